Source: an optimization exercise on an open RTL-to-GDS flow (aim: small area, a short achievable clock period and few clock cycles per item). Production flows keep margins and buffers that such runs may drop.
Only simulation tests tie the RTL to the original design; equivalence was not proved.
Runs are listed by start time; runs that overlapped did not see each other's results, and the first one shown may already differ from the original design.
The series may have gaps, and a smaller design here may also do less where the tests do not look.
Power figures rest on the tool's default switching activity, not on a simulated workload.

**design/flow/design.v**
```verilog
`timescale 1ns/10ps
`default_nettype none
module register_bank_array #(
  parameter int warp_count = 4,
  localparam int words     = warp_count * 32,
  localparam int src_slots = 3
) (
  input  wire logic                              clk,
  input  wire logic                              rst_n,
  input  wire logic [warp_count-1:0]             rd_warp,
  input  wire logic [src_slots-1:0][31:0]        rd_sel,
  output logic [src_slots-1:0][31:0]             rd_data,
  input  wire logic [words-1:0]                  wr_en,
  input  wire logic [31:0]                       wr_data
);
  logic [warp_count-1:0][31:0][31:0] mem;
  logic [warp_count-1:0][31:0]       written;
  logic [31:0][31:0]                 warp_data;
  always_ff @(posedge clk or negedge rst_n) begin
    if (!rst_n) written <= '0;
    else        written <= written | wr_en;
  end
  always_ff @(posedge clk) begin
    for (int w = 0; w < words; w++)
      if (wr_en[w]) mem[w / 32][w % 32] <= wr_data;
  end
  logic [31:0] warp_written;
  always_comb begin
    for (int r = 0; r < 32; r++) begin
      warp_data[r]    = '0;
      warp_written[r] = 1'b0;
      for (int w = 0; w < warp_count; w++) begin
        warp_data[r]    = warp_data[r] | ({32{rd_warp[w]}} & mem[w][r]);
        warp_written[r] = warp_written[r] | (rd_warp[w] & written[w][r]);
      end
    end
    for (int k = 0; k < src_slots; k++) begin
      rd_data[k] = '0;
      for (int r = 0; r < 32; r++)
        rd_data[k] = rd_data[k] | ({32{rd_sel[k][r] & warp_written[r]}} & warp_data[r]);
    end
  end
endmodule
`default_nettype wire
`timescale 1ns/10ps
`default_nettype none
module register_file_arbiter #(
  parameter int warp_count = 4,
  localparam int warp_w    = (warp_count > 1) ? $clog2(warp_count) : 1,
  localparam int words     = warp_count * 32
) (
  input  wire logic              wb_valid,
  input  wire logic [warp_w-1:0] wb_warp,
  input  wire logic [4:0]        wb_reg,
  output logic [words-1:0]       wr_en
);
  always_comb begin
    for (int w = 0; w < words; w++)
      wr_en[w] = wb_valid && ({wb_warp, wb_reg} == (warp_w + 5)'(w));
  end
endmodule
`default_nettype wire
`timescale 1ns/10ps
`default_nettype none
module operand_collector #(
  parameter int warp_count     = 4,
  localparam int warp_w        = (warp_count > 1) ? $clog2(warp_count) : 1,
  localparam int src_slots     = 3
) (
  input  wire logic                              clk,
  input  wire logic                              rst_n,
  input  wire logic                              issue_valid,
  input  wire logic [warp_w-1:0]                 issue_warp,
  input  wire logic [src_slots-1:0][4:0]         issue_src,
  input  wire logic [src_slots-1:0]              issue_src_used,
  input  wire logic [7:0]                        issue_tag,
  output logic                                   issue_ready,
  output logic                                   dispatch_valid,
  output logic [7:0]                             dispatch_tag,
  output logic [src_slots-1:0][31:0]             dispatch_operands,
  output logic [warp_count-1:0]                  rd_warp,
  output logic [src_slots-1:0][31:0]             rd_sel,
  input  wire logic [src_slots-1:0][31:0]        rd_data
);
  assign issue_ready = 1'b1;
  always_comb begin
    for (int w = 0; w < warp_count; w++)
      rd_warp[w] = (issue_warp == warp_w'(w));
    for (int k = 0; k < src_slots; k++) begin
      for (int r = 0; r < 32; r++)
        rd_sel[k][r] = issue_src_used[k] && (issue_src[k] == 5'(r));
    end
  end
  always_ff @(posedge clk or negedge rst_n) begin
    if (!rst_n) dispatch_valid <= 1'b0;
    else        dispatch_valid <= issue_valid;
  end
  always_ff @(posedge clk) begin
    dispatch_tag      <= issue_tag;
    dispatch_operands <= rd_data;
  end
endmodule
`default_nettype wire
`timescale 1ns/10ps
`default_nettype none
module operand_stage_top #(
  parameter int collector_size = 2,
  parameter int warp_count     = 4,
  localparam int warp_w        = (warp_count > 1) ? $clog2(warp_count) : 1,
  localparam int idx_w         = (collector_size > 1) ? $clog2(collector_size) : 1,
  localparam int bank_num      = 4,
  localparam int src_slots     = 3
) (
  input  wire logic                           clk,
  input  wire logic                           rst_n,
  input  wire logic                           issue_valid,
  input  wire logic [warp_w-1:0]              issue_warp,
  input  wire logic [src_slots-1:0][4:0]      issue_src,
  input  wire logic [src_slots-1:0]           issue_src_used,
  input  wire logic [7:0]                     issue_tag,
  output logic                                issue_ready,
  input  wire logic                           wb_valid,
  input  wire logic [warp_w-1:0]              wb_warp,
  input  wire logic [4:0]                     wb_reg,
  input  wire logic [31:0]                    wb_data,
  output logic                                dispatch_valid,
  output logic [7:0]                          dispatch_tag,
  output logic [src_slots-1:0][31:0]          dispatch_operands
);
  localparam int words = warp_count * 32;
  logic [warp_count-1:0]            rd_warp;
  logic [src_slots-1:0][31:0]       rd_sel;
  logic [src_slots-1:0][31:0]       rd_data;
  logic [words-1:0]                 wr_en;
  operand_collector #(
    .warp_count (warp_count)
  ) collector0 (
    .clk               (clk),
    .rst_n             (rst_n),
    .issue_valid       (issue_valid),
    .issue_warp        (issue_warp),
    .issue_src         (issue_src),
    .issue_src_used    (issue_src_used),
    .issue_tag         (issue_tag),
    .issue_ready       (issue_ready),
    .dispatch_valid    (dispatch_valid),
    .dispatch_tag      (dispatch_tag),
    .dispatch_operands (dispatch_operands),
    .rd_warp           (rd_warp),
    .rd_sel            (rd_sel),
    .rd_data           (rd_data)
  );
  register_file_arbiter #(
    .warp_count (warp_count)
  ) arbiter0 (
    .wb_valid (wb_valid),
    .wb_warp  (wb_warp),
    .wb_reg   (wb_reg),
    .wr_en    (wr_en)
  );
  register_bank_array #(
    .warp_count (warp_count)
  ) banks0 (
    .clk     (clk),
    .rst_n   (rst_n),
    .rd_warp (rd_warp),
    .rd_sel  (rd_sel),
    .rd_data (rd_data),
    .wr_en   (wr_en),
    .wr_data (wb_data)
  );
endmodule
`default_nettype wire
```
**design/flow/run.sh**
```bash
#!/bin/bash
# synth_recipe.tcl (not shown) runs the flow's synth.tcl, then flattens the netlist and writes it again
# the make line also repeats each setting of config.mk as NAME=value (left out here)
make -C /OpenROAD-flow-scripts/flow DESIGN_CONFIG=/design/flow/config.mk WORK_HOME=/design/flow/orfs CLKGATE_MAP_FILE= SYNTH_SCRIPT=/design/flow/synth_recipe.tcl finish
```
**design/flow/config.mk**
```make
export PLATFORM = sky130hd
export DESIGN_NAME = operand_stage_top
export DESIGN_NICKNAME = operand_stage_top
export VERILOG_FILES = /design/flow/design.v
export SDC_FILE = /design/flow/constraint.sdc
export NUM_CORES = 4
export LEC_CHECK = 0
export CAP_MARGIN = 20
export CORE_MARGIN = 2
export CORE_UTILIZATION = 40
export MIN_ROUTING_LAYER = met2
export SETUP_SLACK_MARGIN = 4.5
export SLEW_MARGIN = 20
export TNS_END_PERCENT = 100
```
**design/flow/constraint.sdc**
```tcl
create_clock -name core_clock -period 8.0 [get_ports {clk}]
set_input_delay 1.6000 -clock core_clock [delete_from_list [all_inputs] [get_ports {clk}]]
set_output_delay 1.6000 -clock core_clock [all_outputs]
set_load 0.01 [all_outputs]
```
==> results of run 1 <==
==> per-stage QoR <==
step                      hold slack [ns]  worst slack (ns)
after detailed placement            0.449              1.76
after CTS                           0.404              4.38
after floorplan                     0.434              4.18
after global placement              0.445              1.86
==> cells in the mapped netlist (7+ instances only) <==
cell                        instances
sky130_fd_sc_hd__a22o_1             8
sky130_fd_sc_hd__a22oi_1         1491
sky130_fd_sc_hd__and3_1            96
sky130_fd_sc_hd__and4_1            12
sky130_fd_sc_hd__and4b_1           10
sky130_fd_sc_hd__buf_1             61
sky130_fd_sc_hd__buf_2            117
sky130_fd_sc_hd__buf_4             29
sky130_fd_sc_hd__buf_6             53
sky130_fd_sc_hd__clkbuf_1         387
sky130_fd_sc_hd__dfrtp_1          129
sky130_fd_sc_hd__dfxtp_1          104
sky130_fd_sc_hd__edfxtp_1        4096
sky130_fd_sc_hd__mux4_2          1056
sky130_fd_sc_hd__nand2_1           58
sky130_fd_sc_hd__nand3_1           16
sky130_fd_sc_hd__nand4_1          400
sky130_fd_sc_hd__nor2_1           136
sky130_fd_sc_hd__nor2b_1           14
sky130_fd_sc_hd__nor4bb_1          10
sky130_fd_sc_hd__o22ai_1            7
sky130_fd_sc_hd__o2bb2ai_1          7
sky130_fd_sc_hd__or2_2            128
sky130_fd_sc_hd__or4_1             93
==> power by group through the flow <==
stage	Sequential [uW]	Combinational, uW	Clock [uW]
2_1_floorplan	25500	1230	0
3_3_place_gp	25600	2620	0
3_5_place_dp	25600	2640	0
4_1_cts	25100	3020	21400
==> logic make-up after synthesis <==
family,share of synthesized area (%)
DFF,74.3
AOI/OAI and AO/OA,6.66
muxes,13.8
and+or+nand+nor,3.44
buffers and inverters,1.80
other,0.00217
==> metal layers <==
layer  global-route usage, %  overflow
met1                       -         -
met2                    78.0        12
met3                    82.4       368
met4                    49.7         7
met5                    63.7        44
==> timing repair <==
| item | in CTS |
|---|---|
| endpoints found under the setup margin | 4276 |
| gates resized for setup | 628 |
| pin swaps | 138 |
| setup buffers | 410 |
| gates cloned | 64 |
==> worst max path at each step <==
stage | startpoint | endpoint | slack [ns]
CTS | issue_warp[1] | collector0.dispatch_operands[85] | 4.38
detailed placement | wb_reg[3] | banks0.mem[2417] | 1.76
global placement | wb_reg[1] | banks0.mem[3018] | 1.86
floorplan | wb_valid | banks0.mem[512] | 4.18
==> results_dict.tcl, run 1 <==
set metrics [dict create \
    syn-num-nets 8629 \
    tritoncts.num_buffers 455 \
    cts_hold_buffers 0 \
    row_count 241 \
    placedCellCount 14200 \
    seq_area_frac_synth_pct 74.3 \
    grt_max_degree 128 \
    synthesis.area_per_instance_um2 20.2 \
    die-height_um 661 \
    run_status "stopped before the end" \
    cell_types_occupying_the_most_area_after_synthesis "sky130_fd_sc_hd__edfxtp_1, sky130_fd_sc_hd__mux4_2, sky130_fd_sc_hd__a22oi_1, sky130_fd_sc_hd__dfrtp_1, sky130_fd_sc_hd__nand4_1" \
    post-synth-top-area-fraction_pct 71.2 \
    tritoncts_num_sinks 4329 \
    effective_utilization_at_floorplan_pct 40.1 \
    top_level_ports 177 \
    placedInstanceArea_mm2 0.184 \
    stop_stage "global routing (5_1_grt)" \
    number_of_cells_produced_by_synthesis 8558 \
    number_of_global_route_vias_before_repair 162000 \
    dieWidth_um 661 \
    postSynth.topFlopCell "sky130_fd_sc_hd__edfxtp_1" \
    yosysUniqueCellTypes 44 \
    dp_hpwl_um 614000 \
    grt_first_pass_wirelength_um 1380000 \
    cts.path.max_buffers 4 \
    final_gp_congestion 1.07 \
    synth.ff_latch_count 4329 \
    input_output_buffers 175 \
    synth_top_cell_by_area "sky130_fd_sc_hd__edfxtp_1" \
    gr-usage-all-layers_pct 73.2 \
    synth.cell_area_mm2 0.173 \
    first-error "[ERROR GRT-0116] Global routing finished with congestion. Check the congestion regions in the DRC Viewer." \
    synth_enable_flop_cells 4096 \
    grt-ovfl-total 431 \
    htree_num_levels 5 \
    synth-warning-count 3 \
    clock-root-buffer "sky130_fd_sc_hd__clkbuf_16" \
    async_flop_share_pct 2.98 \
]
Testbench counts, summed over its fixed seeds: cycles 2,637, items 2,048.
==> run 2: changes to the inputs <==
--- a/design/flow/design.v
+++ b/design/flow/design.v
@@ -24,7 +24,9 @@
     for (int w = 0; w < words; w++)
       if (wr_en[w]) mem[w / 32][w % 32] <= wr_data;
   end
-  logic [31:0] warp_written;
+  logic [31:0]                 warp_written;
+  logic [src_slots-1:0]        src_written;
+  logic [src_slots-1:0][31:0]  src_data;
   always_comb begin
     for (int r = 0; r < 32; r++) begin
       warp_data[r]    = '0;
@@ -35,9 +37,13 @@
       end
     end
     for (int k = 0; k < src_slots; k++) begin
-      rd_data[k] = '0;
-      for (int r = 0; r < 32; r++)
-        rd_data[k] = rd_data[k] | ({32{rd_sel[k][r] & warp_written[r]}} & warp_data[r]);
+      src_data[k]    = '0;
+      src_written[k] = 1'b0;
+      for (int r = 0; r < 32; r++) begin
+        src_data[k]    = src_data[k] | ({32{rd_sel[k][r]}} & warp_data[r]);
+        src_written[k] = src_written[k] | (rd_sel[k][r] & warp_written[r]);
+      end
+      rd_data[k] = {32{src_written[k]}} & src_data[k];
     end
   end
 endmodule
==> design/flow/flow/run.sh (new file) <==
#!/bin/bash
# The standard layout, with a global routing layer adjustment that keeps
# more of met1 free for pin access. make's output goes to make.log.
set -euo pipefail
export FASTROUTE_TCL="$PWD/flow/fastroute.tcl"
bash standard.sh > make.log 2>&1
==> design/flow/flow/fastroute.tcl (new file) <==
# Less global routing on met1, where pin access needs room
set_global_routing_layer_adjustment met1 0.5
set_global_routing_layer_adjustment met2-$::env(MAX_ROUTING_LAYER) 0.2

set_routing_layers -clock $::env(MIN_CLK_ROUTING_LAYER)-$::env(MAX_ROUTING_LAYER)
set_routing_layers -signal $::env(MIN_ROUTING_LAYER)-$::env(MAX_ROUTING_LAYER)
==> design/flow/standard.sh (new file) <==
#!/bin/bash
# synth_recipe.tcl (not shown) runs the flow's synth.tcl, then flattens the netlist and writes it again
# the make line also repeats each setting of config.mk as NAME=value (left out here)
make -C /OpenROAD-flow-scripts/flow DESIGN_CONFIG=/design/flow/config.mk WORK_HOME=/design/flow/orfs CLKGATE_MAP_FILE= SYNTH_SCRIPT=/design/flow/synth_recipe.tcl "${@:-finish}"
--- a/design/flow/config.mk
+++ b/design/flow/config.mk
@@ -6,9 +6,10 @@
 export NUM_CORES = 4
 export LEC_CHECK = 0
 export CAP_MARGIN = 20
+export CELL_PAD_IN_SITES_DETAIL_PLACEMENT = 1
+export CELL_PAD_IN_SITES_GLOBAL_PLACEMENT = 2
 export CORE_MARGIN = 2
-export CORE_UTILIZATION = 40
-export MIN_ROUTING_LAYER = met2
+export CORE_UTILIZATION = 35
 export SETUP_SLACK_MARGIN = 4.5
 export SLEW_MARGIN = 20
 export TNS_END_PERCENT = 100
removed: design/flow/run.sh
==> results_dict.tcl, run 2 <==
set metrics [dict create \
    vdd_ir_drop_max_mv 0.198 \
    crit_fanout 6 \
    fmaxAchievable_mhz 263 \
    final_gp_congestion 1.01 \
    tritoncts_num_sinks 4329 \
    top_level_ports 177 \
    final_cells 16500 \
    dr.pass1.iters 9 \
    syn-num-nets 8634 \
    async_flop_share_pct 2.98 \
    portion_of_the_clock_cycle_consumed_by_the_worst_path_in_the_final_layout_pct 47.6 \
    synth.ff_latch_count 4329 \
    worstSetupStartpointType "input port" \
    worstHoldStart "banks0.written[91]" \
    seq_area_frac_synth_pct 74.4 \
    run_status "no timing/DRC/antenna violations" \
    min_path_type "reg -> reg" \
    number_of_cells_produced_by_synthesis 8563 \
    placedCellCount 15200 \
    synth.cell_area_mm2 0.172 \
    die_area_mm2 0.498 \
    row_count 257 \
    final_sum_of_negative_setup_slack_ns 0 \
    fin_nets 9630 \
    worst_hold_path.num_cells 1 \
    htree_num_levels 5 \
    cp_cell_sequence "buf_16 -> buf_12 -> buf_12 -> buf_16 -> buf_12 -> buf_16 -> mux4_2 -> a22oi_2 -> nand4_1 -> nor4_4 -> buf_4 -> buf_12 -> buf_12 -> buf_16 -> nor2_4" \
    drt_wl_total_um 960000 \
    pwr_density_cell_mw_per_mm2 241 \
    worstPathRequired_ns 8.84 \
    worstSkewPairLatency_ns 1.10 \
    drcViolationCount 0 \
    synthesis.area_per_instance_um2 20.1 \
    worst_clock_skew_ns 0.138 \
    fraction_of_final_layout_cells_sized_beyond_drive_strength_1_pct 33.3 \
    yosysUniqueCellTypes 30 \
    critical_path.top_delay_family "buffers and inverters" \
    grt_first_pass_wirelength_um 1210000 \
    cp-end-kind "flip-flop" \
    hold-worst-slack_ns 0.465 \
    antenna_found_initial 111 \
    worst_ep_arrival_time_ns 4.65 \
    number_of_global_route_vias_before_repair 113000 \
    layout_common_cells "sky130_fd_sc_hd__edfxtp_1, sky130_fd_sc_hd__a22oi_1, sky130_fd_sc_hd__mux4_2, sky130_fd_sc_hd__buf_4, sky130_fd_sc_hd__clkbuf_16" \
    timing_hold_violations_final 0 \
    postSynth.topFlopCell "sky130_fd_sc_hd__edfxtp_1" \
    r2r-end "collector0.dispatch_operands[11]" \
    clock-root-buffer "sky130_fd_sc_hd__clkbuf_16" \
    netlist_top_cells_count "sky130_fd_sc_hd__edfxtp_1, sky130_fd_sc_hd__a22oi_1, sky130_fd_sc_hd__mux4_2" \
    path_depth 15 \
    biggestRegsByFlops "banks0.mem x4096, banks0.written x128, collector0.dispatch_operands x96" \
    rsz0062_at_grt "yes" \
    final_max_slew_viol_count 0 \
    input_output_buffers 175 \
    timing.critical_path.buf_inv 10 \
    cap_violations 0 \
    gr-usage-all-layers_pct 43.0 \
    critPathMaxStageDelay_ns 0.67 \
    cpMostUsedCell "sky130_fd_sc_hd__buf_12" \
    ff2ff_setup_slack_ns 5.10 \
    largest-register "banks0.mem" \
    dieWidth_um 706 \
    synth_top_cell_by_area "sky130_fd_sc_hd__edfxtp_1" \
    via_count 112000 \
    detail_route.wl_per_cell_um 58.0 \
    post-layout-total-power_uw 50300 \
    seq_area_mm2 0.128 \
    max_slew_margin_pct 25.9 \
    tritoncts.num_buffers 462 \
    cts_tree "built" \
    starting_drt_drc_count 13500 \
    final_cell_area_mm2 0.209 \
    most_common_cell_after_layout_fill_and_taps_aside "sky130_fd_sc_hd__edfxtp_1" \
    synth_enable_flop_cells 4096 \
    synth-warning-count 3 \
    dp_hpwl_um 604000 \
    filler_instances 45800 \
    library_cell_contributing_the_largest_single_delay_on_the_critical_path "sky130_fd_sc_hd__mux4_2" \
    critical_path.reg2reg.startpoint "banks0.mem[3499]" \
    post-synth-top-area-fraction_pct 71.4 \
    grt_max_degree 117 \
    multiInputGateArea_mm2 0.0446 \
    placedInstanceArea_mm2 0.187 \
    die-height_um 706 \
    yosys.cell_count.top_type "sky130_fd_sc_hd__edfxtp_1" \
    largest_register_ffs 4096 \
    cts.path.max_buffers 4 \
    antenna_violating_nets_left 0 \
    area_growth_pct 21.3 \
    clkSlewWorstSetupHoldPaths_ns 0.06 \
    min_delay_worst_endpoint "banks0.written[91]" \
    cts_hold_buffers 0 \
    worst_slew_pin_slew_ns 1.11 \
    avgViaCountPerCell 6.75 \
    setup_viol_count_final 0 \
    timing.setup.critical_path_class "in -> reg" \
    grt-ovfl-total 0 \
    p_leak_uw 0.0656 \
    timing.reg2reg.worst_path_depth 5 \
    effective_utilization_at_floorplan_pct 35.2 \
    design.core.area_mm2 0.490 \
    timing.final.crit_period_ns 3.81 \
    cell_types_occupying_the_most_area_after_synthesis "sky130_fd_sc_hd__edfxtp_1, sky130_fd_sc_hd__mux4_2, sky130_fd_sc_hd__a22oi_1, sky130_fd_sc_hd__dfrtp_1, sky130_fd_sc_hd__nand4_1" \
]
run 2: changes by cell type after synthesis, moves of 12 or more:
cell / delta
sky130_fd_sc_hd__nor2_1: +176
sky130_fd_sc_hd__and3_1: -96
sky130_fd_sc_hd__a22oi_1: +93
sky130_fd_sc_hd__or4_1: -93
sky130_fd_sc_hd__nor4_1: +92
sky130_fd_sc_hd__buf_2: -64
sky130_fd_sc_hd__nand2_1: -39
sky130_fd_sc_hd__buf_1: -14
sky130_fd_sc_hd__and4_1: -12
run 2: timing repair:
action | in CTS | in global routing
pin swaps | 126 | 96
cloned | 36 | 13
resized for setup | 522 | 232
hold endpoints to repair | 0 | 0
setup buffers | 258 | 78
endpoints found under the setup margin | 4280 | 889
run 2: cell families after synthesis:
| group | count (synthesis) | synth area share [%] |
|---|---|---|
| AOI/OAI and AO/OA | 1584 | 6.90 |
| buffers and inverters | 563 | 1.56 |
| DFF | 4329 | 74.4 |
| muxes | 1056 | 13.8 |
| other | 1 | 0.00218 |
| and+or+nand+nor | 1030 | 3.30 |
run 2: layout make-up:
cell class                 count  share of cell area (%)
antenna                      101                   0.121
clock buffer                 592                    5.83
clock inverter               271                    1.38
inverter                       1                 0.00179
multi-input combinational   3672                    21.3
sequential                  4329                    61.4
tap                         6475                    3.87
timing repair buffer        1093                    6.06
run 2: per-layer routing:
layer / vias to the layer above / share of wire (%) / global-route usage [%]
met1: 59400 / 32 / 57.4
met5: - / 0.41 / 6.08
met3: 2693 / 19 / 32.8
met4: 134 / 7.4 / 24.2
met2: 9870 / 42 / 53.1
li1: 39500 / - / -
run 2: worst max-delay path by stage:
stage	startpoint	to	slack [ns]
after CTS	issue_warp[0]	collector0.dispatch_operands[11]	4.31
after global routing	issue_warp[0]	collector0.dispatch_operands[50]	4.23
final	issue_warp[0]	collector0.dispatch_operands[50]	4.19
after floorplan	wb_valid	banks0.mem[512]	4.18
after global placement	issue_warp[0]	collector0.dispatch_operands[11]	1.96
after detailed placement	issue_warp[0]	collector0.dispatch_operands[11]	1.90
run 2: per-stage QoR:
stage,setup slack (ns),util (%)
final,4.19,42.7
after global placement,1.96,38.0
after CTS,4.31,42.2
after global routing,4.23,42.6
after floorplan,4.18,-
after detailed placement,1.90,38.1
run 2: report_power, final:
part	switching, uW	total, uW	internal (uW)
combinational	2480	3580	1100
sequential	106	25100	25000
clock	9490	21700	12200
Testbench counts for the RTL of run 2, summed over its fixed seeds: cycles 2,637, items 2,048.
==> run 3: changes to the inputs <==
--- a/design/flow/design.v
+++ b/design/flow/design.v
@@ -55,14 +55,28 @@
   localparam int warp_w    = (warp_count > 1) ? $clog2(warp_count) : 1,
   localparam int words     = warp_count * 32
 ) (
+  input  wire logic              clk,
+  input  wire logic              rst_n,
   input  wire logic              wb_valid,
   input  wire logic [warp_w-1:0] wb_warp,
   input  wire logic [4:0]        wb_reg,
-  output logic [words-1:0]       wr_en
-);
+  input  wire logic [31:0]       wb_data,
+  output logic [words-1:0]       wr_en,
+  output logic [31:0]            wr_data
+);
+  logic                    wb_valid_q;
+  logic [warp_w+4:0]       wb_addr_q;
+  always_ff @(posedge clk or negedge rst_n) begin
+    if (!rst_n) wb_valid_q <= 1'b0;
+    else        wb_valid_q <= wb_valid;
+  end
+  always_ff @(posedge clk) begin
+    wb_addr_q <= {wb_warp, wb_reg};
+    wr_data   <= wb_data;
+  end
   always_comb begin
     for (int w = 0; w < words; w++)
-      wr_en[w] = wb_valid && ({wb_warp, wb_reg} == (warp_w + 5)'(w));
+      wr_en[w] = wb_valid_q && (wb_addr_q == (warp_w + 5)'(w));
   end
 endmodule
 `default_nettype wire
@@ -88,21 +102,27 @@
   output logic [src_slots-1:0][31:0]             rd_sel,
   input  wire logic [src_slots-1:0][31:0]        rd_data
 );
+  logic       iss_valid;
+  logic [7:0] iss_tag;
   assign issue_ready = 1'b1;
-  always_comb begin
+  always_ff @(posedge clk or negedge rst_n) begin
+    if (!rst_n) begin
+      iss_valid      <= 1'b0;
+      dispatch_valid <= 1'b0;
+    end else begin
+      iss_valid      <= issue_valid;
+      dispatch_valid <= iss_valid;
+    end
+  end
+  always_ff @(posedge clk) begin
+    iss_tag <= issue_tag;
     for (int w = 0; w < warp_count; w++)
-      rd_warp[w] = (issue_warp == warp_w'(w));
+      rd_warp[w] <= (issue_warp == warp_w'(w));
     for (int k = 0; k < src_slots; k++) begin
       for (int r = 0; r < 32; r++)
-        rd_sel[k][r] = issue_src_used[k] && (issue_src[k] == 5'(r));
-    end
-  end
-  always_ff @(posedge clk or negedge rst_n) begin
-    if (!rst_n) dispatch_valid <= 1'b0;
-    else        dispatch_valid <= issue_valid;
-  end
-  always_ff @(posedge clk) begin
-    dispatch_tag      <= issue_tag;
+        rd_sel[k][r] <= issue_src_used[k] && (issue_src[k] == 5'(r));
+    end
+    dispatch_tag      <= iss_tag;
     dispatch_operands <= rd_data;
   end
 endmodule
@@ -138,6 +158,7 @@
   logic [src_slots-1:0][31:0]       rd_sel;
   logic [src_slots-1:0][31:0]       rd_data;
   logic [words-1:0]                 wr_en;
+  logic [31:0]                      wr_data;
   operand_collector #(
     .warp_count (warp_count)
   ) collector0 (
@@ -159,10 +180,14 @@
   register_file_arbiter #(
     .warp_count (warp_count)
   ) arbiter0 (
+    .clk      (clk),
+    .rst_n    (rst_n),
     .wb_valid (wb_valid),
     .wb_warp  (wb_warp),
     .wb_reg   (wb_reg),
-    .wr_en    (wr_en)
+    .wb_data  (wb_data),
+    .wr_en    (wr_en),
+    .wr_data  (wr_data)
   );
   register_bank_array #(
     .warp_count (warp_count)
@@ -173,7 +198,7 @@
     .rd_sel  (rd_sel),
     .rd_data (rd_data),
     .wr_en   (wr_en),
-    .wr_data (wb_data)
+    .wr_data (wr_data)
   );
 endmodule
 `default_nettype wire
==> design/flow/flow/fastroute.tcl (replaced) <==
# Less global routing on met1 and met2, where pin access needs room
set_global_routing_layer_adjustment met1 0.7
set_global_routing_layer_adjustment met2 0.35
set_global_routing_layer_adjustment met3-$::env(MAX_ROUTING_LAYER) 0.2

set_routing_layers -clock $::env(MIN_CLK_ROUTING_LAYER)-$::env(MAX_ROUTING_LAYER)
set_routing_layers -signal $::env(MIN_ROUTING_LAYER)-$::env(MAX_ROUTING_LAYER)
==> results_dict.tcl, run 3 <==
set metrics [dict create \
    run_status "no timing/DRC/antenna violations" \
    crit_path_start "collector0.rd_warp[1]" \
    cts_hold_buffers 0 \
    filler_instances 47800 \
    largest_register_ffs 4096 \
    max_slew_margin_pct 11.7 \
    r2r-end "collector0.dispatch_operands[62]" \
    post-layout-total-power_uw 53600 \
    min_path_type "reg -> reg" \
    antenna_violating_nets_left 0 \
    synth_enable_flop_cells 4096 \
    synth-warning-count 3 \
    area_growth_pct 19.6 \
    setup_viol_count_final 0 \
    grt_max_degree 132 \
    effective_utilization_at_floorplan_pct 35.2 \
    yosys.cell_count.top_type "sky130_fd_sc_hd__edfxtp_1" \
    dr.max_layer_used "met5" \
    drcViolationCount 0 \
    timing.final.crit_period_ns 3.72 \
    timing.setup.critical_path_class "reg -> reg" \
    async_flop_share_pct 2.93 \
    tritoncts.num_buffers 518 \
    synth_top_cell_by_area "sky130_fd_sc_hd__edfxtp_1" \
    drt_wl_total_um 907000 \
    detailroute.wirelength.met3_um 223000 \
    worst_clock_skew_ns 0.0629 \
    worstSetupStartpointType "flip-flop" \
    htree_num_levels 6 \
    postSynth.topFlopCell "sky130_fd_sc_hd__edfxtp_1" \
    worst_slew_pin_slew_ns 1.32 \
    clock-root-buffer "sky130_fd_sc_hd__clkbuf_16" \
    vdd_ir_drop_max_mv 0.215 \
    worst_ep_arrival_time_ns 4.67 \
    worstPathRequired_ns 8.95 \
    setup.worst_path.end "collector0.dispatch_operands[62]" \
    dp_hpwl_um 528000 \
    final_gp_congestion 0.993 \
    final_max_slew_viol_count 0 \
    detail_route.wl_per_cell_um 48.6 \
    synthesis.area_per_instance_um2 15.4 \
    post-synth-top-area-fraction_pct 71.4 \
    crit_fanout 27 \
    tritoncts_num_sinks 4478 \
    avgViaCountPerCell 6.37 \
    syn-num-nets 11300 \
    fmaxAchievable_mhz 269 \
    fin_nets 11700 \
    dr.pass1.iters 5 \
    timing.reg2reg.worst_path_depth 10 \
    critical_path.reg2reg.startpoint "collector0.rd_warp[1]" \
    cell_types_occupying_the_most_area_after_synthesis "sky130_fd_sc_hd__edfxtp_1, sky130_fd_sc_hd__a22oi_1, sky130_fd_sc_hd__dfxtp_1, sky130_fd_sc_hd__nand2_1, sky130_fd_sc_hd__dfrtp_1" \
    top_level_ports 177 \
    finish.utilization_pct 42.1 \
    cp-end-kind "flip-flop" \
    gr-usage-all-layers_pct 48.7 \
    dieWidth_um 706 \
    grt-ovfl-total 0 \
    clkSlewWorstSetupHoldPaths_ns 0.06 \
    cap_violations 0 \
    input_output_buffers 175 \
    via_count 119000 \
    cts.path.max_buffers 4 \
    p_leak_uw 0.0674 \
    final_sum_of_negative_setup_slack_ns 0 \
    timing_hold_violations_final 0 \
    most_common_cell_after_layout_fill_and_taps_aside "sky130_fd_sc_hd__edfxtp_1" \
    ff2ff_setup_slack_ns 4.28 \
    starting_drt_drc_count 7332 \
    portion_of_the_clock_cycle_consumed_by_the_worst_path_in_the_final_layout_pct 46.5 \
    route.layer.met1.wl_um 222000 \
    number_of_global_route_vias_before_repair 132000 \
    biggestRegsByFlops "banks0.mem x4096, banks0.written x128" \
    met2RoutedLength_um 361000 \
    pwr_density_cell_mw_per_mm2 260 \
    grt_first_pass_wirelength_um 1180000 \
    row_count 257 \
    cts_tree "built" \
    design.core.area_mm2 0.490 \
    number_of_cells_produced_by_synthesis 11200 \
    synth.ff_latch_count 4478 \
    fraction_of_final_layout_cells_sized_beyond_drive_strength_1_pct 16.4 \
    largest-register "banks0.mem" \
    synth.cell_area_mm2 0.172 \
    die-height_um 706 \
    yosysUniqueCellTypes 29 \
    layout_common_cells "sky130_fd_sc_hd__edfxtp_1, sky130_fd_sc_hd__a22oi_1, sky130_fd_sc_hd__nand2_1, sky130_fd_sc_hd__clkbuf_16, sky130_fd_sc_hd__buf_4" \
    antenna_found_initial 136 \
    die_area_mm2 0.498 \
    worstSkewPairLatency_ns 1.13 \
    netlist_top_cells_count "sky130_fd_sc_hd__edfxtp_1, sky130_fd_sc_hd__a22oi_1, sky130_fd_sc_hd__nand2_1" \
    rsz0062_at_grt "yes" \
    seq_area_frac_synth_pct 76.2 \
]
[run 3: cell types whose count changed after synthesis, moves of 39 or more]
cell                       delta
sky130_fd_sc_hd__buf_6       -42
sky130_fd_sc_hd__nor2_2      +60
sky130_fd_sc_hd__o21ai_0     +44
sky130_fd_sc_hd__buf_2       -39
sky130_fd_sc_hd__a22oi_1   +2056
sky130_fd_sc_hd__dfxtp_1    +147
sky130_fd_sc_hd__clkbuf_1   +413
sky130_fd_sc_hd__mux4_2    -1056
sky130_fd_sc_hd__nor2_1      -45
sky130_fd_sc_hd__nand2_1   +1043
[run 3: kinds of logic (layout without fill, tap and decap cells)]
| group | Yosys count | in the layout | share of synthesized area, % |
|---|---|---|---|
| AO/OA/AOI/OAI | 3720 | 3720 | 16.2 |
| buffers and inverters | 895 | 1760 | 2.00 |
| flip-flops | 4478 | 4478 | 76.2 |
| other | 1 | 143 | 0.00218 |
| AND/OR/NAND/NOR | 2091 | 2092 | 5.66 |
[run 3: how the worst min path moves through the flow]
| stage | endpoint | start | depth (start not counted) |
|---|---|---|---|
| after detailed placement | collector0.dispatch_tag[6] | collector0.iss_tag[6] | 0 |
| after floorplan | collector0.dispatch_tag[0] | collector0.iss_tag[0] | 0 |
| after global placement | collector0.dispatch_tag[4] | collector0.iss_tag[4] | 0 |
| final | collector0.dispatch_tag[0] | collector0.iss_tag[0] | 0 |
| after CTS | arbiter0.wb_valid_q | rst_n | 1 |
| after global routing | arbiter0.wb_valid_q | rst_n | 1 |
[run 3: worst max-delay path: stages (launching register included)]
cell,delay [ns]
sky130_fd_sc_hd__dfxtp_4,0.38
sky130_fd_sc_hd__buf_4,0.21
sky130_fd_sc_hd__buf_16,0.21
sky130_fd_sc_hd__buf_12,0.18
sky130_fd_sc_hd__clkbuf_16,0.22
sky130_fd_sc_hd__a22oi_1,0.18
sky130_fd_sc_hd__nand2_1,0.12
sky130_fd_sc_hd__a22oi_1,0.24
sky130_fd_sc_hd__nand4_1,1.01
sky130_fd_sc_hd__nor4_4,0.64
sky130_fd_sc_hd__nor2_2,0.09
[run 3: cell type report]
class	instances	area (um2)	area share, %
Antenna cell	142	355	0.172
Clock buffer	684	14200	6.86
Clock inverter	253	3060	1.49
Inverter	1	3.75	0.00182
Multi-Input combinational cell	5813	39400	19.1
Sequential cell	4478	132000	63.8
Tap cell	6475	8100	3.93
Timing Repair Buffer	822	9530	4.62
[run 3: power by group]
part,internal (uW),switching (uW),total (uW)
clock,14300,10100,24400
combinational,810,2380,3190
sequential,25700,329,26100
total,40800,12800,53600
[run 3: timing repair]
| item | in CTS | in global routing |
|---|---|---|
| pin swaps | 75 | 91 |
| setup buffers | 50 | 47 |
| endpoints found under the setup margin | 472 | 520 |
| cloned | 25 | 22 |
| gates resized for setup | 494 | 172 |
[run 3: layer usage]
layer / track usage, % / up-vias
met2: 58.9 / 11900
li1: - / 47000
met4: 33.1 / 170
met3: 44.1 / 3036
met1: 65.8 / 56800
met5: 8.30 / -
[run 3: through the flow]
| step | instance area, um2 | hold slack (ns) | std cells | setup WS (ns) |
|---|---|---|---|---|
| after floorplan | 172000 | 0.310 | 11200 | 4.89 |
| after global placement | 183000 | 0.311 | 17400 | 2.72 |
| after detailed placement | 184000 | 0.317 | 17400 | 3.80 |
| after CTS | 204000 | 0.292 | 18400 | 4.31 |
| after global routing | 206000 | 0.336 | 18600 | 4.30 |
| final | 206000 | 0.326 | 18700 | 4.28 |
Testbench counts for the RTL of run 3, summed over its fixed seeds: cycles 2,738, items 2,048.
==> run 4: changes to the inputs <==
--- a/design/flow/config.mk
+++ b/design/flow/config.mk
@@ -7,9 +7,11 @@
 export LEC_CHECK = 0
 export CAP_MARGIN = 20
 export CELL_PAD_IN_SITES_DETAIL_PLACEMENT = 1
-export CELL_PAD_IN_SITES_GLOBAL_PLACEMENT = 2
+export CELL_PAD_IN_SITES_GLOBAL_PLACEMENT = 1
 export CORE_MARGIN = 2
-export CORE_UTILIZATION = 35
-export SETUP_SLACK_MARGIN = 4.5
+export CORE_UTILIZATION = 45
+export CTS_CLUSTER_DIAMETER = 120
+export CTS_CLUSTER_SIZE = 22
+export SETUP_SLACK_MARGIN = 4.4
 export SLEW_MARGIN = 20
 export TNS_END_PERCENT = 100
==> results_dict.tcl, run 4 <==
set metrics [dict create \
    run_status "no timing/DRC/antenna violations" \
    cts.path.max_buffers 4 \
    grt_first_pass_wirelength_um 1130000 \
    htree_num_levels 4 \
    crit_fanout 117 \
    netlist_top_cells_count "sky130_fd_sc_hd__edfxtp_1, sky130_fd_sc_hd__a22oi_1, sky130_fd_sc_hd__nand2_1" \
    fin_nets 11300 \
    tritoncts.num_buffers 227 \
    design.core.area_mm2 0.382 \
    row_count 227 \
    effective_utilization_at_floorplan_pct 45.2 \
    worst_slew_pin_slew_ns 1.37 \
    final_worst_setup_slack_ns 3.87 \
    cp_cell_sequence "buf_12 -> buf_16 -> a22oi_1 -> nand2_1 -> a22oi_1 -> nand4_1 -> nor4_2 -> nor2_1" \
    final_cell_area_mm2 0.191 \
    detailroute.wirelength.met3_um 213000 \
    cp-end-kind "flip-flop" \
    antenna_found_initial 180 \
    drt_wl_total_um 852000 \
    cpMostUsedCell "sky130_fd_sc_hd__a22oi_1" \
    final_max_slew_viol_count 0 \
    worst_clock_skew_ns 0.0596 \
    dr.max_layer_used "met5" \
    critPathMaxStageDelay_ns 1.08 \
    grt_max_degree 143 \
    synthesis.area_per_instance_um2 15.4 \
    cell_types_occupying_the_most_area_after_synthesis "sky130_fd_sc_hd__edfxtp_1, sky130_fd_sc_hd__a22oi_1, sky130_fd_sc_hd__dfxtp_1, sky130_fd_sc_hd__nand2_1, sky130_fd_sc_hd__dfrtp_1" \
    timing.setup.critical_path_class "reg -> reg" \
    drcViolationCount 0 \
    met2RoutedLength_um 335000 \
    largest-register "banks0.mem" \
    seq_area_frac_synth_pct 76.2 \
    synth.ff_latch_count 4478 \
    layout_common_cells "sky130_fd_sc_hd__edfxtp_1, sky130_fd_sc_hd__a22oi_1, sky130_fd_sc_hd__nand2_1, sky130_fd_sc_hd__nand4_1, sky130_fd_sc_hd__buf_4" \
    portion_of_the_clock_cycle_consumed_by_the_worst_path_in_the_final_layout_pct 51.6 \
    tritoncts_num_sinks 4478 \
    timing.critical_path.buf_inv 2 \
    synth-warning-count 3 \
    fraction_of_final_layout_cells_sized_beyond_drive_strength_1_pct 10.8 \
    die_area_mm2 0.388 \
    post-layout-total-power_uw 42100 \
    worstSetupStartpointType "flip-flop" \
    dr.pass1.iters 6 \
    dp_hpwl_um 493000 \
    fmaxAchievable_mhz 242 \
    yosys.cell_count.top_type "sky130_fd_sc_hd__edfxtp_1" \
    synth.cell_area_mm2 0.172 \
    worst_ep_arrival_time_ns 4.99 \
    number_of_global_route_vias_before_repair 131000 \
    gr-usage-all-layers_pct 59.4 \
    async_flop_share_pct 2.93 \
    clock-root-buffer "sky130_fd_sc_hd__clkbuf_16" \
    route.layer.met1.wl_um 204000 \
    place_worst_setup_slack_ns 3.27 \
    final_sum_of_negative_setup_slack_ns 0 \
    synth_enable_flop_cells 4096 \
    finish.utilization_pct 50.0 \
    worstSkewPairLatency_ns 1.04 \
    placedInstanceArea_mm2 0.181 \
    timing.final.crit_period_ns 4.13 \
    setup_viol_count_final 0 \
    critical_path.top_delay_family "simple AND/OR/NAND/NOR gates" \
    die-height_um 623 \
    syn-num-nets 11300 \
    timing_hold_violations_final 0 \
    via_count 118000 \
    number_of_cells_produced_by_synthesis 11200 \
    p_leak_uw 0.0609 \
    clkSlewWorstSetupHoldPaths_ns 0.10 \
    max_slew_margin_pct 8.17 \
    library_cell_contributing_the_largest_single_delay_on_the_critical_path "sky130_fd_sc_hd__nand4_1" \
    dieWidth_um 623 \
    biggestRegsByFlops "banks0.mem x4096, banks0.written x128" \
    starting_drt_drc_count 8107 \
    cts_hold_buffers 0 \
    postSynth.topFlopCell "sky130_fd_sc_hd__edfxtp_1" \
    largest_register_ffs 4096 \
    input_output_buffers 175 \
    detail_route.wl_per_cell_um 51.2 \
    most_common_cell_after_layout_fill_and_taps_aside "sky130_fd_sc_hd__edfxtp_1" \
    min_path_type "reg -> reg" \
    grt-ovfl-total 0 \
    vdd_ir_drop_max_mv 0.217 \
    avgViaCountPerCell 7.12 \
    area_growth_pct 10.7 \
    rsz0062_at_grt "yes" \
    top_level_ports 177 \
    synth_top_cell_by_area "sky130_fd_sc_hd__edfxtp_1" \
    post-synth-top-area-fraction_pct 71.4 \
    yosysUniqueCellTypes 29 \
    antenna_violating_nets_left 0 \
    worstPathRequired_ns 8.86 \
    pwr_density_cell_mw_per_mm2 221 \
    cts_tree "built" \
    final_gp_congestion 1.08 \
    cap_violations 0 \
]
[run 4: cell counts after synthesis]
Identical to the previous run, type by type.
[run 4: area by class of cell]
cell class                      instances  area [um2]
Inverter                                1        3.75
Fill cell                           36000      191000
Tap cell                             5038        6300
Timing Repair Buffer                  675        6880
Multi-Input combinational cell       5812       38900
Sequential cell                      4478      132000
Clock inverter                         15         240
Clock buffer                          396        6310
Antenna cell                          209         523
[run 4: timing repair]
action,in CTS,in global routing
gates resized for setup,284,65
setup buffers,39,11
cloned,12,8
pin swaps,45,48
endpoints found under the setup margin,478,255
[run 4: worst reg2reg max path: stages (launching register included)]
cell                      delay [ns]
sky130_fd_sc_hd__dfxtp_4        0.45
sky130_fd_sc_hd__buf_12         0.23
sky130_fd_sc_hd__buf_16         0.88
sky130_fd_sc_hd__a22oi_1        0.17
sky130_fd_sc_hd__nand2_1        0.22
sky130_fd_sc_hd__a22oi_1        0.23
sky130_fd_sc_hd__nand4_1        1.08
sky130_fd_sc_hd__nor4_2         0.66
sky130_fd_sc_hd__nor2_1         0.08
[run 4: final timing paths]
check / start / end / slack, ns / cells past startpoint
setup reg to reg: collector0.rd_warp[1] / collector0.dispatch_operands[70] / 3.87 / 8
min in group asynchronous: rst_n / banks0.written[0] / 0.65 / 1
max in group asynchronous: rst_n / banks0.written[17] / 5.81 / 2
hold / removal: collector0.iss_tag[3] / collector0.dispatch_tag[3] / 0.33 / 0
hold reg to reg: collector0.iss_tag[3] / collector0.dispatch_tag[3] / 0.33 / 0
setup / recovery: collector0.rd_warp[1] / collector0.dispatch_operands[70] / 3.87 / 8
[run 4: power breakdown]
part / switching [uW] / internal, uW / total [uW]
registers: 294 / 25700 / 26000
clock network: 7710 / 5420 / 13100
logic: 2350 / 686 / 3040
[run 4: kinds of logic after synthesis]
kind of cell | count (synthesis) | share of synthesized area (%)
AND/OR/NAND/NOR | 2091 | 5.66
flip-flops | 4478 | 76.2
other | 1 | 0.00218
AO/OA/AOI/OAI | 3720 | 16.2
buffers and inverters | 895 | 2.00
[run 4: metrics by stage]
step                      cells  hold WS, ns
final                     16600        0.334
after detailed placement  15900        0.314
after global routing      16600        0.343
after global placement    15900        0.317
after CTS                 16400        0.336
after floorplan           11200        0.310
[run 4: routing by layer]
metal  global-route usage [%]  vias up
met1                     75.7    56100
met5                     20.4        -
met2                     69.8    12500
met4                     43.6      215
li1                         -    45900
met3                     55.1     3653
==> run 5: changes to the inputs <==
--- a/design/flow/config.mk
+++ b/design/flow/config.mk
@@ -5,7 +5,7 @@
 export SDC_FILE = /design/flow/constraint.sdc
 export NUM_CORES = 4
 export LEC_CHECK = 0
-export CAP_MARGIN = 20
+export CAP_MARGIN = 40
 export CELL_PAD_IN_SITES_DETAIL_PLACEMENT = 1
 export CELL_PAD_IN_SITES_GLOBAL_PLACEMENT = 1
 export CORE_MARGIN = 2
@@ -13,5 +13,5 @@
 export CTS_CLUSTER_DIAMETER = 120
 export CTS_CLUSTER_SIZE = 22
 export SETUP_SLACK_MARGIN = 4.4
-export SLEW_MARGIN = 20
+export SLEW_MARGIN = 60
 export TNS_END_PERCENT = 100
==> results_dict.tcl, run 5 <==
set metrics [dict create \
    fmaxAchievable_mhz 276 \
    timing.critical_path.buf_inv 1 \
    netlist_top_cells_count "sky130_fd_sc_hd__edfxtp_1, sky130_fd_sc_hd__a22oi_1, sky130_fd_sc_hd__nand2_1" \
    clkSlewWorstSetupHoldPaths_ns 0.10 \
    placedInstanceArea_mm2 0.188 \
    detailroute.wirelength.met3_um 210000 \
    gr-usage-all-layers_pct 59.1 \
    die-height_um 623 \
    pwr_density_cell_mw_per_mm2 215 \
    largest_register_ffs 4096 \
    grt-ovfl-total 0 \
    dr.pass1.iters 6 \
    critPathMaxStageDelay_ns 0.55 \
    biggestRegsByFlops "banks0.mem x4096, banks0.written x128" \
    timing.setup.critical_path_class "reg -> out" \
    route.layer.met1.wl_um 203000 \
    synthesis.area_per_instance_um2 15.4 \
    clock-root-buffer "sky130_fd_sc_hd__clkbuf_16" \
    p_leak_uw 0.0640 \
    crit_fanout 1 \
    grt_max_degree 94 \
    input_output_buffers 175 \
    effective_utilization_at_floorplan_pct 45.2 \
    largest-register "banks0.mem" \
    drcViolationCount 0 \
    final_sum_of_negative_setup_slack_ns 0 \
    final_max_slew_viol_count 0 \
    syn-num-nets 11300 \
    avgViaCountPerCell 7.02 \
    synth_top_cell_by_area "sky130_fd_sc_hd__edfxtp_1" \
    via_count 120000 \
    drt_wl_total_um 844000 \
    row_count 227 \
    fin_nets 11700 \
    top_level_ports 177 \
    cts_tree "built" \
    number_of_cells_produced_by_synthesis 11200 \
    antenna_found_initial 163 \
    dp_hpwl_um 521000 \
    timing_hold_violations_final 0 \
    worst_ep_arrival_time_ns 2.02 \
    tritoncts.num_buffers 227 \
    worst_slew_pin_slew_ns 0.704 \
    number_of_global_route_vias_before_repair 134000 \
    timing.final.crit_period_ns 3.62 \
    seq_area_frac_synth_pct 76.2 \
    design.core.area_mm2 0.382 \
    run_status "no timing/DRC/antenna violations" \
    grt_first_pass_wirelength_um 1130000 \
    layout_common_cells "sky130_fd_sc_hd__edfxtp_1, sky130_fd_sc_hd__a22oi_1, sky130_fd_sc_hd__nand2_1, sky130_fd_sc_hd__nand4_1, sky130_fd_sc_hd__buf_4" \
    cp-end-kind "primary output" \
    post-synth-top-area-fraction_pct 71.4 \
    worst_clock_skew_ns 0.0561 \
    final_cell_area_mm2 0.197 \
    worstPathRequired_ns 6.40 \
    setup_viol_count_final 0 \
    die_area_mm2 0.388 \
    final_gp_congestion 1.08 \
    max_slew_margin_pct 52.9 \
    synth-warning-count 3 \
    worstSkewPairLatency_ns 1.06 \
    critical_path.top_delay_family "flip-flops" \
    fraction_of_final_layout_cells_sized_beyond_drive_strength_1_pct 14.0 \
    library_cell_contributing_the_largest_single_delay_on_the_critical_path "sky130_fd_sc_hd__dfxtp_4" \
    min_path_type "reg -> reg" \
    rsz0062_at_grt "yes" \
    cp_cell_sequence "clkdlybuf4s15_1" \
    synth_enable_flop_cells 4096 \
    dieWidth_um 623 \
    met2RoutedLength_um 331000 \
    area_growth_pct 14.5 \
    htree_num_levels 4 \
    tritoncts_num_sinks 4478 \
    cts.path.max_buffers 4 \
    yosys.cell_count.top_type "sky130_fd_sc_hd__edfxtp_1" \
    synth.ff_latch_count 4478 \
    most_common_cell_after_layout_fill_and_taps_aside "sky130_fd_sc_hd__edfxtp_1" \
    detail_route.wl_per_cell_um 49.4 \
    antenna_violating_nets_left 0 \
    yosysUniqueCellTypes 29 \
    cap_violations 0 \
    starting_drt_drc_count 7892 \
    cell_types_occupying_the_most_area_after_synthesis "sky130_fd_sc_hd__edfxtp_1, sky130_fd_sc_hd__a22oi_1, sky130_fd_sc_hd__dfxtp_1, sky130_fd_sc_hd__nand2_1, sky130_fd_sc_hd__dfrtp_1" \
    synth.cell_area_mm2 0.172 \
    async_flop_share_pct 2.93 \
    postSynth.topFlopCell "sky130_fd_sc_hd__edfxtp_1" \
    portion_of_the_clock_cycle_consumed_by_the_worst_path_in_the_final_layout_pct 45.2 \
    worstSetupStartpointType "flip-flop" \
    vdd_ir_drop_max_mv 0.185 \
    dr.max_layer_used "met5" \
]
==> run 5: cell counts after synthesis <==
Identical to the previous run, type by type.
==> run 5: worst paths after layout <==
kind                                                   from                          endpoint  depth (start not counted)  slack [ns]
setup / recovery           collector0.dispatch_operands[25]             dispatch_operands[25]                          1        4.38
hold reg to reg                       collector0.iss_tag[7]        collector0.dispatch_tag[7]                          0        0.33
min in group asynchronous                             rst_n                banks0.written[32]                          1        0.45
max in group asynchronous                             rst_n                banks0.written[90]                          3        6.68
setup reg to reg                      collector0.rd_warp[2]  collector0.dispatch_operands[50]                         10        4.42
hold / removal                        collector0.iss_tag[7]        collector0.dispatch_tag[7]                          0        0.33
==> run 5: cells by family after synthesis <==
group	share of synthesized area (%)
AO/OA/AOI/OAI	16.2
buffers and inverters	2.00
flip-flops	76.2
other	0.00218
AND/OR/NAND/NOR	5.66
==> run 5: power by group <==
| group | internal [uW] | switching [uW] |
|---|---|---|
| combinational | 853 | 2450 |
| clock | 5480 | 7670 |
| sequential | 25700 | 199 |
| total | 32000 | 10300 |
==> run 5: routing by layer <==
layer  up-vias  track usage [%]
met3      3828             53.9
met2     12700             70.4
li1      46800                -
met4       230             42.1
met1     56300             77.1
met5         -             18.1
==> run 5: cell type report <==
class | instances | area [um2]
tap | 5038 | 6300
clock inverter | 13 | 190
fill | 35700 | 184000
clock buffer | 401 | 6400
antenna | 223 | 558
inverter | 1 | 3.75
multi-input combinational | 5812 | 38800
sequential | 4478 | 132000
timing repair buffer | 1105 | 13400
==> run 5: timing repair <==
action	CTS	global route
setup buffers	0	8
hold buffers	0	0
setup endpoints to repair	116	65
cloned	1	3
gates resized for setup	193	38
endpoints found under the hold margin	0	0
pin swaps	3	9
==> run 5: per-stage QoR <==
stage / util (%) / worst slack, ns / std cells / hold slack [ns] / total power [uW]
final: 51.7 / 4.38 / 17100 / 0.334 / 42300
after global routing: 51.7 / 4.31 / 17000 / 0.344 / 43300
after CTS: 51.1 / 4.40 / 16800 / 0.338 / 42300
after detailed placement: 49.4 / 4.28 / 16400 / 0.314 / 29500
after global placement: 47.5 / 3.24 / 15900 / 0.317 / 29200
after floorplan: - / 4.89 / 11200 / 0.310 / 27700
==> run 5: worst register-to-register path, delay by kind of cell, from the launching register on <==
family	cells	cell delay [ns]
and+or+nand+nor	4	1.19
buffers and inverters	4	1.18
AOI/OAI and AO/OA	2	0.66
DFF	1	0.43
==> run 6: changes to the inputs <==
--- a/design/flow/config.mk
+++ b/design/flow/config.mk
@@ -7,9 +7,9 @@
 export LEC_CHECK = 0
 export CAP_MARGIN = 40
 export CELL_PAD_IN_SITES_DETAIL_PLACEMENT = 1
-export CELL_PAD_IN_SITES_GLOBAL_PLACEMENT = 1
+export CELL_PAD_IN_SITES_GLOBAL_PLACEMENT = 2
 export CORE_MARGIN = 2
-export CORE_UTILIZATION = 45
+export CORE_UTILIZATION = 38
 export CTS_CLUSTER_DIAMETER = 120
 export CTS_CLUSTER_SIZE = 22
 export SETUP_SLACK_MARGIN = 4.4
==> results_dict.tcl, run 6 <==
set metrics [dict create \
    timing.reg2reg.worst_path_depth 11 \
    max_slew_margin_pct 55.0 \
    synth_xor_xnor_area_share_pct 0 \
    worst_hold_path.num_cells 0 \
    input_output_buffers 175 \
    p_leak_uw 0.0637 \
    die_area_mm2 0.459 \
    async_flop_share_pct 2.93 \
    cts.path.max_buffers 4 \
    dp_hpwl_um 518000 \
    cell_types_occupying_the_most_area_after_synthesis "sky130_fd_sc_hd__edfxtp_1, sky130_fd_sc_hd__a22oi_1, sky130_fd_sc_hd__dfxtp_1, sky130_fd_sc_hd__nand2_1, sky130_fd_sc_hd__dfrtp_1" \
    biggestRegsByFlops "banks0.mem x4096, banks0.written x128" \
    crit_path_start "collector0.dispatch_operands[31]" \
    muxShareOfSynthArea_pct 0 \
    largest_register_ffs 4096 \
    clkSlewWorstSetupHoldPaths_ns 0.10 \
    grt-ovfl-total 0 \
    via_count 117000 \
    starting_drt_drc_count 7293 \
    post-synth-top-area-fraction_pct 71.4 \
    final_max_slew_viol_count 0 \
    dr.pass1.iters 8 \
    avgViaCountPerCell 6.56 \
    layout_common_cells "sky130_fd_sc_hd__edfxtp_1, sky130_fd_sc_hd__a22oi_1, sky130_fd_sc_hd__nand2_1, sky130_fd_sc_hd__nand4_1, sky130_fd_sc_hd__buf_6" \
    grt_first_pass_wirelength_um 1130000 \
    final_cells 17900 \
    placedCellCount 17200 \
    htree_num_levels 4 \
    critPathMaxStageDelay_ns 0.57 \
    top_level_ports 177 \
    synth_comb_area_leader "compound AO/OA/AOI/OAI gates" \
    die-height_um 677 \
    drcViolationCount 0 \
    tritoncts_num_sinks 4478 \
    clock-root-buffer "sky130_fd_sc_hd__clkbuf_16" \
    drt_wl_total_um 846000 \
    seq_area_frac_synth_pct 76.2 \
    effective_utilization_at_floorplan_pct 38.1 \
    number_of_cells_produced_by_synthesis 11200 \
    portion_of_the_clock_cycle_consumed_by_the_worst_path_in_the_final_layout_pct 45.7 \
    synth.ff_latch_count 4478 \
    area_growth_pct 14.9 \
    multiInputGateArea_mm2 0.0388 \
    timing.final.crit_period_ns 3.65 \
    critical_path.reg2reg.startpoint "collector0.rd_warp[1]" \
    worst_slew_pin_slew_ns 0.675 \
    synthAdderAreaFrac_pct 0 \
    yosysUniqueCellTypes 29 \
    tritoncts.num_buffers 227 \
    timing_hold_violations_final 0 \
    min_path_type "reg -> reg" \
    worstSkewPairLatency_ns 1.10 \
    final_gp_congestion 1.04 \
    antenna_found_initial 145 \
    vdd_ir_drop_max_mv 0.183 \
    worst_ep_arrival_time_ns 2.05 \
    rsz0062_at_grt "yes" \
    crit_fanout 12 \
    fin_nets 11600 \
    timing.setup.critical_path_class "reg -> out" \
    antenna_violating_nets_left 0 \
    yosys.cell_count.top_type "sky130_fd_sc_hd__edfxtp_1" \
    timing.critical_path.buf_inv 1 \
    cap_violations 0 \
    most_common_cell_after_layout_fill_and_taps_aside "sky130_fd_sc_hd__edfxtp_1" \
    run_status "no timing/DRC/antenna violations" \
    netlist_top_cells_count "sky130_fd_sc_hd__edfxtp_1, sky130_fd_sc_hd__a22oi_1, sky130_fd_sc_hd__nand2_1" \
    number_of_global_route_vias_before_repair 131000 \
    synth_top_cell_by_area "sky130_fd_sc_hd__edfxtp_1" \
    synth.cell_area_mm2 0.172 \
    grt_max_degree 91 \
    worstPathRequired_ns 6.40 \
    worstSetupStartpointType "flip-flop" \
    filler_instances 43800 \
    worst_clock_skew_ns 0.0876 \
    syn-num-nets 11300 \
    path_depth 1 \
    synth-warning-count 3 \
    dieWidth_um 677 \
    fmaxAchievable_mhz 274 \
    fraction_of_final_layout_cells_sized_beyond_drive_strength_1_pct 13.9 \
    final_sum_of_negative_setup_slack_ns 0 \
    seq_area_mm2 0.132 \
    cts_tree "built" \
    worstHoldStart "collector0.iss_tag[3]" \
    detail_route.wl_per_cell_um 47.2 \
    simple_gate_area_share_of_the_yosys_netlist_pct 5.66 \
    postSynth.topFlopCell "sky130_fd_sc_hd__edfxtp_1" \
    cp_cell_sequence "dlygate4sd2_1" \
    critical_path.top_delay_family "flip-flops" \
    synthesis.area_per_instance_um2 15.4 \
    setup_viol_count_final 0 \
    gr-usage-all-layers_pct 49.9 \
    synth_compound_area_share_pct 16.2 \
    pwr_density_cell_mw_per_mm2 214 \
    cp-end-kind "primary output" \
    library_cell_contributing_the_largest_single_delay_on_the_critical_path "sky130_fd_sc_hd__dfxtp_2" \
    row_count 247 \
    design.core.area_mm2 0.452 \
    largest-register "banks0.mem" \
    synth_enable_flop_cells 4096 \
]
run 6: cell counts after synthesis:
Identical to the previous run, type by type.
run 6: kinds of logic after synthesis:
logic type             count (synthesis)
AOI/OAI and AO/OA                   3720
buffers and inverters                895
DFF                                 4478
and+or+nand+nor                     2091
other                                  1
run 6: repair_timing:
action,in CTS,in global routing
gates resized for setup,214,21
setup buffers,0,2
pin swaps,0,11
hold buffers,0,0
endpoints found under the setup margin,100,37
run 6: through the flow:
stage | worst slack (ns) | cell area, um2 | hold WS, ns | utilization, % | total power, uW
CTS | 4.40 | 196000 | 0.337 | 43.4 | 42500
detailed placement | 4.32 | 190000 | 0.314 | 41.9 | 29600
finish | 4.35 | 198000 | 0.334 | 43.8 | 42300
global placement | 3.23 | 183000 | 0.311 | 40.4 | 29300
global route | 4.35 | 198000 | 0.348 | 43.8 | 43400
floorplan | 4.89 | 172000 | 0.310 | - | 27700
run 6: layout make-up:
type / count / area share, %
Clock inverter: 11 / 0.0650
Sequential cell: 4478 / 66.4
Tap cell: 5976 / 3.77
Antenna cell: 216 / 0.273
Multi-Input combinational cell: 5812 / 19.6
Timing Repair Buffer: 1055 / 6.66
Inverter: 1 / 0.00189
Clock buffer: 373 / 3.19
run 6: worst paths after layout:
check | endpoint | slack [ns]
worst min-delay path | collector0.dispatch_tag[3] | 0.33
max in group asynchronous | banks0.written[61] | 6.66
worst min register to register | collector0.dispatch_tag[3] | 0.33
worst max-delay path | dispatch_operands[31] | 4.35
worst max register to register | collector0.dispatch_operands[66] | 4.40
min in group asynchronous | banks0.written[69] | 0.46
run 6: metal layers:
metal  global-route usage [%]  wire [um]  up-vias
li1                         -          -    46600
met1                     69.5     216000    56400
met2                     61.0     343000    11300
met3                     43.7     198000     3077
met4                     33.6      85400      146
met5                     7.99       4220        -
run 6: where the power goes:
part	switching (uW)	internal [uW]	leakage, uW
combinational	2490	856	0.0200
sequential	180	25700	0.0407
clock	7700	5430	0.00308
==> run 7: changes to the inputs <==
==> design/flow/config.mk (replaced) <==
export PLATFORM = sky130hd
export DESIGN_NAME = operand_stage_top
export DESIGN_NICKNAME = operand_stage_top
export VERILOG_FILES = /design/flow/design.v
export SDC_FILE = /design/flow/constraint.sdc
export NUM_CORES = 4
export LEC_CHECK = 0
export CAP_MARGIN = 50
export CELL_PAD_IN_SITES_DETAIL_PLACEMENT = 1
export CELL_PAD_IN_SITES_GLOBAL_PLACEMENT = 1
export CORE_MARGIN = 2
export CORE_UTILIZATION = 45
export CTS_CLUSTER_DIAMETER = 120
export CTS_CLUSTER_SIZE = 22
export SETUP_SLACK_MARGIN = 4.4
export SLEW_MARGIN = 75
export TNS_END_PERCENT = 100
==> results_dict.tcl, run 7 <==
set metrics [dict create \
    run_status "no timing/DRC/antenna violations" \
    portion_of_the_clock_cycle_consumed_by_the_worst_path_in_the_final_layout_pct 45.1 \
    fmaxAchievable_mhz 277 \
    number_of_cells_produced_by_synthesis 11200 \
    finish.utilization_pct 55.3 \
    worst_ep_arrival_time_ns 2.01 \
    tritoncts.num_buffers 226 \
    synth-warning-count 3 \
    multiInputGateArea_mm2 0.0396 \
    detail_route.wl_per_cell_um 47.8 \
    final_max_slew_viol_count 0 \
    via_count 125000 \
    dr.pass1.iters 8 \
    crit_fanout 1 \
    grt_first_pass_wirelength_um 1150000 \
    top_level_ports 177 \
    cap_violations 0 \
    async_flop_share_pct 2.93 \
    final_gp_congestion 1.08 \
    yosys.cell_count.top_type "sky130_fd_sc_hd__edfxtp_1" \
    post-synth-top-area-fraction_pct 71.4 \
    input_output_buffers 175 \
    synth_top_cell_by_area "sky130_fd_sc_hd__edfxtp_1" \
    worstPathRequired_ns 6.40 \
    fin_nets 12500 \
    biggestRegsByFlops "banks0.mem x4096, banks0.written x128" \
    tritoncts_num_sinks 4478 \
    worst_hold_path.num_cells 0 \
    seq_area_frac_synth_pct 76.2 \
    timing_hold_violations_final 0 \
    postSynth.topFlopCell "sky130_fd_sc_hd__edfxtp_1" \
    path_depth 1 \
    number_of_global_route_vias_before_repair 139000 \
    timing.reg2reg.worst_path_depth 17 \
    clock-root-buffer "sky130_fd_sc_hd__clkbuf_16" \
    cts.path.max_buffers 4 \
    syn-num-nets 11300 \
    cts_tree "built" \
    grt_max_degree 64 \
    netlist_top_cells_count "sky130_fd_sc_hd__edfxtp_1, sky130_fd_sc_hd__a22oi_1, sky130_fd_sc_hd__nand2_1" \
    clkSlewWorstSetupHoldPaths_ns 0.10 \
    gr-usage-all-layers_pct 60.1 \
    p_leak_uw 0.0703 \
    layout_common_cells "sky130_fd_sc_hd__edfxtp_1, sky130_fd_sc_hd__a22oi_1, sky130_fd_sc_hd__nand2_1, sky130_fd_sc_hd__nand4_1, sky130_fd_sc_hd__buf_4" \
    setup_viol_count_final 0 \
    worstSkewPairLatency_ns 1.04 \
    starting_drt_drc_count 7992 \
    drt_wl_total_um 860000 \
    worst_clock_skew_ns 0.0699 \
    most_common_cell_after_layout_fill_and_taps_aside "sky130_fd_sc_hd__edfxtp_1" \
    timing.setup.critical_path_class "reg -> out" \
    synth.ff_latch_count 4478 \
    avgViaCountPerCell 6.92 \
    htree_num_levels 4 \
    antenna_violating_nets_left 0 \
    largest-register "banks0.mem" \
    synth_enable_flop_cells 4096 \
    yosysUniqueCellTypes 29 \
    dp_hpwl_um 613000 \
    fraction_of_final_layout_cells_sized_beyond_drive_strength_1_pct 20.9 \
    synthesis.area_per_instance_um2 15.4 \
    filler_instances 35200 \
    design.core.area_mm2 0.382 \
    seq_area_mm2 0.132 \
    timing.final.crit_period_ns 3.61 \
    final_sum_of_negative_setup_slack_ns 0 \
    worstSetupStartpointType "flip-flop" \
    rsz0062_at_grt "yes" \
    cp-end-kind "primary output" \
    critical_path.top_delay_family "buffers and inverters" \
    largest_register_ffs 4096 \
    synth.cell_area_mm2 0.172 \
    die-height_um 623 \
    timing.critical_path.buf_inv 1 \
    critPathMaxStageDelay_ns 0.57 \
    cell_types_occupying_the_most_area_after_synthesis "sky130_fd_sc_hd__edfxtp_1, sky130_fd_sc_hd__a22oi_1, sky130_fd_sc_hd__dfxtp_1, sky130_fd_sc_hd__nand2_1, sky130_fd_sc_hd__dfrtp_1" \
    dieWidth_um 623 \
    grt-ovfl-total 0 \
    drcViolationCount 0 \
    row_count 227 \
    antenna_found_initial 118 \
    library_cell_contributing_the_largest_single_delay_on_the_critical_path "sky130_fd_sc_hd__clkdlybuf4s50_1" \
    area_growth_pct 22.4 \
    effective_utilization_at_floorplan_pct 45.2 \
    min_path_type "reg -> reg" \
    pwr_density_cell_mw_per_mm2 202 \
    vdd_ir_drop_max_mv 0.252 \
    die_area_mm2 0.388 \
    cp_cell_sequence "clkdlybuf4s50_1" \
]
[run 7: logic make-up (layout without fill, tap and decap cells)]
logic type	after synthesis	after routing	share of synthesized area (%)
buffers and inverters	895	2347	2.00
other	1	325	0.00218
AO/OA/AOI/OAI	3720	3720	16.2
AND/OR/NAND/NOR	2091	2091	5.66
flip-flops	4478	4478	76.2
[run 7: layer usage]
metal / wire, um / track usage (%) / up-vias
li1: - / - / 48600
met4: 96600 / 42.3 / 205
met3: 214000 / 54.1 / 4082
met1: 203000 / 78.4 / 58200
met5: 8100 / 20.8 / -
met2: 338000 / 72.1 / 13500
[run 7: final timing paths]
check | slack (ns) | start | endpoint
max | 4.39 | collector0.dispatch_operands[35] | dispatch_operands[35]
min | 0.33 | collector0.iss_tag[7] | collector0.dispatch_tag[7]
max reg2reg | 4.40 | collector0.rd_warp[3] | collector0.dispatch_operands[25]
min reg2reg | 0.33 | collector0.iss_tag[7] | collector0.dispatch_tag[7]
max in group asynchronous | 6.33 | rst_n | banks0.written[8]
min in group asynchronous | 0.35 | rst_n | collector0.dispatch_valid
[run 7: per-stage QoR]
stage	total power [uW]	hold WS, ns	std cells	worst slack, ns	cell area [um2]
2_1_floorplan	27700	0.310	11200	4.89	172000
3_3_place_gp	29200	0.317	15900	3.24	181000
3_5_place_dp	29900	0.314	17200	4.10	203000
4_1_cts	42700	0.326	17600	4.14	209000
5_1_grt	43600	0.342	17900	4.35	211000
6_report	42700	0.335	18000	4.39	211000
[run 7: what timing repair did]
item / CTS / global route
resized for setup: 165 / 77
setup buffers: 2 / 7
hold buffers: 0 / 0
setup endpoints to repair: 97 / 60
pin swaps: 2 / 19
gates cloned: 0 / 3
[run 7: cell type report]
class / instances / share of cell area [%]
antenna: 324 / 0.384
clock buffer: 397 / 3.02
clock inverter: 10 / 0.0789
inverter: 1 / 0.00178
multi-input combinational: 5812 / 18.8
sequential: 4478 / 62.4
tap: 5038 / 2.99
timing repair buffer: 1939 / 12.3
[run 7: power breakdown]
group | internal (uW) | switching, uW
Sequential | 25700 | 183
Clock | 5480 | 7650
Combinational | 1150 | 2600
==> run 8: changes to the inputs <==
--- a/design/flow/design.v
+++ b/design/flow/design.v
@@ -55,28 +55,14 @@
   localparam int warp_w    = (warp_count > 1) ? $clog2(warp_count) : 1,
   localparam int words     = warp_count * 32
 ) (
-  input  wire logic              clk,
-  input  wire logic              rst_n,
   input  wire logic              wb_valid,
   input  wire logic [warp_w-1:0] wb_warp,
   input  wire logic [4:0]        wb_reg,
-  input  wire logic [31:0]       wb_data,
-  output logic [words-1:0]       wr_en,
-  output logic [31:0]            wr_data
+  output logic [words-1:0]       wr_en
 );
-  logic                    wb_valid_q;
-  logic [warp_w+4:0]       wb_addr_q;
-  always_ff @(posedge clk or negedge rst_n) begin
-    if (!rst_n) wb_valid_q <= 1'b0;
-    else        wb_valid_q <= wb_valid;
-  end
-  always_ff @(posedge clk) begin
-    wb_addr_q <= {wb_warp, wb_reg};
-    wr_data   <= wb_data;
-  end
   always_comb begin
     for (int w = 0; w < words; w++)
-      wr_en[w] = wb_valid_q && (wb_addr_q == (warp_w + 5)'(w));
+      wr_en[w] = wb_valid && ({wb_warp, wb_reg} == (warp_w + 5)'(w));
   end
 endmodule
 `default_nettype wire
@@ -158,7 +144,6 @@
   logic [src_slots-1:0][31:0]       rd_sel;
   logic [src_slots-1:0][31:0]       rd_data;
   logic [words-1:0]                 wr_en;
-  logic [31:0]                      wr_data;
   operand_collector #(
     .warp_count (warp_count)
   ) collector0 (
@@ -180,14 +165,10 @@
   register_file_arbiter #(
     .warp_count (warp_count)
   ) arbiter0 (
-    .clk      (clk),
-    .rst_n    (rst_n),
     .wb_valid (wb_valid),
     .wb_warp  (wb_warp),
     .wb_reg   (wb_reg),
-    .wb_data  (wb_data),
-    .wr_en    (wr_en),
-    .wr_data  (wr_data)
+    .wr_en    (wr_en)
   );
   register_bank_array #(
     .warp_count (warp_count)
@@ -198,7 +179,7 @@
     .rd_sel  (rd_sel),
     .rd_data (rd_data),
     .wr_en   (wr_en),
-    .wr_data (wr_data)
+    .wr_data (wb_data)
   );
 endmodule
 `default_nettype wire
--- a/design/flow/config.mk
+++ b/design/flow/config.mk
@@ -5,7 +5,7 @@
 export SDC_FILE = /design/flow/constraint.sdc
 export NUM_CORES = 4
 export LEC_CHECK = 0
-export CAP_MARGIN = 50
+export CAP_MARGIN = 40
 export CELL_PAD_IN_SITES_DETAIL_PLACEMENT = 1
 export CELL_PAD_IN_SITES_GLOBAL_PLACEMENT = 1
 export CORE_MARGIN = 2
@@ -13,5 +13,5 @@
 export CTS_CLUSTER_DIAMETER = 120
 export CTS_CLUSTER_SIZE = 22
 export SETUP_SLACK_MARGIN = 4.4
-export SLEW_MARGIN = 75
+export SLEW_MARGIN = 60
 export TNS_END_PERCENT = 100
==> results_dict.tcl, run 8 <==
set metrics [dict create \
    detail_route.wl_per_cell_um 49.8 \
    most_common_cell_after_layout_fill_and_taps_aside "sky130_fd_sc_hd__edfxtp_1" \
    worst_clock_skew_ns 0.0596 \
    cts_tree "built" \
    cts_hold_buffers 0 \
    finish.utilization_pct 52.0 \
    drcViolationCount 0 \
    library_cell_contributing_the_largest_single_delay_on_the_critical_path "sky130_fd_sc_hd__or4_4" \
    cpMostUsedCell "sky130_fd_sc_hd__buf_12" \
    worst_hold_path.num_cells 0 \
    min_path_type "reg -> reg" \
    grt_max_degree 106 \
    cap_violations 0 \
    critPathMaxStageDelay_ns 0.68 \
    via_count 116000 \
    final_max_slew_viol_count 0 \
    worst_slew_pin_slew_ns 0.757 \
    vdd_ir_drop_max_mv 0.235 \
    post-synth-top-area-fraction_pct 71.7 \
    timing.setup.critical_path_class "reg -> reg" \
    drt_wl_total_um 842000 \
    pwr_density_cell_mw_per_mm2 217 \
    final_gp_congestion 1.13 \
    p_leak_uw 0.0639 \
    tritoncts_num_sinks 4438 \
    layout_common_cells "sky130_fd_sc_hd__edfxtp_1, sky130_fd_sc_hd__a22oi_1, sky130_fd_sc_hd__nand2_1, sky130_fd_sc_hd__buf_6, sky130_fd_sc_hd__nand4_1" \
    postSynth.topFlopCell "sky130_fd_sc_hd__edfxtp_1" \
    cp-end-kind "flip-flop" \
    area_growth_pct 14.8 \
    combPwrFrac_pct 9.7 \
    clkSlewWorstSetupHoldPaths_ns 0.09 \
    fin_nets 11700 \
    dp_hpwl_um 579000 \
    async_flop_share_pct 2.93 \
    worstPathRequired_ns 8.86 \
    avgViaCountPerCell 6.85 \
    input_output_buffers 175 \
    critical_path.reg2reg.startpoint "collector0.rd_warp[2]" \
    max_slew_margin_pct 49.4 \
    antenna_violating_nets_left 0 \
    largest_register_ffs 4096 \
    worstSetupStartpointType "flip-flop" \
    number_of_global_route_vias_before_repair 129000 \
    htree_num_levels 4 \
    antenna_found_initial 75 \
    worstSkewPairLatency_ns 1.04 \
    swShare_pct 25.5 \
    p_clk_share_pct 30.5 \
    cp_cell_sequence "buf_12 -> buf_12 -> a22o_4 -> o21ai_2 -> nand4_1 -> or4_4 -> nor3_4 -> buf_6 -> buf_4 -> clkbuf_16 -> nor2_1" \
    synth_top_cell_by_area "sky130_fd_sc_hd__edfxtp_1" \
    syn-num-nets 11200 \
    crit_fanout 101 \
    grt-ovfl-total 0 \
    fraction_of_final_layout_cells_sized_beyond_drive_strength_1_pct 15.4 \
    die-height_um 621 \
    rsz0062_at_grt "yes" \
    synth-warning-count 3 \
    final_sum_of_negative_setup_slack_ns 0 \
    row_count 226 \
    netlist_top_cells_count "sky130_fd_sc_hd__edfxtp_1, sky130_fd_sc_hd__a22oi_1, sky130_fd_sc_hd__nand2_1" \
    timing_hold_violations_final 0 \
    seq_area_frac_synth_pct 76.1 \
    die_area_mm2 0.386 \
    portion_of_the_clock_cycle_consumed_by_the_worst_path_in_the_final_layout_pct 46.4 \
    timing.reg2reg.worst_path_depth 11 \
    biggestRegsByFlops "banks0.mem x4096, banks0.written x128" \
    filler_instances 35300 \
    dr.pass1.iters 6 \
    clock-root-buffer "sky130_fd_sc_hd__clkbuf_16" \
    setup_viol_count_final 0 \
    synth.ff_latch_count 4438 \
    p_sw_uw 10900 \
    worst_ep_arrival_time_ns 4.57 \
    worstHoldStart "collector0.iss_tag[4]" \
    fmaxAchievable_mhz 269 \
    crit_path_start "collector0.rd_warp[2]" \
    yosysUniqueCellTypes 29 \
    synthesis.area_per_instance_um2 15.4 \
    grt_first_pass_wirelength_um 1110000 \
    int_pwr_uw 31900 \
    setup.worst_path.end "collector0.dispatch_operands[32]" \
    effective_utilization_at_floorplan_pct 45.2 \
    timing.final.crit_period_ns 3.71 \
    yosys.cell_count.top_type "sky130_fd_sc_hd__edfxtp_1" \
    sequentialPowerShare_pct 59.8 \
    cts.path.max_buffers 4 \
    r2r-end "collector0.dispatch_operands[32]" \
    final_cells 16900 \
    largest-register "banks0.mem" \
    tritoncts.num_buffers 227 \
    synth.cell_area_mm2 0.172 \
    synth_enable_flop_cells 4096 \
    ff2ff_setup_slack_ns 4.29 \
    dieWidth_um 621 \
    run_status "no timing/DRC/antenna violations" \
    cell_types_occupying_the_most_area_after_synthesis "sky130_fd_sc_hd__edfxtp_1, sky130_fd_sc_hd__a22oi_1, sky130_fd_sc_hd__dfxtp_1, sky130_fd_sc_hd__nand2_1, sky130_fd_sc_hd__dfrtp_1" \
    post-layout-total-power_uw 42800 \
    top_level_ports 177 \
    design.core.area_mm2 0.379 \
    gr-usage-all-layers_pct 58.6 \
    number_of_cells_produced_by_synthesis 11100 \
    placedCellCount 16300 \
    starting_drt_drc_count 7529 \
]
==> run 8: worst max-delay path: cells and delay by family, from the launching register on <==
family                 cells  cell delay [ns]
AOI/OAI and AO/OA          2             0.61
and+or+nand+nor            4             1.44
DFF                        1             0.40
buffers and inverters      5             0.97
==> run 8: what timing repair did <==
action / 4_1_cts / 5_1_grt
cloned: 9 / 12
pin swaps: 6 / 31
setup endpoints to repair: 155 / 205
setup buffers: 9 / 24
resized for setup: 102 / 94
==> run 8: how the worst min path moves through the flow <==
stage,endpoint,slack [ns]
2_1_floorplan,collector0.dispatch_tag[0],0.31
3_3_place_gp,collector0.dispatch_tag[0],0.31
3_5_place_dp,collector0.dispatch_tag[0],0.31
4_1_cts,collector0.dispatch_tag[4],0.33
5_1_grt,collector0.dispatch_tag[4],0.34
6_report,collector0.dispatch_tag[4],0.33
==> run 8: logic make-up after synthesis <==
logic type / Yosys count / synth area share (%)
flops: 4438 / 76.1
other cells: 1 / 0.00219
buf+inv: 895 / 2.01
compound gates: 3720 / 16.2
simple gates: 2091 / 5.69
==> run 8: metrics by stage <==
stage / cell area [um2] / hold slack, ns / setup slack [ns]
detailed placement: 188000 / 0.313 / 3.18
floorplan: 173000 / 0.310 / 4.00
global route: 197000 / 0.344 / 4.34
CTS: 195000 / 0.333 / 4.39
finish: 197000 / 0.333 / 4.29
global placement: 180000 / 0.311 / 1.85
==> run 8: area by class of cell <==
type                    instances  area, um2  share of cell area (%)
repair buffers               1157      13700                    6.97
well taps                    5016       6280                    3.19
flip-flops and latches       4438     131000                    66.3
inverters                       1       3.75                 0.00191
clock inverters                19        259                   0.131
multi-input cells            5812      39600                    20.1
clock buffers                 393       6410                    3.25
diodes                         72        180                  0.0915
==> run 8: metal layers <==
| layer | vias to the layer above | track usage [%] | share of wire [%] |
|---|---|---|---|
| li1 | 46600 | - | - |
| met1 | 55500 | 77.2 | 23 |
| met2 | 10700 | 71.0 | 39 |
| met3 | 2862 | 51.0 | 24 |
| met4 | 159 | 43.2 | 12 |
| met5 | - | 17.1 | 0.97 |
==> run 8: power by group through the flow <==
stage	combinational [uW]	sequential [uW]	clock (uW)
5_1_grt	4210	25600	13800
3_5_place_dp	3720	26100	0
6_report	4140	25600	13100
4_1_cts	3790	25600	13200
2_1_floorplan	1270	26100	0
3_3_place_gp	3400	26100	0
Testbench counts for the RTL of run 8, summed over its fixed seeds: cycles 2,738, items 2,048.
==> run 9: changes to the inputs <==
--- a/design/flow/design.v
+++ b/design/flow/design.v
@@ -55,14 +55,28 @@
   localparam int warp_w    = (warp_count > 1) ? $clog2(warp_count) : 1,
   localparam int words     = warp_count * 32
 ) (
+  input  wire logic              clk,
+  input  wire logic              rst_n,
   input  wire logic              wb_valid,
   input  wire logic [warp_w-1:0] wb_warp,
   input  wire logic [4:0]        wb_reg,
-  output logic [words-1:0]       wr_en
-);
+  input  wire logic [31:0]       wb_data,
+  output logic [words-1:0]       wr_en,
+  output logic [31:0]            wr_data
+);
+  logic                    wb_valid_q;
+  logic [warp_w+4:0]       wb_addr_q;
+  always_ff @(posedge clk or negedge rst_n) begin
+    if (!rst_n) wb_valid_q <= 1'b0;
+    else        wb_valid_q <= wb_valid;
+  end
+  always_ff @(posedge clk) begin
+    wb_addr_q <= {wb_warp, wb_reg};
+    wr_data   <= wb_data;
+  end
   always_comb begin
     for (int w = 0; w < words; w++)
-      wr_en[w] = wb_valid && ({wb_warp, wb_reg} == (warp_w + 5)'(w));
+      wr_en[w] = wb_valid_q && (wb_addr_q == (warp_w + 5)'(w));
   end
 endmodule
 `default_nettype wire
@@ -144,6 +158,7 @@
   logic [src_slots-1:0][31:0]       rd_sel;
   logic [src_slots-1:0][31:0]       rd_data;
   logic [words-1:0]                 wr_en;
+  logic [31:0]                      wr_data;
   operand_collector #(
     .warp_count (warp_count)
   ) collector0 (
@@ -165,10 +180,14 @@
   register_file_arbiter #(
     .warp_count (warp_count)
   ) arbiter0 (
+    .clk      (clk),
+    .rst_n    (rst_n),
     .wb_valid (wb_valid),
     .wb_warp  (wb_warp),
     .wb_reg   (wb_reg),
-    .wr_en    (wr_en)
+    .wb_data  (wb_data),
+    .wr_en    (wr_en),
+    .wr_data  (wr_data)
   );
   register_bank_array #(
     .warp_count (warp_count)
@@ -179,7 +198,7 @@
     .rd_sel  (rd_sel),
     .rd_data (rd_data),
     .wr_en   (wr_en),
-    .wr_data (wb_data)
+    .wr_data (wr_data)
   );
 endmodule
 `default_nettype wire
--- a/design/flow/config.mk
+++ b/design/flow/config.mk
@@ -5,7 +5,7 @@
 export SDC_FILE = /design/flow/constraint.sdc
 export NUM_CORES = 4
 export LEC_CHECK = 0
-export CAP_MARGIN = 40
+export CAP_MARGIN = 30
 export CELL_PAD_IN_SITES_DETAIL_PLACEMENT = 1
 export CELL_PAD_IN_SITES_GLOBAL_PLACEMENT = 1
 export CORE_MARGIN = 2
@@ -13,5 +13,5 @@
 export CTS_CLUSTER_DIAMETER = 120
 export CTS_CLUSTER_SIZE = 22
 export SETUP_SLACK_MARGIN = 4.4
-export SLEW_MARGIN = 60
+export SLEW_MARGIN = 45
 export TNS_END_PERCENT = 100
==> results_dict.tcl, run 9 <==
set metrics [dict create \
    run_status "no timing/DRC/antenna violations" \
    p_leak_uw 0.0619 \
    final_sum_of_negative_setup_slack_ns 0 \
    drcViolationCount 0 \
    max_slew_margin_pct 33.8 \
    min_path_type "reg -> reg" \
    synth-warning-count 3 \
    layout_common_cells "sky130_fd_sc_hd__edfxtp_1, sky130_fd_sc_hd__a22oi_1, sky130_fd_sc_hd__nand2_1, sky130_fd_sc_hd__nand4_1, sky130_fd_sc_hd__buf_6" \
    placedInstanceArea_mm2 0.184 \
    critical_path.reg2reg.startpoint "collector0.rd_warp[1]" \
    largest-register "banks0.mem" \
    portion_of_the_clock_cycle_consumed_by_the_worst_path_in_the_final_layout_pct 46.7 \
    min_delay_worst_endpoint "collector0.dispatch_tag[5]" \
    largest_register_ffs 4096 \
    finish.utilization_pct 50.7 \
    timing.setup.critical_path_class "reg -> reg" \
    gr-usage-all-layers_pct 59.2 \
    dr.pass1.iters 5 \
    synthAdderAreaFrac_pct 0 \
    dieWidth_um 623 \
    worstHoldStart "collector0.iss_tag[5]" \
    seq_area_frac_synth_pct 76.2 \
    effective_utilization_at_floorplan_pct 45.2 \
    vdd_ir_drop_max_mv 0.252 \
    synth.cell_area_mm2 0.172 \
    detail_route.wl_per_cell_um 50.5 \
    clock-root-buffer "sky130_fd_sc_hd__clkbuf_16" \
    synthesis.area_per_instance_um2 15.4 \
    cts.path.max_buffers 4 \
    async_flop_share_pct 2.93 \
    worstSetupStartpointType "flip-flop" \
    final_cells 16800 \
    path_depth 10 \
    area_growth_pct 12.2 \
    dp_hpwl_um 505000 \
    simple_gate_area_share_of_the_yosys_netlist_pct 5.66 \
    die_area_mm2 0.388 \
    drt_wl_total_um 848000 \
    biggestRegsByFlops "banks0.mem x4096, banks0.written x128" \
    ff2ff_setup_slack_ns 4.26 \
    final_cell_area_mm2 0.193 \
    yosysUniqueCellTypes 29 \
    worst_clock_skew_ns 0.0763 \
    cap_violations 0 \
    crit_fanout 97 \
    avgViaCountPerCell 7.08 \
    timing.reg2reg.worst_path_depth 10 \
    synth_xor_xnor_area_share_pct 0 \
    cts_tree "built" \
    yosys.cell_count.top_type "sky130_fd_sc_hd__edfxtp_1" \
    fmaxAchievable_mhz 268 \
    synth_comb_area_leader "compound AO/OA/AOI/OAI gates" \
    clkSlewWorstSetupHoldPaths_ns 0.10 \
    number_of_global_route_vias_before_repair 132000 \
    number_of_cells_produced_by_synthesis 11200 \
    antenna_violating_nets_left 0 \
    r2r-end "collector0.dispatch_operands[25]" \
    critPathMaxStageDelay_ns 0.64 \
    final_max_slew_viol_count 0 \
    timing.final.crit_period_ns 3.74 \
    synth_top_cell_by_area "sky130_fd_sc_hd__edfxtp_1" \
    htree_num_levels 4 \
    grt_max_degree 139 \
    worst_slew_pin_slew_ns 0.990 \
    cell_types_occupying_the_most_area_after_synthesis "sky130_fd_sc_hd__edfxtp_1, sky130_fd_sc_hd__a22oi_1, sky130_fd_sc_hd__dfxtp_1, sky130_fd_sc_hd__nand2_1, sky130_fd_sc_hd__dfrtp_1" \
    grt-ovfl-total 0 \
    via_count 119000 \
    cp_cell_sequence "buf_12 -> buf_16 -> buf_16 -> a22oi_1 -> nand2_1 -> a22oi_1 -> nand4_1 -> buf_8 -> nor4_2 -> nor2_2" \
    timing.critical_path.buf_inv 4 \
    fraction_of_final_layout_cells_sized_beyond_drive_strength_1_pct 11.8 \
    pwr_density_cell_mw_per_mm2 218 \
    grt_first_pass_wirelength_um 1120000 \
    worstPathRequired_ns 8.90 \
    tritoncts_num_sinks 4478 \
    tritoncts.num_buffers 227 \
    fin_nets 11400 \
    worstSkewPairLatency_ns 1.05 \
    most_common_cell_after_layout_fill_and_taps_aside "sky130_fd_sc_hd__edfxtp_1" \
    timing_hold_violations_final 0 \
    row_count 227 \
    worst_hold_path.num_cells 0 \
    syn-num-nets 11300 \
    input_output_buffers 175 \
    top_level_ports 177 \
    setup_viol_count_final 0 \
    antenna_found_initial 169 \
    cp-end-kind "flip-flop" \
    starting_drt_drc_count 8177 \
    final_gp_congestion 1.08 \
    netlist_top_cells_count "sky130_fd_sc_hd__edfxtp_1, sky130_fd_sc_hd__a22oi_1, sky130_fd_sc_hd__nand2_1" \
    postSynth.topFlopCell "sky130_fd_sc_hd__edfxtp_1" \
    synth_compound_area_share_pct 16.2 \
    placedCellCount 16100 \
    post-synth-top-area-fraction_pct 71.4 \
    die-height_um 623 \
    synth.ff_latch_count 4478 \
    library_cell_contributing_the_largest_single_delay_on_the_critical_path "sky130_fd_sc_hd__nand4_1" \
    post-layout-total-power_uw 42300 \
    worst_ep_arrival_time_ns 4.64 \
    critical_path.top_delay_family "buffers and inverters" \
    synth_enable_flop_cells 4096 \
    rsz0062_at_grt "yes" \
    muxShareOfSynthArea_pct 0 \
    design.core.area_mm2 0.382 \
]
==> run 9: how the worst max path moves through the flow <==
stage	from	slack, ns	endpoint
2_1_floorplan	arbiter0.wb_addr_q[5]	4.89	banks0.mem[1120]
3_3_place_gp	collector0.rd_warp[2]	3.24	collector0.dispatch_operands[6]
3_5_place_dp	collector0.rd_warp[0]	3.69	collector0.dispatch_operands[6]
4_1_cts	collector0.rd_warp[3]	4.40	collector0.dispatch_operands[45]
5_1_grt	collector0.rd_warp[3]	4.25	collector0.dispatch_operands[48]
6_report	collector0.rd_warp[1]	4.26	collector0.dispatch_operands[25]
==> run 9: per-stage QoR <==
stage          setup slack (ns)  hold slack (ns)
6_report                   4.26            0.333
5_1_grt                    4.25            0.347
4_1_cts                    4.40            0.337
3_5_place_dp               3.69            0.314
3_3_place_gp               3.24            0.317
2_1_floorplan              4.89            0.310
==> run 9: metal layers <==
metal	track usage [%]	up-vias	share of wire [%]
met5	21.1	-	0.89
met4	41.7	228	11
met3	54.4	3615	25
met2	70.1	12700	39
met1	76.7	56200	24
li1	-	46200	-
==> run 9: layout make-up <==
class	count	area (um2)
clock inverters	12	181
inverters	1	3.75
well taps	5038	6300
fillers	35900	188000
multi-input cells	5812	38800
repair buffers	812	9490
flip-flops and latches	4478	132000
diodes	238	596
clock buffers	399	6410
==> run 9: report_power, final <==
group | switching [uW] | internal (uW) | leakage, uW
logic | 2410 | 743 | 0.0181
clock network | 7710 | 5490 | 0.00312
registers | 235 | 25700 | 0.0407
total | 10400 | 31900 | 0.0619
==> run 9: logic make-up after synthesis <==
kind of cell | after synthesis
flip-flops | 4478
buffers and inverters | 895
AND/OR/NAND/NOR | 2091
other | 1
AO/OA/AOI/OAI | 3720
==> run 9: repair_timing <==
item | CTS | global route
endpoints found under the setup margin | 185 | 102
gates resized for setup | 227 | 61
pin swaps | 5 | 37
gates cloned | 4 | 6
setup buffers | 2 | 3
hold buffers | 0 | 0
Testbench counts for the RTL of run 9, summed over its fixed seeds: cycles 2,738, items 2,048.

[port drivers added, routing unchanged]
Ports are ideal in the flow. The routed layouts listed here were re-timed in OpenROAD. Step 1 (the two cells are an assumption about what drives the block):
set clk [get_ports {clk}]
set_driving_cell -lib_cell sky130_fd_sc_hd__clkbuf_16 $clk
set_driving_cell -lib_cell sky130_fd_sc_hd__buf_2 [delete_from_list [all_inputs] $clk]
Step 2 moves the port delays by t, midway between the first and last clock arrival at a register: inputs arrive t later, outputs are due t later. That takes back most of the time a late clock gives input paths. Three values: no drivers, after step 1, after step 2; two values: the first two.
run | t, ns | setup slack, ns | worst setup path after step 2
run 2 | 1.166 | 4.190 / 3.633 / 2.467 | input to register
run 3 | 1.232 | 4.284 / 4.284 / 4.284 | register to register
run 4 | 1.135 | 3.870 / 3.870 / 3.870 | register to register
run 5 | 1.155 | 4.382 / 4.260 / 4.414 | input to register
run 6 | 1.157 | 4.348 / 4.249 / 4.164 | input to register
run 7 | 1.131 | 4.390 / 4.267 / 4.402 | register to register
run 8 | 1.131 | 4.287 / 4.280 / 3.310 | input to register
run 9 | 1.145 | 4.262 / 4.262 / 4.261 | input to register
After both steps setup and hold are still met in every run listed. The setup slack of run 2, which loses most, moves by -0.557 ns with the drivers and by -1.723 ns with both steps.
